From an optimization exercise on the open Yosys and OpenROAD flow, aimed at small area; shortcuts taken in it are not production practice. The RTL was checked by simulation tests, not by an equivalence proof against the original design. Order is by start time. A run may have started before the one above it ended, and the first run may already hold edits. The series may have gaps, and a smaller design here may also do less where the tests do not look. No driver is modelled on the clock port, so clocking that relies on it looks cheaper here than on a real chip. Power figures rest on the tool's default switching activity, not on a simulated workload.

==> design/flow/design.v <==
package segPkg;
  localparam int NUM_LAYERS = 4;
  localparam int PIX_W = 8;
  typedef logic [PIX_W-1:0] pixel_t;
  typedef logic [PIX_W-1:0] weight_t;
  typedef logic [NUM_LAYERS*PIX_W-1:0] layerVec_t;
  typedef logic [NUM_LAYERS-1:0] layerMask_t;
  localparam weight_t WEIGHT_MAX = 8'd255;
endpackage
`timescale 1ns/1ps
module bgLayerMatch (
  input  segPkg::pixel_t curY_i,
  input  segPkg::pixel_t curU_i,
  input  segPkg::pixel_t curV_i,
  input  segPkg::pixel_t bgY_i,
  input  segPkg::pixel_t bgU_i,
  input  segPkg::pixel_t bgV_i,
  input  segPkg::pixel_t thY_i,
  input  segPkg::pixel_t thU_i,
  input  segPkg::pixel_t thV_i,
  output logic   matched_o
);
  segPkg::pixel_t diffY;
  segPkg::pixel_t diffU;
  segPkg::pixel_t diffV;
  assign diffY = (curY_i > bgY_i) ? (curY_i - bgY_i) : (bgY_i - curY_i);
  assign diffU = (curU_i > bgU_i) ? (curU_i - bgU_i) : (bgU_i - curU_i);
  assign diffV = (curV_i > bgV_i) ? (curV_i - bgV_i) : (bgV_i - curV_i);
  assign matched_o = (diffY < thY_i) && (diffU < thU_i) && (diffV < thV_i);
endmodule
`timescale 1ns/1ps
module fgDecide (
  input  segPkg::layerMask_t matched_i,
  input  segPkg::layerVec_t  bgLayerW_i,
  input  segPkg::weight_t    bgTh_i,
  output logic       mask_o,
  output segPkg::layerMask_t winner_o
);
  segPkg::layerMask_t strongMatch;
  always_comb begin
    for (int i = 0; i < segPkg::NUM_LAYERS; i++) begin
      strongMatch[i] = matched_i[i] && (bgLayerW_i[i*segPkg::PIX_W +: segPkg::PIX_W] > bgTh_i);
    end
  end
  assign mask_o = ~(|strongMatch);
  always_comb begin
    winner_o = '0;
    for (int i = 0; i < segPkg::NUM_LAYERS; i++) begin
      if (matched_i[i]) begin
        winner_o    = '0;
        winner_o[i] = 1'b1;
      end
    end
  end
endmodule
`timescale 1ns/1ps
module bgColorUpdate (
  input  segPkg::layerMask_t winner_i,
  input  segPkg::pixel_t     cur_i,
  input  segPkg::layerVec_t  layer_i,
  output segPkg::layerVec_t  layer_o
);
  always_comb begin
    segPkg::pixel_t bgVal;
    segPkg::pixel_t stepVal;
    bgVal   = '0;
    stepVal = '0;
    layer_o = layer_i;
    if (winner_i == '0) begin
      layer_o[segPkg::PIX_W-1:0] = cur_i;
    end else begin
      for (int i = 0; i < segPkg::NUM_LAYERS; i++) begin
        if (winner_i[i]) begin
          bgVal = layer_i[i*segPkg::PIX_W +: segPkg::PIX_W];
          if (cur_i > bgVal) begin
            stepVal = bgVal + 1'b1;
          end else if (cur_i < bgVal) begin
            stepVal = bgVal - 1'b1;
          end else begin
            stepVal = bgVal;
          end
          layer_o[i*segPkg::PIX_W +: segPkg::PIX_W] = stepVal;
        end
      end
    end
  end
endmodule
`timescale 1ns/1ps
module bgWeightUpdate (
  input  segPkg::layerMask_t winner_i,
  input  segPkg::weight_t    buildStep_i,
  input  segPkg::layerVec_t  weight_i,
  output segPkg::layerVec_t  weight_o
);
  segPkg::weight_t growLimit;
  assign growLimit = segPkg::WEIGHT_MAX - buildStep_i;
  always_comb begin
    segPkg::weight_t w;
    segPkg::weight_t wNew;
    w        = '0;
    wNew     = '0;
    weight_o = '0;
    for (int i = 0; i < segPkg::NUM_LAYERS; i++) begin
      w = weight_i[i*segPkg::PIX_W +: segPkg::PIX_W];
      if (winner_i[i]) begin
        wNew = (w < growLimit) ? (w + buildStep_i) : w;
      end else begin
        wNew = (w == '0) ? '0 : (w - 1'b1);
      end
      weight_o[i*segPkg::PIX_W +: segPkg::PIX_W] = wNew;
    end
    if (winner_i == '0) begin
      weight_o[segPkg::PIX_W-1:0] = '0;
    end
  end
endmodule
`timescale 1ns/1ps
module segOutReg (
  input  logic      clk_i,
  input  logic      arstN_i,
  input  logic      update_i,
  input  logic      mask_i,
  input  segPkg::layerVec_t updY_i,
  input  segPkg::layerVec_t updU_i,
  input  segPkg::layerVec_t updV_i,
  input  segPkg::layerVec_t updW_i,
  input  segPkg::layerVec_t orgY_i,
  input  segPkg::layerVec_t orgU_i,
  input  segPkg::layerVec_t orgV_i,
  input  segPkg::layerVec_t orgW_i,
  output segPkg::layerVec_t newLayerY_o,
  output segPkg::layerVec_t newLayerU_o,
  output segPkg::layerVec_t newLayerV_o,
  output segPkg::layerVec_t newLayerW_o,
  output logic      mask_o
);
  segPkg::layerVec_t selY;
  segPkg::layerVec_t selU;
  segPkg::layerVec_t selV;
  segPkg::layerVec_t selW;
  assign selY = update_i ? updY_i : orgY_i;
  assign selU = update_i ? updU_i : orgU_i;
  assign selV = update_i ? updV_i : orgV_i;
  assign selW = update_i ? updW_i : orgW_i;
  always_ff @(posedge clk_i or negedge arstN_i) begin
    if (!arstN_i) begin
      newLayerY_o <= '0;
      newLayerU_o <= '0;
      newLayerV_o <= '0;
      newLayerW_o <= '0;
      mask_o      <= 1'b0;
    end else begin
      newLayerY_o <= selY;
      newLayerU_o <= selU;
      newLayerV_o <= selV;
      newLayerW_o <= selW;
      mask_o      <= mask_i;
    end
  end
endmodule
`timescale 1ns/1ps
module segCore (
  input  logic      clk_i,
  input  logic      arstN_i,
  input  segPkg::pixel_t    bdThY_i,
  input  segPkg::pixel_t    bdThU_i,
  input  segPkg::pixel_t    bdThV_i,
  input  segPkg::weight_t   bgTh_i,
  input  logic      update_i,
  input  segPkg::weight_t   buildStep_i,
  input  segPkg::pixel_t    curY_i,
  input  segPkg::pixel_t    curU_i,
  input  segPkg::pixel_t    curV_i,
  input  segPkg::layerVec_t bgLayerY_i,
  input  segPkg::layerVec_t bgLayerU_i,
  input  segPkg::layerVec_t bgLayerV_i,
  input  segPkg::layerVec_t bgLayerW_i,
  output segPkg::layerVec_t newLayerY_o,
  output segPkg::layerVec_t newLayerU_o,
  output segPkg::layerVec_t newLayerV_o,
  output segPkg::layerVec_t newLayerW_o,
  output logic      mask_o
);
  segPkg::layerMask_t matched;
  segPkg::layerMask_t winner;
  logic       maskComb;
  segPkg::layerVec_t  updY;
  segPkg::layerVec_t  updU;
  segPkg::layerVec_t  updV;
  segPkg::layerVec_t  updW;
  for (genvar g = 0; g < segPkg::NUM_LAYERS; g++) begin : gLayer
    bgLayerMatch i_match (
      .curY_i    (curY_i),
      .curU_i    (curU_i),
      .curV_i    (curV_i),
      .bgY_i     (bgLayerY_i[g*segPkg::PIX_W +: segPkg::PIX_W]),
      .bgU_i     (bgLayerU_i[g*segPkg::PIX_W +: segPkg::PIX_W]),
      .bgV_i     (bgLayerV_i[g*segPkg::PIX_W +: segPkg::PIX_W]),
      .thY_i     (bdThY_i),
      .thU_i     (bdThU_i),
      .thV_i     (bdThV_i),
      .matched_o (matched[g])
    );
  end
  fgDecide i_decide (
    .matched_i  (matched),
    .bgLayerW_i (bgLayerW_i),
    .bgTh_i     (bgTh_i),
    .mask_o     (maskComb),
    .winner_o   (winner)
  );
  bgColorUpdate i_updY (
    .winner_i (winner),
    .cur_i    (curY_i),
    .layer_i  (bgLayerY_i),
    .layer_o  (updY)
  );
  bgColorUpdate i_updU (
    .winner_i (winner),
    .cur_i    (curU_i),
    .layer_i  (bgLayerU_i),
    .layer_o  (updU)
  );
  bgColorUpdate i_updV (
    .winner_i (winner),
    .cur_i    (curV_i),
    .layer_i  (bgLayerV_i),
    .layer_o  (updV)
  );
  bgWeightUpdate i_updW (
    .winner_i    (winner),
    .buildStep_i (buildStep_i),
    .weight_i    (bgLayerW_i),
    .weight_o    (updW)
  );
  segOutReg i_outReg (
    .clk_i       (clk_i),
    .arstN_i     (arstN_i),
    .update_i    (update_i),
    .mask_i      (maskComb),
    .updY_i      (updY),
    .updU_i      (updU),
    .updV_i      (updV),
    .updW_i      (updW),
    .orgY_i      (bgLayerY_i),
    .orgU_i      (bgLayerU_i),
    .orgV_i      (bgLayerV_i),
    .orgW_i      (bgLayerW_i),
    .newLayerY_o (newLayerY_o),
    .newLayerU_o (newLayerU_o),
    .newLayerV_o (newLayerV_o),
    .newLayerW_o (newLayerW_o),
    .mask_o      (mask_o)
  );
endmodule
==> design/flow/run.sh <==
#!/bin/bash
# synth_recipe.tcl (not shown) runs the flow's synth.tcl, then flattens the netlist and writes it again
# the make line also repeats each setting of config.mk as NAME=value (left out here)
make -C /OpenROAD-flow-scripts/flow DESIGN_CONFIG=/design/flow/config.mk WORK_HOME=/design/flow/orfs CLKGATE_MAP_FILE= SYNTH_SCRIPT=/design/flow/synth_recipe.tcl finish
==> design/flow/config.mk <==
export PLATFORM = sky130hd
export DESIGN_NAME = segCore
export DESIGN_NICKNAME = segCore
export VERILOG_FILES = /design/flow/design.v
export SDC_FILE = /design/flow/constraint.sdc
export NUM_CORES = 4
export LEC_CHECK = 0
export CAP_MARGIN = 20
export CORE_MARGIN = 2
export CORE_UTILIZATION = 40
export SLEW_MARGIN = 20
==> design/flow/constraint.sdc <==
create_clock -name core_clock -period 10.0 [get_ports {clk_i}]
set_input_delay 2.0000 -clock core_clock [delete_from_list [all_inputs] [get_ports {clk_i}]]
set_output_delay 2.0000 -clock core_clock [all_outputs]
set_load 0.01 [all_outputs]
==> summary.txt, run 1 <==
* Average wire per standard cell at roughly 21 microns
* Slew Limit Fails at 0
* Starting Density at 0.406
* Post-route ant nets at 0
* Count of final hold-check violations at 0
* Endpoints failing setup at 0
* Switching part of the total at 0.441
* Root Driver: clkbuf_16
* Row count at 79
* Initial antenna violation count at 2
* Cells after synthesis at 2323
* Post-synthesis sequential area ratio at 0.170
* Layout Cells excl Fill at about 3300
* Placed inst area at 23000 sq um
* CP Max Fanout at 16
* Distinct cells, synth at 85
* Die X at 222 microns
* Clock-pin transition on the worst setup and hold timing paths at 0.07 ns
* Total core area at 46800 sq um
* Status: no timing/DRC/antenna violations
* Post-DP HPWL at 56.0 mm
* Pin count of the biggest net entering global routing at 86
* CTS buffer count at 17
* Least-Margin Pin Slew at 1.07 ns
* CTS Buffer Depth at 2
* Post-CTS setup buffer count at 0
* F_max at 116 MHz
* Post-synth ARST share at 1.00
* H-Tree Depth at 4
* Post-Syn Nets at 2907
* Starting DRT DRC Count at 1712
* Worst EP arrival at 9.04 ns
* Worst setup SP type: input port
* Number of synthesized flops with an enable pin at 0
* PD cells at 137 nW/um^2
* Drt total wl at 69.9 mm
* Ys Warns at 4
* DRT Pass-1 Iters at 5
* Sw power at 1.43 mW
* Worst Hold Class: input port to async pin
* Fraction of layout cells with a size suffix above 1 at 0.0520
* Area growth syn-to-layout at 24.2%
* Nature of the critical path endpoint: flop
* Overall Power at approximately 3.2 mW
* Period utilization at 0.863
* Fin Setup TNS at 0 ns
* WP data required at 10.40 ns
* Post-layout util at 0.505
* Global-route wire length before repair at 107 mm
* Placed cell count at ~3200
* Final instance area at between 20000 and 25000 sq um
* Vias in the first global route at 18535
* Mean area per synthesized cell at 8.18 sq um
* Filler Cell Count at between 4000 and 5000
* Leakage at 10.6 nW
* Via count at 18851
* Clock share of power at 0.201
* Ports at 324
* GRT overflow at 0
* Post-CTS sizing at 0
* Slew HR at 0.288
* PortBufs at 323
* Final #Nets at 3226
* Most used DFF post-synth: dfrtp_1
* CTS tree: done
* GRT Total Usage at 0.280
* CTS hold repair buffers at 0
* Max IR drop VDD at 0.127 mV
* Yosys reg bits at between 100 and 150
* Worst setup margin at 1.37 ns
* DR vias/cell at ~5.8
* Chip Height at 222 microns
* Internal at 1.81 mW
* Kind of critical path: input port to flop
* Final critical-path required period at 8.63 ns
* RePlAce Congestion at slightly above 0.9
* Comb power frac at 0.588
* Max-cap violations at 0
* Die ar. at 49300 sq um
* Post-Synthesis Cell Area at 19000 sq um
* Seq pwr share at 0.211
* RSZ-0062 raised after global routing: no
* Worst hold margin at 1.59 ns
* Clk sinks at 129
* DRC violations left at 0
* Pre-CTS WS at a little under 1 ns
[layout make-up]
type / count / area (sq um) / area share
flip-flops and latches: 129 / 3230 / 0.137
inverters: 218 / 818 / 0.0347
clock inverters: 13 / 126 / 0.00535
well taps: 607 / 759 / 0.0322
diodes: 1 / 2.50 / 0.000106
clock buffers: 19 / 453 / 0.0192
repair buffers: 358 / 3490 / 0.148
multi-input cells: 1918 / 14700 / 0.624
[critical path, cell delays in order]
cell	delay, ns
clkdlybuf4s50_1	0.81
inv_1	0.32
ha_1	0.47
a21oi_1	0.15
o21ai_0	0.17
o21ai_2	0.64
mux2i_1	0.18
a221o_1	0.38
a211oi_1	0.23
o21ai_0	0.13
xor2_1	0.29
ha_1	0.31
nand2_1	0.18
nor3_1	0.12
a22oi_1	0.40
nand4_1	0.36
nor3_1	0.29
buf_4	0.22
nand2_1	0.64
a221oi_1	0.54
xnor2_1	0.18
[layer usage]
metal | track usage | part of all wire | vias up
li1 | - | - | 9099
met1 | 0.367 | 0.44 | 8956
met2 | 0.462 | 0.47 | 686
met3 | 0.0519 | 0.060 | 110
met4 | 0.0983 | 0.028 | 0
met5 | 0 | 0 | -
[cells by family (layout without fill, tap and decap cells)]
kind of cell	after synthesis	count (layout)	share of synthesized area
buffers and inverters	276	608	0.0568
muxes	91	91	0.0500
other	0	1	0
and+or+nand+nor	652	652	0.173
adders and majority gates	389	389	0.267
DFF	129	129	0.170
xor gates and xnor gates	156	156	0.0719
AOI/OAI and AO/OA	630	630	0.211
[registers in the layout (all words and copies together), names as in the netlist]
register,flops
i_outReg.newLayerV_o,32
i_outReg.mask_o,1
i_outReg.newLayerY_o,32
i_outReg.newLayerU_o,32
i_outReg.newLayerW_o,32
[cells in the mapped netlist, types with 18 or more instances]
cell / number / area [sq um]
ha_1: 361 / 4520
inv_1: 218 / 818
a21oi_1: 182 / 911
nand2_1: 164 / 616
nor2_1: 137 / 514
o21ai_0: 134 / 671
dfrtp_1: 129 / 3230
xnor2_1: 120 / 1050
nand4_1: 75 / 469
mux2i_1: 63 / 631
nand3_1: 59 / 295
nor3_1: 54 / 270
a21o_1: 41 / 308
xor2_1: 36 / 315
o22ai_1: 34 / 213
a31oi_1: 30 / 188
clkbuf_1: 29 / 109
fa_1: 28 / 561
mux2_2: 27 / 304
nor4_1: 24 / 150
buf_2: 22 / 110
nand2b_1: 22 / 138
nor2b_1: 22 / 138
a211oi_1: 21 / 158
or2_2: 20 / 125
and3_1: 18 / 113
[worst max-delay path by stage]
stage | startpoint | to | slack, ns | depth (start not counted)
4_1_cts | curU_i[5] | i_outReg.newLayerU_o[14]$_DFF_PN0_ | 1.49 | 21
3_3_place_gp | curU_i[6] | i_outReg.newLayerV_o[19]$_DFF_PN0_ | 1.07 | 21
5_1_grt | bgLayerY_i[24] | i_outReg.newLayerU_o[14]$_DFF_PN0_ | 1.01 | 23
6_report | curU_i[5] | i_outReg.newLayerU_o[14]$_DFF_PN0_ | 1.37 | 21
2_1_floorplan | curY_i[0] | i_outReg.newLayerY_o[6]$_DFF_PN0_ | 3.12 | 21
3_5_place_dp | curU_i[5] | i_outReg.newLayerU_o[14]$_DFF_PN0_ | 0.97 | 21
[power groups by stage]
stage / clock network (mW) / registers (mW) / logic [mW]
2_1_floorplan: 0 / 0.729 / 1.05
3_3_place_gp: 0 / 0.691 / 1.86
3_5_place_dp: 0 / 0.691 / 1.88
4_1_cts: 0.669 / 0.683 / 1.89
5_1_grt: 0.687 / 0.694 / 2.07
6_report: 0.650 / 0.683 / 1.90
[cells in the final DEF (no fill, tap or decap), types with 7 or more instances in the layout]
cell type	instances
inv_1	218
ha_1	361
clkbuf_16	17
o211ai_1	12
and3_1	18
nor4_1	23
a21boi_0	17
dfrtp_1	129
buf_4	35
a2bb2oi_1	13
clkdlybuf4s50_1	321
o21bai_1	7
o21ai_0	134
fa_1	28
a22oi_1	11
a211o_1	10
nand3b_1	8
or2_2	20
nand3_1	59
nor2b_1	22
a22o_1	14
a21o_1	41
a21oi_1	182
a31oi_1	30
nor2_1	137
mux2i_1	63
a221oi_1	8
mux2_2	27
xor2_1	36
nand4_1	75
o22ai_1	34
nand2_1	164
nand2b_1	22
or3_1	17
nor3_1	54
o21a_1	17
xnor2_1	120
a211oi_1	21
and2_1	9
==> run 2: changes to the inputs <==
==> design/flow/design.v (replaced) <==
package segPkg;
  localparam int NUM_LAYERS = 4;
  localparam int PIX_W = 8;
  typedef logic [PIX_W-1:0] pixel_t;
  typedef logic [PIX_W-1:0] weight_t;
  typedef logic [NUM_LAYERS*PIX_W-1:0] layerVec_t;
  typedef logic [NUM_LAYERS-1:0] layerMask_t;
  localparam weight_t WEIGHT_MAX = 8'd255;
endpackage
`timescale 1ns/1ps
module bgLayerMatch (
  input  segPkg::pixel_t    cur_i,
  input  segPkg::pixel_t    th_i,
  input  segPkg::layerVec_t layer_i,
  output logic [3:0]        match_o
);
  function automatic logic lt8(input logic [7:0] x, input logic [7:0] y);
    logic c;
    c = 1'b0;
    for (int k = 0; k < 8; k++) begin
      c = (~x[k] & y[k]) | (~x[k] & c) | (y[k] & c);
    end
    lt8 = c;
  endfunction
  logic [8:0] hi;    
  logic [8:0] lo;    
  always_comb begin
    logic c;
    c = 1'b0;
    for (int k = 0; k < 8; k++) begin
      hi[k] = cur_i[k] ^ th_i[k] ^ c;
      c     = (cur_i[k] & th_i[k]) | (cur_i[k] & c) | (th_i[k] & c);
    end
    hi[8] = c;
    c = 1'b1;
    for (int k = 0; k < 8; k++) begin
      lo[k] = cur_i[k] ^ ~th_i[k] ^ c;
      c     = (cur_i[k] & ~th_i[k]) | (cur_i[k] & c) | (~th_i[k] & c);
    end
    lo[8] = ~c;
  end
  always_comb begin
    for (int i = 0; i < 4; i++) begin
      match_o[i] = (hi[8] | lt8(layer_i[i*8 +: 8], hi[7:0])) &
                   (lo[8] | lt8(lo[7:0], layer_i[i*8 +: 8]));
    end
  end
endmodule
`timescale 1ns/1ps
module fgDecide (
  input  logic [3:0]        matched_i,
  input  segPkg::layerVec_t bgLayerW_i,
  input  segPkg::weight_t   bgTh_i,
  output logic              mask_o,
  output logic [3:0]        winner_o,
  output logic              noMatch_o
);
  function automatic logic lt8(input logic [7:0] x, input logic [7:0] y);
    logic c;
    c = 1'b0;
    for (int k = 0; k < 8; k++) begin
      c = (~x[k] & y[k]) | (~x[k] & c) | (y[k] & c);
    end
    lt8 = c;
  endfunction
  logic [3:0] strongMatch;
  always_comb begin
    for (int i = 0; i < 4; i++) begin
      strongMatch[i] = matched_i[i] & lt8(bgTh_i, bgLayerW_i[i*8 +: 8]);
    end
  end
  assign mask_o = ~(|strongMatch);
  assign winner_o[3] = matched_i[3];
  assign winner_o[2] = matched_i[2] & ~matched_i[3];
  assign winner_o[1] = matched_i[1] & ~(|matched_i[3:2]);
  assign winner_o[0] = matched_i[0] & ~(|matched_i[3:1]);
  assign noMatch_o   = ~(|matched_i);
endmodule
`timescale 1ns/1ps
module bgColorUpdate (
  input  logic              update_i,
  input  logic [3:0]        winner_i,
  input  logic              noMatch_i,
  input  segPkg::pixel_t    cur_i,
  input  segPkg::layerVec_t layer_i,
  output segPkg::layerVec_t layer_o
);
  function automatic logic lt8(input logic [7:0] x, input logic [7:0] y);
    logic c;
    c = 1'b0;
    for (int k = 0; k < 8; k++) begin
      c = (~x[k] & y[k]) | (~x[k] & c) | (y[k] & c);
    end
    lt8 = c;
  endfunction
  segPkg::pixel_t bw;     
  segPkg::pixel_t nw;     
  logic           up, dn;
  always_comb begin
    bw = '0;
    for (int i = 0; i < 4; i++) begin
      bw = bw | (layer_i[i*8 +: 8] & {8{winner_i[i]}});
    end
  end
  assign up = lt8(bw, cur_i);
  assign dn = lt8(cur_i, bw);
  always_comb begin
    logic p;
    p = up | dn;
    for (int k = 0; k < 8; k++) begin
      nw[k] = bw[k] ^ p;
      p     = p & (bw[k] ^ dn);
    end
  end
  always_comb begin
    for (int i = 0; i < 4; i++) begin
      layer_o[i*8 +: 8] = (update_i & winner_i[i]) ? nw : layer_i[i*8 +: 8];
    end
    if (update_i & noMatch_i) layer_o[7:0] = cur_i;
  end
endmodule
`timescale 1ns/1ps
module bgWeightUpdate (
  input  logic              update_i,
  input  logic [3:0]        winner_i,
  input  logic              noMatch_i,
  input  segPkg::weight_t   buildStep_i,
  input  segPkg::layerVec_t weight_i,
  output segPkg::layerVec_t weight_o
);
  segPkg::weight_t ww;     
  segPkg::weight_t wNew;   
  segPkg::layerVec_t dec;  
  always_comb begin
    ww = '0;
    for (int i = 0; i < 4; i++) begin
      ww = ww | (weight_i[i*8 +: 8] & {8{winner_i[i]}});
    end
  end
  always_comb begin
    logic [8:0] s;
    logic c;
    c = 1'b0;
    for (int k = 0; k < 8; k++) begin
      s[k] = ww[k] ^ buildStep_i[k] ^ c;
      c    = (ww[k] & buildStep_i[k]) | (ww[k] & c) | (buildStep_i[k] & c);
    end
    s[8] = c;
    wNew = (s[8] | (&s[7:0])) ? ww : s[7:0];
  end
  always_comb begin
    for (int i = 0; i < 4; i++) begin
      logic [7:0] w;
      logic z;
      w = weight_i[i*8 +: 8];
      z = 1'b1;
      for (int k = 0; k < 8; k++) begin
        dec[i*8 + k] = w[k] ^ (z & (|w));
        z = z & ~w[k];
      end
    end
  end
  always_comb begin
    for (int i = 0; i < 4; i++) begin
      if (!update_i) begin
        weight_o[i*8 +: 8] = weight_i[i*8 +: 8];
      end else if (winner_i[i]) begin
        weight_o[i*8 +: 8] = wNew;
      end else begin
        weight_o[i*8 +: 8] = dec[i*8 +: 8];
      end
    end
    if (update_i & noMatch_i) weight_o[7:0] = '0;
  end
endmodule
`timescale 1ns/1ps
module segOutReg (
  input  logic      clk_i,
  input  logic      arstN_i,
  input  logic      mask_i,
  input  segPkg::layerVec_t updY_i,
  input  segPkg::layerVec_t updU_i,
  input  segPkg::layerVec_t updV_i,
  input  segPkg::layerVec_t updW_i,
  output segPkg::layerVec_t newLayerY_o,
  output segPkg::layerVec_t newLayerU_o,
  output segPkg::layerVec_t newLayerV_o,
  output segPkg::layerVec_t newLayerW_o,
  output logic      mask_o
);
  always_ff @(posedge clk_i or negedge arstN_i) begin
    if (!arstN_i) begin
      newLayerY_o <= '0;
      newLayerU_o <= '0;
      newLayerV_o <= '0;
      newLayerW_o <= '0;
      mask_o      <= 1'b0;
    end else begin
      newLayerY_o <= updY_i;
      newLayerU_o <= updU_i;
      newLayerV_o <= updV_i;
      newLayerW_o <= updW_i;
      mask_o      <= mask_i;
    end
  end
endmodule
`timescale 1ns/1ps
module segCore (
  input  logic      clk_i,
  input  logic      arstN_i,
  input  segPkg::pixel_t    bdThY_i,
  input  segPkg::pixel_t    bdThU_i,
  input  segPkg::pixel_t    bdThV_i,
  input  segPkg::weight_t   bgTh_i,
  input  logic      update_i,
  input  segPkg::weight_t   buildStep_i,
  input  segPkg::pixel_t    curY_i,
  input  segPkg::pixel_t    curU_i,
  input  segPkg::pixel_t    curV_i,
  input  segPkg::layerVec_t bgLayerY_i,
  input  segPkg::layerVec_t bgLayerU_i,
  input  segPkg::layerVec_t bgLayerV_i,
  input  segPkg::layerVec_t bgLayerW_i,
  output segPkg::layerVec_t newLayerY_o,
  output segPkg::layerVec_t newLayerU_o,
  output segPkg::layerVec_t newLayerV_o,
  output segPkg::layerVec_t newLayerW_o,
  output logic      mask_o
);
  logic [3:0] mY, mU, mV, matched;
  logic [3:0] winner;
  logic       noMatch;
  logic       maskComb;
  segPkg::layerVec_t updY, updU, updV, updW;
  bgLayerMatch i_mY (.cur_i(curY_i), .th_i(bdThY_i), .layer_i(bgLayerY_i), .match_o(mY));
  bgLayerMatch i_mU (.cur_i(curU_i), .th_i(bdThU_i), .layer_i(bgLayerU_i), .match_o(mU));
  bgLayerMatch i_mV (.cur_i(curV_i), .th_i(bdThV_i), .layer_i(bgLayerV_i), .match_o(mV));
  assign matched = mY & mU & mV;
  fgDecide i_decide (
    .matched_i  (matched),
    .bgLayerW_i (bgLayerW_i),
    .bgTh_i     (bgTh_i),
    .mask_o     (maskComb),
    .winner_o   (winner),
    .noMatch_o  (noMatch)
  );
  bgColorUpdate i_updY (.update_i(update_i), .winner_i(winner), .noMatch_i(noMatch),
                        .cur_i(curY_i), .layer_i(bgLayerY_i), .layer_o(updY));
  bgColorUpdate i_updU (.update_i(update_i), .winner_i(winner), .noMatch_i(noMatch),
                        .cur_i(curU_i), .layer_i(bgLayerU_i), .layer_o(updU));
  bgColorUpdate i_updV (.update_i(update_i), .winner_i(winner), .noMatch_i(noMatch),
                        .cur_i(curV_i), .layer_i(bgLayerV_i), .layer_o(updV));
  bgWeightUpdate i_updW (
    .update_i    (update_i),
    .winner_i    (winner),
    .noMatch_i   (noMatch),
    .buildStep_i (buildStep_i),
    .weight_i    (bgLayerW_i),
    .weight_o    (updW)
  );
  segOutReg i_outReg (
    .clk_i       (clk_i),
    .arstN_i     (arstN_i),
    .mask_i      (maskComb),
    .updY_i      (updY),
    .updU_i      (updU),
    .updV_i      (updV),
    .updW_i      (updW),
    .newLayerY_o (newLayerY_o),
    .newLayerU_o (newLayerU_o),
    .newLayerV_o (newLayerV_o),
    .newLayerW_o (newLayerW_o),
    .mask_o      (mask_o)
  );
endmodule
==> run 2 against run 1 <==
Against the previous run:
- the layout now fails its checks (negative setup slack)
- final cell count fell by 24%
- count of clock-buffer cells in the layout grew 3
- setup slack got worse by 1.8 ns
- synthesized cell count fell by 31%
- sequential power is 0.7% lower
- critical endpoint is now i_outReg.newLayerW_o[3]$_DFF_PN0_
- hold slack got worse by 0.060 ns
- fmax decreased by 17%
- global-route usage up 5.8 points
- non-clock buffer count rose by 200
- clock power is 2% lower
- via count shrank 21%
- die area shrank 33%
==> summary.txt, run 2 <==
* Top cell type by total area after synthesis: dfrtp_1
* SO Faults: negative setup slack
* CTS tree: done
* Placed cell count at ~2400
* H-Tree Depth at 4
* Max-cap violations at 0
* CTS buffer count at 17
* Crit path max-delay cell type: fa_1
* Clk sinks at between 100 and 150
* Crit path largest cell delay at 0.50 ns
* Post-Syn Nets at 1853
* F_max at ~96 MHz
* CP most frequent cell: fa_2
* Die ar. at 33100 sq um
* DRT Pass-1 Iters at 6
* CTS hold repair buffers at 0
* Via count at 14827
* Count of final hold-check violations at 0
* Post-Synthesis Cell Area at 12700 sq um
* CTS Buffer Depth at 2
* Post-DP HPWL at 43.7 mm
* Diode count at 0
* Initial antenna violation count at 0
* Worst hold margin at about 1.5 ns
* Area growth syn-to-layout at 48.6%
* Starting Density at 0.404
* Pin count of the biggest net entering global routing at 66
* Fraction of layout cells with a size suffix above 1 at 0.222
* Post-synth ARST share at 1.00
* Status: complete, but fails checks
* Yosys reg bits at 129
* Worst EP arrival at 10.73 ns
* Distinct cells, synth at 90
* Final #Nets at approximately 2300
* Top cell type's share of synthesized area at 0.255
* Slew HR at 0.417
* Slew Limit Fails at 0
* Die X at 182 microns
* Most used DFF post-synth: dfrtp_1
* Post-synthesis sequential area ratio at 0.255
* Leakage at 7.78 nW
* Most common cell after layout, fill and taps aside: clkdlybuf4s50_1
* Vias in the first global route at ~14000
* Row count at 65
* Pre-CTS WS at -1.47 ns
* Period utilization at 1.04
* Clock-pin transition on the worst setup and hold timing paths at around 0.06 ns
* Chip Height at 182 microns
* Final instance area at 18800 sq um
* DRC violations left at 0
* Root Driver: clkbuf_16
* PD cells at 220 nW/um^2
* CP Max Fanout at 6
* Least-Margin Pin Slew at between 0.8 and 0.9 ns
* WP data required at 10.34 ns
* Post-route ant nets at 0
* Worst setup margin at -0.386 ns
* Endpoints failing setup at 32
* Worst setup SP type: input port
* Worst Hold Class: input port to async pin
* Ports at about 320
* Max IR drop VDD at 0.132 mV
* Starting DRT DRC Count at 1408
* Total core area at 31400 sq um
* Fin Setup TNS at -9.50 ns
* Cells after synthesis at 1595
* Average wire per standard cell at 22.9 microns
* Layout Cells excl Fill at around 2500
* RSZ-0062 raised after global routing: yes
* Global-route wire length before repair at 85.7 mm
* PortBufs at about 320
* Final critical-path required period at approximately 10 ns
* Ys Warns at 5
* Synth top area cells: dfrtp_1 (25%), fa_1 (7.3%), o21ai_0 (5.9%), nand2_1 (5.2%), a21oi_1 (4.3%)
* Kind of critical path: input port to flop
* Most frequent cells in the layout: clkdlybuf4s50_1 (305), buf_4 (223), nand2_1 (168), o21ai_0 (129), dfrtp_1 (129)
* GRT overflow at 0
* RePlAce Congestion at 0.957
* Placed inst area at approximately 18000 sq um
* Drt total wl at approximately 57 mm
* DR vias/cell at 6.01
* Most numerous cell in the Yosys netlist: nand2_1
* Nature of the critical path endpoint: flop
* GRT Total Usage at 0.338
* Mean area per synthesized cell at 7.95 sq um
* Number of synthesized flops with an enable pin at 0
* Commonest cells post-synth: nand2_1 (174), o21ai_0 (150), dfrtp_1 (129), nor2_1 (118), a21oi_1 (108)
run 2: cell count changes after synthesis, sizes merged, moves of 35 or more:
cell	delta
a21oi	-72
xnor2	-94
mux2i	-45
ha	-344
a21o	-35
inv	-115
clkbuf	+51
maj3	+39
nand4	-70
run 2: report_power, final:
group / internal (mW) / total [mW] / leakage (nW) / switching (mW)
Combinational: 1.32 / 2.82 / 5.98 / 1.50
Sequential: 0.638 / 0.678 / 1.52 / 0.0402
Clock: 0.378 / 0.640 / 0.284 / 0.262
Total: 2.34 / 4.14 / 7.78 / 1.80
run 2: area by class of cell:
cell class | instances | area [sq um]
tap | 402 | 503
timing repair buffer | 558 | 5080
multi-input combinational | 1245 | 9070
clock buffer | 22 | 464
sequential | 129 | 3230
fill | 2851 | 12600
inverter | 103 | 387
clock inverter | 10 | 110
run 2: worst paths after layout:
check	cells past startpoint	startpoint	slack, ns	end
max in group asynchronous	2	arstN_i	7.16	i_outReg.newLayerY_o[11]$_DFF_PN0_
min	1	arstN_i	1.53	i_outReg.newLayerU_o[27]$_DFF_PN0_
min in group core_clock	5	curY_i[0]	2.10	i_outReg.newLayerY_o[0]$_DFF_PN0_
max	34	bdThU_i[0]	-0.39	i_outReg.newLayerW_o[3]$_DFF_PN0_
run 2: repair_timing:
item                       in CTS  in global routing
setup buffers                   6                  5
pin swaps                      43                 17
setup endpoints to repair      71                 45
cloned                          1                  0
resized for setup             131                 28
run 2: stage by stage:
step           power [mW]  utilization
6_report             4.14        0.600
5_1_grt              4.39        0.600
4_1_cts              4.07        0.595
3_5_place_dp         3.32        0.568
3_3_place_gp         3.31        0.568
2_1_floorplan        2.09            -
run 2: critical path: cells and delay by family:
kind | cells | cell delay, ns
AO/OA/AOI/OAI | 8 | 1.77
adder cells (fa/ha/maj) | 16 | 5.37
buffers and inverters | 5 | 0.42
multiplexers | 1 | 0.33
AND/OR/NAND/NOR | 4 | 0.82
run 2: logic make-up (layout without fill, tap and decap cells):
logic type | Yosys count | after routing | share of synthesized area
adder cells (fa/ha/maj) | 102 | 102 | 0.120
buffers and inverters | 221 | 693 | 0.0726
flip-flops | 129 | 129 | 0.255
AO/OA/AOI/OAI | 593 | 593 | 0.318
AND/OR/NAND/NOR | 465 | 465 | 0.168
XOR/XNOR | 35 | 35 | 0.0242
multiplexers | 50 | 50 | 0.0426
run 2: per-layer routing:
layer	share of wire	vias up	GRT usage
li1	-	6817	-
met1	0.42	7162	0.453
met2	0.46	735	0.545
met3	0.086	113	0.0643
met4	0.033	0	0.126
met5	0	-	0
==> run 3: changes to the inputs <==
--- a/design/flow/config.mk
+++ b/design/flow/config.mk
@@ -7,2 +7,3 @@
 export LEC_CHECK = 0
+export ABC_AREA = 1
 export CAP_MARGIN = 20
==> run 3 against run 2 <==
Against the previous run:
- the run now finishes clean
- largest power group unchanged
- via count grew 1.1%
- hold slack gained 0.026 ns
- combinational power shrank 19%
- sequential power shrank 0.6%
- non-clock buffer count shrank 138
- sequential share of layout area grew 1.0 points
- clock power shrank 1%
- critical path depth grew 6
- wire length shrank 4.0%
- critical endpoint is now i_outReg.newLayerW_o[19]$_DFF_PN0_
- global-route usage shrank 0.94 points
==> summary.txt, run 3 <==
* Status: no timing/DRC/antenna violations
* Post-Syn Nets at about 2200
* Internal at between 1.5 and 2 mW
* CP most frequent cell: fa_2
* Ys Warns at 5
* Die ar. at 33200 sq um
* Post-Synthesis Cell Area at 12700 sq um
* DR vias/cell at roughly 5.4
* F_max at 102 MHz
* Initial antenna violation count at 2
* Clk sinks at 129
* Root Driver: clkbuf_16
* Period utilization at 0.977
* Chip Height at 182 microns
* Starting Density at 0.404
* Post-layout util at 0.566
* Worst Setup EP: i_outReg.newLayerW_o[19]$_DFF_PN0_
* Cells after synthesis at 1951
* Post-route ant nets at 0
* Seq pwr share at 0.188
* Slew HR at 0.323
* Yosys reg bits at 129
* Distinct cells, synth at 55
* Fin Setup TNS at 0 ns
* Worst setup margin at between 0.2 and 0.25 ns
* Storage cell area at 3230 sq um
* Area growth syn-to-layout at 40.1%
* PortBufs at 323
* Layout Cells excl Fill at 2760
* Via count at around 15000
* GRT Total Usage at 0.329
* CTS tree: done
* Global-route wire length before repair at 83.6 mm
* Post-DP HPWL at 42.3 mm
* Fraction of layout cells with a size suffix above 1 at 0.134
* Footprint of the multi-input gates at 8010 sq um
* Total core area at 31400 sq um
* Crit path launch: bdThU_i[1]
* CP Max Fanout at 6
* Crit path largest cell delay at 0.50 ns
* Least-Margin Pin Slew at 1.01 ns
* Placed inst area at ~17000 sq um
* Worst Hold Class: input port to async pin
* Mean area per synthesized cell at 6.50 sq um
* WP data required at 10.28 ns
* Die X at 182 microns
* PD cells at 202 nW/um^2
* Most common cell after layout, fill and taps aside: nand2_1
* DRC violations left at 0
* Final instance area at 17800 sq um
* Pre-CTS WS at -0.878 ns
* Placed cell count at 2718
* Filler Cell Count at 3095
* Number of synthesized flops with an enable pin at 0
* Clock share of power at 0.176
* Most numerous cell in the Yosys netlist: nand2_1
* Final critical-path required period at between 9 and 10 ns
* DRT Pass-1 Iters at 5
* Most frequent cells in the layout: nand2_1 (582), inv_1 (343), clkdlybuf4s50_1 (308), dfrtp_1 (129), buf_4 (92)
* Post-synthesis sequential area ratio at 0.254
* Endpoints failing setup at 0
* Ports at approximately 320
* Commonest cells post-synth: nand2_1 (585), inv_1 (362), dfrtp_1 (129), o21ai_0 (96), nor2_1 (95)
* Comb power frac at 0.637
* Crit path max-delay cell type: fa_1
* Row count at 65
* CTS Buffer Depth at 2
* Drt total wl at 54.4 mm
* Clock-pin transition on the worst setup and hold timing paths at 0.06 ns
* GRT overflow at 0
* CTS buffer count at 17
* Kind of critical path: input port to flop
* Most used DFF post-synth: dfrtp_1
* Starting DRT DRC Count at between 1000 and 1500
* Sw power at between 1.5 and 2 mW
* Pin count of the biggest net entering global routing at 72
* Max-cap violations at 0
* Vias in the first global route at roughly 15000
* Top cell type's share of synthesized area at 0.254
* Nature of the critical path endpoint: flop
* Slew Limit Fails at 0
* Synth top area cells: dfrtp_1 (25%), nand2_1 (17%), inv_1 (11%), fa_1 (7.3%), o22ai_1 (4.1%)
* Top cell type by total area after synthesis: dfrtp_1
* Final #Nets at between 2000 and 3000
* Worst EP arrival at 10.05 ns
* Switching part of the total at 0.471
* Post-synth ARST share at 1.00
* Diode count at 0
* Count of final hold-check violations at 0
* RSZ-0062 raised after global routing: no
* Average wire per standard cell at around 20 microns
* Leakage at a little under 9 nW
* H-Tree Depth at 4
* RePlAce Congestion at around 0.96
* Max IR drop VDD at 0.136 mV
* Worst setup SP type: input port
[run 3: cell types whose count changed after synthesis, sizes merged, moves of 25 or more]
cell,previous run,this run
nor3,37,6
mux2,32,0
nand2,174,611
a21oi,111,64
clkbuf,81,30
o221ai,6,31
o22ai,50,85
inv,103,389
maj3,39,0
a22oi,22,49
nand3,39,84
[run 3: cell type report]
class	count	area share
inverters	400	0.0846
multi-input cells	1378	0.451
clock inverters	9	0.00457
repair buffers	420	0.223
flip-flops and latches	129	0.182
clock buffers	22	0.0272
well taps	402	0.0283
[run 3: metrics by stage]
step / power (mW) / hold slack, ns
final: 3.59 / 1.55
after detailed placement: 2.83 / 2.06
after floorplan: 1.93 / 1.70
after CTS: 3.53 / 1.59
after global placement: 2.82 / 2.05
after global routing: 3.84 / 1.60
[run 3: worst min-delay path by stage]
stage / start / end / slack [ns] / cells past startpoint
after floorplan: arstN_i / i_outReg.mask_o$_DFF_PN0_ / 1.70 / 0
after global placement: arstN_i / i_outReg.newLayerV_o[2]$_DFF_PN0_ / 2.05 / 1
after detailed placement: arstN_i / i_outReg.newLayerV_o[2]$_DFF_PN0_ / 2.06 / 1
after CTS: arstN_i / i_outReg.newLayerV_o[2]$_DFF_PN0_ / 1.59 / 1
after global routing: arstN_i / i_outReg.newLayerV_o[1]$_DFF_PN0_ / 1.60 / 1
final: arstN_i / i_outReg.newLayerV_o[0]$_DFF_PN0_ / 1.55 / 1
[run 3: cell families (layout without fill, tap and decap cells)]
family | Yosys count | after routing | share of synthesized area
xor+xnor | 26 | 26 | 0.0191
flops | 129 | 129 | 0.254
mux | 1 | 1 | 0.000789
simple gates | 842 | 842 | 0.281
fa+ha+maj | 63 | 63 | 0.0893
buf+inv | 444 | 851 | 0.136
compound gates | 446 | 446 | 0.219
[run 3: repair_timing]
action / in CTS / in global routing
resized for setup: 61 / 49
cloned: 0 / 0
pin swaps: 28 / 27
setup buffers: 8 / 3
hold buffers: 0 / 0
setup endpoints to repair: 32 / 32
[run 3: power groups by stage]
| stage | Combinational [mW] | Clock (mW) | Sequential [mW] |
|---|---|---|---|
| floorplan | 1.20 | 0 | 0.735 |
| global placement | 2.13 | 0 | 0.684 |
| detailed placement | 2.15 | 0 | 0.683 |
| CTS | 2.22 | 0.638 | 0.675 |
| global route | 2.49 | 0.661 | 0.684 |
| finish | 2.29 | 0.631 | 0.674 |
[run 3: worst max-delay path: cells and delay by family]
kind,cells,cell delay (ns)
AO/OA/AOI/OAI,7,0.86
buffers and inverters,8,0.79
adder cells (fa/ha/maj),15,5.36
AND/OR/NAND/NOR,10,1.02
[run 3: layer usage]
layer | routed length [microns] | part of all wire | up-vias | track usage
li1 | - | - | 7097 | -
met1 | 23200 | 0.43 | 7064 | 0.442
met2 | 24800 | 0.46 | 721 | 0.530
met3 | 4720 | 0.087 | 97 | 0.0663
met4 | 1590 | 0.029 | 4 | 0.113
met5 | 26 | 0.00048 | - | 0
==> run 4: changes to the inputs <==
==> design/flow/flow/run.sh (new file) <==
#!/bin/bash
# Layout flow: the standard ORFS flow with
#  - synthesis: the standard script, without the full-adder extraction and
#    with an area-oriented ABC script (registers untouched),
#  - port buffers of the smallest buffer cell,
#  - a clock tree of small clock buffers, without dummy loads.
set -euo pipefail
export MY_WORK=$PWD
export MY_ABC_SCRIPT=$PWD/flow/abc.script
bash standard.sh SYNTH_SCRIPT=$PWD/flow/my_synth.tcl ADDER_MAP_FILE= synth > synth.log 2>&1
bash standard.sh \
  "BUFFER_PORTS_ARGS=-buffer_cell sky130_fd_sc_hd__buf_1" \
  "CTS_ARGS=-sink_clustering_enable -repair_clock_nets -dont_use_dummy_load -buf_list sky130_fd_sc_hd__clkbuf_8" \
  finish > layout.log 2>&1
==> design/flow/flow/abc.script (new file) <==
strash
balance
rewrite
refactor
balance
rewrite
rewrite -z
balance
refactor -z
rewrite -z
balance
dch
amap
==> design/flow/flow/my_synth.tcl (new file) <==
# The standard synthesis (synth_recipe.tcl), with only the combinational
# mapping script given to ABC replaced by flow/abc.script.
proc abc {args} {
  set i [lsearch -exact $args -script]
  if {$i >= 0} {
    lset args [expr {$i + 1}] $::env(MY_ABC_SCRIPT)
  }
  yosys abc {*}$args
}
source $::env(MY_WORK)/synth_recipe.tcl
==> design/flow/standard.sh (new file) <==
#!/bin/bash
# synth_recipe.tcl (not shown) runs the flow's synth.tcl, then flattens the netlist and writes it again
# the make line also repeats each setting of config.mk as NAME=value (left out here)
make -C /OpenROAD-flow-scripts/flow DESIGN_CONFIG=/design/flow/config.mk WORK_HOME=/design/flow/orfs CLKGATE_MAP_FILE= SYNTH_SCRIPT=/design/flow/synth_recipe.tcl "${@:-finish}"
removed: design/flow/run.sh
==> run 4 against run 3 <==
Against the previous run:
- count of clock-buffer cells in the layout decreased by 5
- non-clock buffer count down 53
- final area shrank 27%
- sequential power barely moved
- wire length shrank 13%
- hold slack improved by 0.12 ns
- power shrank 30%
- clock power shrank 43%
- setup slack improved by 0.55 ns
- first-iteration DRC count up 23%
- sequential share of layout area grew 6.6 points
- critical path type unchanged
- critical endpoint is now i_outReg.newLayerY_o[7]$_DFF_PN0_
==> summary.txt, run 4 <==
* PD cells at 193 nW/um^2
* CP Max Fanout at 8
* Yosys reg bits at 129
* H-Tree Depth at 4
* DRC violations left at 0
* CTS Buffer Depth at 2
* Top cell type by total area after synthesis: dfrtp_1
* CTS tree: done
* Most common cell after layout, fill and taps aside: buf_1
* Cells after synthesis at between 1500 and 2000
* WP data required at approximately 10 ns
* Period utilization at 0.921
* Max-cap violations at 0
* Most numerous cell in the Yosys netlist: a21oi_1
* Starting DRT DRC Count at 1557
* Mean area per synthesized cell at 6.72 sq um
* Post-synthesis sequential area ratio at 0.301
* DR vias/cell at between 6 and 7
* Pre-CTS WS at -0.110 ns
* Post-synth ARST share at 1.00
* Count of final hold-check violations at 0
* Slew HR at 0.386
* Post-Syn Nets at ~1800
* Global routing's busiest layer: met2
* Kind of critical path: input port to flop
* Complex-gate fraction of the synthesized area at 0.465
* Total core area at 26200 sq um
* Placed inst area at 12700 sq um
* Worst setup SP type: input port
* Commonest cells post-synth: a21oi_1 (295), clkinv_1 (279), nor2_1 (242), o21ai_0 (233), dfrtp_1 (129)
* Nature of the critical path endpoint: flop
* Via count at approximately 14000
* GRT Total Usage at 0.323
* Vias in the first global route at 12921
* Ys Warns at 5
* Chip Height at between 150 and 200 microns
* Overall Power at 2.52 mW
* Area growth syn-to-layout at 21.6%
* Max IR drop VDD at 0.0752 mV
* Final critical-path required period at 9.21 ns
* Slew Limit Fails at 0
* Root Driver: clkbuf_8
* F_max at 109 MHz
* Worst hold margin at around 1.7 ns
* Distinct cells, synth at 37
* Post-DP HPWL at 35.9 mm
* DRT Pass-1 Iters at 7
* Final #Nets at 2179
* Ports at approximately 320
* Fraction of layout cells with a size suffix above 1 at 0.0439
* Worst EP arrival at 9.52 ns
* Met2 usage at 0.515
* Global-route wire length before repair at 71.3 mm
* Mux contribution to synthesized area at 0
* Synth top area cells: dfrtp_1 (30%), a21oi_1 (14%), o21ai_0 (11%), clkinv_1 (9.8%), nor2_1 (8.5%)
* Worst setup margin at 0.787 ns
* Largest family of logic cells by synthesized area: compound AO/OA/AOI/OAI gates
* Die X at 168 microns
* Clock-pin transition on the worst setup and hold timing paths at 0.08 ns
* Number of synthesized flops with an enable pin at 0
* Placed cell count at 2297
* Drt total wl at 47.2 mm
* Endpoints failing setup at 0
* Filler Cell Count at 2832
* Row count at between 50 and 60
* Die ar. at 28200 sq um
* CTS buffer count at 17
* PortBufs at 323
* Post-synthesis simple-gate area fraction at 0.137
* Most used DFF post-synth: dfrtp_1
* Adder-cell share of the synthesized area at 0
* Final instance area at 13100 sq um
* Initial antenna violation count at 3
* Average wire per standard cell at 20.4 microns
* RePlAce Congestion at 0.942
* Layout Cells excl Fill at 2320
* M1 GR Usage at 0.452
* Top cell type's share of synthesized area at 0.301
* Least-Margin Pin Slew at 0.921 ns
* Worst Hold Class: input port to async pin
* Crit path max-delay cell type: a21oi_1
* Post-Synthesis Cell Area at 10700 sq um
* GRT overflow at 0
* Crit path largest cell delay at 0.31 ns
* Met3 Use GR at 0.0618
* Most frequent cells in the layout: buf_1 (322), a21oi_1 (292), clkinv_1 (277), nor2_1 (236), o21ai_0 (214)
* Post-route ant nets at 0
* Pin count of the biggest net entering global routing at 69
* Status: no timing/DRC/antenna violations
* XOR/XNOR Fraction of Synth Area at 0
* Starting Density at 0.410
* Clk sinks at 129
* Leakage at 4.64 nW
[run 4: cell types whose count changed in the layout (fill, tap and decap cells not counted), sizes merged, moves of 23 or more]
cell	delta
a222oi	+38
a21oi	+231
a22oi	-33
fa	-46
buf	+265
o21a	+35
xor2	-23
o21ai	+76
clkdlybuf4s50	-308
nand3	-81
clkinv	+262
inv	-389
nor2	+134
nand2	-545
[run 4: timing repair]
item / in CTS / in global routing
setup buffers: 0 / 3
resized for setup: 0 / 39
hold buffers: 0 / 0
setup endpoints to repair: 0 / 99
[run 4: critical path: cells and delay by family]
kind	cells	cell delay (ns)
AO/OA/AOI/OAI	22	3.67
buffers and inverters	10	1.48
AND/OR/NAND/NOR	18	2.37
[run 4: stage by stage]
| step | setup TNS [ns] | util |
|---|---|---|
| final | 0 | 0.498 |
| after global routing | -0.199 | 0.498 |
| after CTS | 0 | 0.494 |
| after detailed placement | -0.204 | 0.485 |
| after global placement | 0 | 0.485 |
| after floorplan | 0 | - |
[run 4: cell type report]
| cell class | instances | area [sq um] | share of cell area |
|---|---|---|---|
| Timing Repair Buffer | 367 | 1550 | 0.118 |
| Multi-Input combinational cell | 1190 | 6570 | 0.503 |
| Inverter | 279 | 1050 | 0.0805 |
| Clock buffer | 17 | 234 | 0.0179 |
| Tap cell | 335 | 419 | 0.0321 |
| Antenna cell | 3 | 7.51 | 0.000575 |
| Sequential cell | 129 | 3230 | 0.247 |
[run 4: per-layer routing]
metal | wire, microns | up-vias
met1 | 21000 | 6467
met5 | 30 | -
met4 | 840 | 4
li1 | - | 6688
met3 | 4300 | 63
met2 | 21100 | 713
[run 4: logic make-up after synthesis]
group | Yosys count
compound gates | 830
buf+inv | 279
flops | 129
simple gates | 360
[run 4: worst paths after layout]
check                         startpoint  depth (start not counted)  slack, ns                            endpoint
worst max-delay path           curY_i[0]                         50       0.79   i_outReg.newLayerY_o[7]$_DFF_PN0_
worst min-delay path             arstN_i                          1       1.67  i_outReg.newLayerU_o[11]$_DFF_PN0_
max in group asynchronous        arstN_i                          2       6.87  i_outReg.newLayerW_o[29]$_DFF_PN0_
min in group core_clock    bgLayerY_i[9]                          3       1.84   i_outReg.newLayerY_o[9]$_DFF_PN0_
[run 4: where the power goes]
group	switching, mW	leakage [nW]	internal, mW
Clock	0.209	0.122	0.150
Sequential	0.0404	1.51	0.633
Combinational	1.01	3.01	0.476
==> run 5: changes to the inputs <==
--- a/design/flow/design.v
+++ b/design/flow/design.v
@@ -130,42 +130,27 @@
 );
-  segPkg::weight_t ww;     
-  segPkg::weight_t wNew;   
-  segPkg::layerVec_t dec;  
+  logic [7:0] ww, dW;
   always_comb begin
     ww = '0;
-    for (int i = 0; i < 4; i++) begin
-      ww = ww | (weight_i[i*8 +: 8] & {8{winner_i[i]}});
-    end
-  end
-  always_comb begin
-    logic [8:0] s;
-    logic c;
-    c = 1'b0;
-    for (int k = 0; k < 8; k++) begin
-      s[k] = ww[k] ^ buildStep_i[k] ^ c;
-      c    = (ww[k] & buildStep_i[k]) | (ww[k] & c) | (buildStep_i[k] & c);
-    end
-    s[8] = c;
-    wNew = (s[8] | (&s[7:0])) ? ww : s[7:0];
-  end
-  always_comb begin
-    for (int i = 0; i < 4; i++) begin
-      logic [7:0] w;
-      logic z;
+    for (int i = 0; i < 4; i++) ww = ww | (weight_i[i*8 +: 8] & {8{winner_i[i]}});
+  end
+  always_comb begin
+    logic c, g;
+    c = 1'b0; g = 1'b1;
+    for (int k = 0; k < 8; k++) begin
+      dW[k] = buildStep_i[k] ^ c;
+      c = (ww[k] & buildStep_i[k]) | (ww[k] & c) | (buildStep_i[k] & c);
+      g = (ww[k] & buildStep_i[k]) | (ww[k] & g) | (buildStep_i[k] & g);
+    end
+    dW = dW & {8{~g}};
+  end
+  always_comb begin
+    for (int i = 0; i < 4; i++) begin
+      logic [7:0] w; logic z, a, b;
       w = weight_i[i*8 +: 8];
+      a = update_i & ~winner_i[i] & (|w);
+      b = update_i & winner_i[i];
       z = 1'b1;
       for (int k = 0; k < 8; k++) begin
-        dec[i*8 + k] = w[k] ^ (z & (|w));
+        weight_o[i*8 + k] = w[k] ^ ((a & z) | (b & dW[k]));
         z = z & ~w[k];
-      end
-    end
-  end
-  always_comb begin
-    for (int i = 0; i < 4; i++) begin
-      if (!update_i) begin
-        weight_o[i*8 +: 8] = weight_i[i*8 +: 8];
-      end else if (winner_i[i]) begin
-        weight_o[i*8 +: 8] = wNew;
-      end else begin
-        weight_o[i*8 +: 8] = dec[i*8 +: 8];
       end
--- a/design/flow/config.mk
+++ b/design/flow/config.mk
@@ -11,2 +11,3 @@
 export CORE_UTILIZATION = 40
+export GPL_TIMING_DRIVEN = 0
 export SLEW_MARGIN = 20
==> run 5 against run 4 <==
Against the previous run:
- still clean
- final cell count is 4.6% lower
- utilization hardly changed
- count of clock-buffer cells in the layout stayed put
- fmax fell by 1.8%
- power fell by 5.7%
- combinational power fell by 8%
- sequential power fell by 3%
- critical endpoint unchanged
- largest cell class unchanged
- largest power group unchanged
- highest routed layer unchanged
==> summary.txt, run 5 <==
* Status: no timing/DRC/antenna violations
* Average wire per standard cell at just over 20 microns
* CP Max Fanout at 19
* Vias in the first global route at 12116
* Post-DP HPWL at around 34 mm
* DR vias/cell at 6.02
* Final #Nets at 2075
* Post-synthesis sequential area ratio at 0.310
* Chip Height at 165 microns
* Most frequent cells in the layout: buf_1 (322), clkinv_1 (265), a21oi_1 (241), nor2_1 (219), o21ai_0 (189)
* GRT overflow at 0
* Worst setup SP type: input port
* DRC violations left at 0
* Fraction of layout cells with a size suffix above 1 at 0.0458
* Number of synthesized flops with an enable pin at 0
* Storage cell area at approximately 3200 sq um
* Root Driver: clkbuf_8
* Crit path max-delay cell type: o21ai_0
* Clk sinks at between 100 and 150
* GRT Total Usage at 0.323
* Filler Cell Count at approximately 2700
* Leakage at roughly 4.4 nW
* Commonest cells post-synth: clkinv_1 (272), a21oi_1 (247), nor2_1 (230), o21ai_0 (205), o22ai_1 (131)
* Crit path launch: curY_i[0]
* Fin Setup TNS at 0 ns
* Final critical-path required period at 9.39 ns
* Via count at 13321
* Crit path largest cell delay at 0.57 ns
* Starting DRT DRC Count at roughly 1400
* Initial antenna violation count at 3
* Synth top area cells: dfrtp_1 (31%), a21oi_1 (12%), o21ai_0 (9.9%), clkinv_1 (9.8%), nor2_1 (8.3%)
* Ys Warns at 5
* Max IR drop VDD at 0.0788 mV
* Die X at 165 microns
* Slew HR at 0.271
* Starting Density at 0.403
* Count of final hold-check violations at 0
* Post-route ant nets at 0
* Clock-pin transition on the worst setup and hold timing paths at 0.07 ns
* Distinct cells, synth at 32
* Most numerous cell in the Yosys netlist: clkinv_1
* Post-layout util at 0.498
* F_max at 107 MHz
* PD cells at approximately 180 nW/um^2
* Top cell type by total area after synthesis: dfrtp_1
* Worst EP arrival at 9.68 ns
* Overall Power at 2.37 mW
* CP most frequent cell: o21ai_0
* Worst Hold Class: input port to async pin
* Footprint of the multi-input gates at 6390 sq um
* Yosys reg bits at 129
* Pin count of the biggest net entering global routing at 36
* RePlAce Congestion at between 0.9 and 1
* Kind of critical path: input port to flop
* Least-Margin Pin Slew at 1.09 ns
* Placed inst area at roughly 12000 sq um
* Worst setup margin at 0.614 ns
* Drt total wl at about 45 mm
* Period utilization at 0.939
* Most used DFF post-synth: dfrtp_1
* PortBufs at 323
* CTS Buffer Depth at 2
* Slew Limit Fails at 0
* Die ar. at 27300 sq um
* Area growth syn-to-layout at 23.6%
* CTS tree: done
* DRT Pass-1 Iters at 9
* Cells after synthesis at approximately 1500
* WP data required at 10.29 ns
* Post-Synthesis Cell Area at around 10000 sq um
* H-Tree Depth at 4
* Post-synth ARST share at 1.00
* Top cell type's share of synthesized area at 0.310
* Nature of the critical path endpoint: flop
* Max-cap violations at 0
* Final instance area at 12900 sq um
* Total core area at 25800 sq um
* Endpoints failing setup at 0
* CTS hold repair buffers at 0
* CTS buffer count at 17
* Post-Syn Nets at 1714
* Ports at 324
* Most common cell after layout, fill and taps aside: buf_1
* Row count at between 50 and 60
* Global-route wire length before repair at 66.9 mm
* Mean area per synthesized cell at roughly 6.9 sq um
* Pre-CTS WS at -1.48 ns
## run 5: cell types whose count changed after synthesis, sizes merged, moves of 8 or more
cell	delta
a21oi	-48
o22ai	+32
o21ai	-28
nand2	-13
nor2	-12
or3	+9
a222oi	+8
o21a	-8
o22a	-8
## run 5: power breakdown
| part | internal (mW) | switching (mW) |
|---|---|---|
| clock | 0.150 | 0.200 |
| combinational | 0.439 | 0.932 |
| sequential | 0.621 | 0.0311 |
## run 5: final timing paths
kind	to	slack, ns	cells after the start
max	i_outReg.newLayerY_o[7]$_DFF_PN0_	0.61	45
min	i_outReg.newLayerU_o[27]$_DFF_PN0_	1.40	1
max in group asynchronous	i_outReg.newLayerY_o[0]$_DFF_PN0_	7.91	3
min in group core_clock	i_outReg.newLayerW_o[17]$_DFF_PN0_	1.77	2
## run 5: what timing repair did
| action | 4_1_cts | 5_1_grt |
|---|---|---|
| pin swaps | 1 | 2 |
| endpoints found under the hold margin | 0 | 0 |
| gates resized for setup | 11 | 48 |
| endpoints found under the setup margin | 119 | 111 |
| setup buffers | 3 | 5 |
## run 5: cell type report
cell class	count	share of cell area
diodes	1	0.000195
well taps	335	0.0326
inverters	272	0.0807
repair buffers	342	0.121
clock buffers	17	0.0182
flip-flops and latches	129	0.251
multi-input cells	1118	0.497
## run 5: logic make-up (layout without fill, tap and decap cells)
group,Yosys count,in the layout,synth area share
AO/OA/AOI/OAI,771,771,0.452
AND/OR/NAND/NOR,347,347,0.140
buffers and inverters,272,631,0.0981
flip-flops,129,129,0.310
other,0,1,0
## run 5: per-layer routing
layer / share of wire / track usage
met1: 0.42 / 0.434
met2: 0.45 / 0.509
met3: 0.10 / 0.0689
met4: 0.033 / 0.121
met5: 0.00022 / 0
## run 5: worst max-delay path: cells and delay by family
kind                   cells  cell delay, ns
AOI/OAI and AO/OA         23            4.31
and+or+nand+nor           13            1.73
buffers and inverters      9            1.60
## run 5: through the flow
step,instances,hold slack (ns)
3_5_place_dp,2188,1.86
4_1_cts,2208,1.38
6_report,2214,1.40
2_1_floorplan,1519,1.70
5_1_grt,2213,1.37
3_3_place_gp,2177,2.26
==> run 6: changes to the inputs <==
--- a/design/flow/flow/run.sh
+++ b/design/flow/flow/run.sh
@@ -12,3 +12,3 @@
   "BUFFER_PORTS_ARGS=-buffer_cell sky130_fd_sc_hd__buf_1" \
-  "CTS_ARGS=-sink_clustering_enable -repair_clock_nets -dont_use_dummy_load -buf_list sky130_fd_sc_hd__clkbuf_8" \
+  "CTS_ARGS=-sink_clustering_enable -repair_clock_nets -dont_use_dummy_load -buf_list sky130_fd_sc_hd__clkbuf_4 -root_buf sky130_fd_sc_hd__clkbuf_8" \
   finish > layout.log 2>&1
--- a/design/flow/config.mk
+++ b/design/flow/config.mk
@@ -8,6 +8,7 @@
 export ABC_AREA = 1
-export CAP_MARGIN = 20
+export CAP_MARGIN = 0
 export CORE_MARGIN = 2
-export CORE_UTILIZATION = 40
+export CORE_UTILIZATION = 65
 export GPL_TIMING_DRIVEN = 0
-export SLEW_MARGIN = 20
+export PLACE_DENSITY = 0.75
+export SLEW_MARGIN = 0
==> run 6 against run 5 <==
Against the previous run:
- now fails the layout checks on max-capacitance violations, max-slew violations
- sequential share of layout area is 0.64 points higher
- first-iteration DRC count is 94% higher
- wire length is 6.0% lower
- global-route usage is 15 points higher
- final area is 2.5% lower
- critical endpoint is now i_outReg.newLayerU_o[3]$_DFF_PN0_
- largest cell class unchanged
- critical path depth stayed put
- sequential cell count stayed put
- largest power group unchanged
- fmax is 2.8% lower
==> summary.txt, run 6 <==
* Number of synthesized flops with an enable pin at 0
* Final critical-path required period at approximately 9.7 ns
* Post-synthesis sequential area ratio at 0.310
* WP data required at 10.25 ns
* Final #Nets at 2077
* Filler Cell Count at ~1200
* Post-Syn Nets at 1714
* PD cells at 182 nW/um^2
* Worst setup SP type: input port
* Total core area at 15800 sq um
* Cells after synthesis at about 1500
* DRT Pass-1 Iters at 11
* Fin Setup TNS at 0 ns
* Root Driver: clkbuf_8
* Initial antenna violation count at 2
* Final instance area at 12500 sq um
* Top cell type by total area after synthesis: dfrtp_1
* Drt total wl at 42.8 mm
* Worst hold margin at 1.63 ns
* GRT Total Usage at 0.477
* SO Faults: max-capacitance violations, max-slew violations
* DR vias/cell at 6.86
* Mean area per synthesized cell at between 6 and 7 sq um
* GRT overflow at 0
* CP Buf/Inv Count at 8
* Top cell type's share of synthesized area at 0.310
* Metal2 WL at 18.1 mm
* Most common cell after layout, fill and taps aside: buf_1
* Crit path max-delay cell type: nor4b_1
* Starting Density at 0.660
* Count of final hold-check violations at 0
* Clock-pin transition on the worst setup and hold timing paths at about 0.10 ns
* Die X at around 130 microns
* Ports at 324
* RePlAce Congestion at slightly above 1
* Vias in the first global route at 12687
* DRC violations left at 0
* Clk sinks at between 100 and 150
* Overall Power at between 2 and 2.5 mW
* Post-DP HPWL at 30.9 mm
* Starting DRT DRC Count at between 2000 and 3000
* Pre-CTS WS at -1.70 ns
* Via count at 14391
* Kind of cell adding the most delay to the critical path: compound AO/OA/AOI/OAI gates
* Distinct cells, synth at 32
* Least-Margin Pin Slew at 1.51 ns
* Average wire per standard cell at slightly above 20 microns
* Period utilization at 0.965
* Placed inst area at between 10000 and 15000 sq um
* Kind of critical path: input port to flop
* Most numerous cell in the Yosys netlist: clkinv_1
* Post-layout util at 0.795
* Worst Hold Class: input port to async pin
* Slew Limit Fails at 36
* Nature of the critical path endpoint: flop
* CP most frequent cell: a21oi_1
* Area growth syn-to-layout at 20.5%
* CTS Buffer Depth at 2
* Top Metal Used: met5
* Leakage at ~4.4 nW
* CTS tree: done
* Fraction of layout cells with a size suffix above 1 at 0.0457
* Status: complete, but fails checks
* Ys Warns at 5
* Post-route ant nets at 0
* Yosys reg bits at 129
* Post-synth ARST share at 1.00
* Most used DFF post-synth: dfrtp_1
* Routed length on met1 at roughly 14 mm
* Post-Synthesis Cell Area at around 10000 sq um
* Pin count of the biggest net entering global routing at slightly above 40
* Die ar. at 17000 sq um
* Crit path largest cell delay at 0.50 ns
* Max-cap violations at 2
* Layout Cells excl Fill at 2097
* Max IR drop VDD at 0.110 mV
* CTS buffer count at 17
* F_max at 104 MHz
* Worst EP arrival at 9.90 ns
* Most frequent cells in the layout: buf_1 (322), clkinv_1 (268), a21oi_1 (241), nor2_1 (217), o21ai_0 (186)
* Chip Height at 131 microns
* Endpoints failing setup at 0
* H-Tree Depth at 4
* Row count at 46
* Worst setup margin at 0.348 ns
* PortBufs at ~320
* Commonest cells post-synth: clkinv_1 (272), a21oi_1 (247), nor2_1 (230), o21ai_0 (205), o22ai_1 (131)
* Synth top area cells: dfrtp_1 (31%), a21oi_1 (12%), o21ai_0 (9.9%), clkinv_1 (9.8%), nor2_1 (8.3%)
* Placed cell count at 2068
* Met3 wire len at about 7.1 mm
* Slew HR at -0.0124
* CP Max Fanout at 20
* Global-route wire length before repair at approximately 63 mm
[run 6: cell types whose count changed in the layout (fill, tap and decap cells not counted), sizes merged]
cell      delta
nor2         +1
clkinv       +1
buf          +1
inv          -2
clkinvlp     +1
[run 6: path summary, 6_finish.rpt]
check | startpoint | to | slack [ns] | depth (start not counted)
hold / removal | arstN_i | i_outReg.newLayerU_o[16]$_DFF_PN0_ | 1.63 | 1
min in group core_clock | bgLayerW_i[27] | i_outReg.newLayerW_o[27]$_DFF_PN0_ | 1.79 | 2
max in group asynchronous | arstN_i | i_outReg.newLayerY_o[20]$_DFF_PN0_ | 7.46 | 3
setup / recovery | curU_i[0] | i_outReg.newLayerU_o[3]$_DFF_PN0_ | 0.35 | 45
[run 6: power by group]
part           switching, mW  internal [mW]
clock                  0.177         0.0832
sequential            0.0298          0.621
combinational          0.940          0.430
[run 6: repair_timing]
| action | CTS | global route |
|---|---|---|
| hold buffers | 0 | 0 |
| pin swaps | 1 | 4 |
| cloned | 1 | 0 |
| gates resized for setup | 12 | 53 |
| setup endpoints to repair | 121 | 117 |
| setup buffers | 4 | 5 |
[run 6: cell type report]
type	instances	area, sq um	share of cell area
Multi-Input combinational cell	1119	6370	0.508
Sequential cell	129	3230	0.257
Timing Repair Buffer	343	1500	0.120
Inverter	272	1030	0.0824
Tap cell	216	270	0.0215
Clock buffer	17	134	0.0107
Antenna cell	1	2.50	0.000200
[run 6: cells by family (layout without fill, tap and decap cells)]
kind of cell / count (synthesis) / after routing / share of synthesized area
buffers and inverters: 272 / 632 / 0.0981
other: 0 / 1 / 0
AO/OA/AOI/OAI: 771 / 771 / 0.452
AND/OR/NAND/NOR: 347 / 348 / 0.140
flip-flops: 129 / 129 / 0.310
[run 6: layer usage]
layer,vias to the layer above,GRT usage
met4,2,0.309
li1,6375,-
met5,-,0
met2,1382,0.722
met1,6272,0.575
met3,360,0.171
==> run 7: changes to the inputs <==
--- a/design/flow/flow/run.sh
+++ b/design/flow/flow/run.sh
@@ -12,3 +12,3 @@
   "BUFFER_PORTS_ARGS=-buffer_cell sky130_fd_sc_hd__buf_1" \
-  "CTS_ARGS=-sink_clustering_enable -repair_clock_nets -dont_use_dummy_load -buf_list sky130_fd_sc_hd__clkbuf_4 -root_buf sky130_fd_sc_hd__clkbuf_8" \
+  "CTS_ARGS=-sink_clustering_enable -repair_clock_nets -dont_use_dummy_load -buf_list sky130_fd_sc_hd__clkbuf_8" \
   finish > layout.log 2>&1
==> run 7 against run 6 <==
Against the previous run:
- largest cell class unchanged
- setup slack gained 0.060 ns
- final cell count is essentially flat
- sequential cell count is the same
- via count grew 0.26%
- still fails the layout checks on max-capacitance violations, max-slew violations
==> summary.txt, run 7 <==
* Drt total wl at around 43 mm
* Pin count of the biggest net entering global routing at 41
* Crit path largest cell delay at 0.40 ns
* Internal at 1.20 mW
* DR vias/cell at 6.88
* Top cell type by total area after synthesis: dfrtp_1
* Root Driver: clkbuf_8
* Post-Synthesis Cell Area at 10400 sq um
* GRT overflow at 0
* CP Max Fanout at 14
* SO Faults: max-capacitance violations, max-slew violations
* Least-Margin Pin Slew at 1.50 ns
* Clock-pin transition on the worst setup and hold timing paths at about 0.060 ns
* CP most frequent cell: nor2_1
* Commonest cells post-synth: clkinv_1 (272), a21oi_1 (247), nor2_1 (230), o21ai_0 (205), o22ai_1 (131)
* Crit path max-delay cell type: clkinvlp_4
* Number of synthesized flops with an enable pin at 0
* Mean area per synthesized cell at roughly 7 sq um
* PortBufs at ~320
* Initial antenna violation count at 2
* Most common cell after layout, fill and taps aside: buf_1
* Die ar. at ~17000 sq um
* Starting DRT DRC Count at approximately 2600
* Nature of the critical path endpoint: flop
* Post-layout util at 0.798
* Distinct cells, synth at 32
* Row count at 46
* Starting Density at 0.660
* H-Tree Depth at 4
* Clk sinks at 129
* Post-DP HPWL at 30.9 mm
* Comb power frac at 0.578
* CTS tree: done
* CTS Buffer Depth at 2
* Final #Nets at 2076
* Post-Syn Nets at ~1700
* PD cells at roughly 190 nW/um^2
* Storage cell area at 3230 sq um
* Sw power at 1.15 mW
* Worst Hold Class: input port to async pin
* Yosys reg bits at 129
* Worst setup SP type: input port
* Total core area at between 15000 and 20000 sq um
* Synth top area cells: dfrtp_1 (31%), a21oi_1 (12%), o21ai_0 (9.9%), clkinv_1 (9.8%), nor2_1 (8.3%)
* Via count at 14429
* Slew Limit Fails at 1
* Chip Height at 131 microns
* Cells after synthesis at roughly 1500
* Period utilization at 0.959
* Leakage at 4.40 nW
* Seq pwr share at 0.277
* Most numerous cell in the Yosys netlist: clkinv_1
* Status: complete, but fails checks
* RePlAce Congestion at about 1.0
* Slew HR at -0.00458
* Max-cap violations at 3
* Filler Cell Count at 1194
* CTS hold repair buffers at 0
* Post-synthesis sequential area ratio at 0.310
* Ys Warns at 5
* DRT Pass-1 Iters at 13
* Clock share of power at 0.145
* Post-route ant nets at 0
* Overall Power at about 2.3 mW
* CTS buffer count at 17
* Count of final hold-check violations at 0
* Fin Setup TNS at 0 ns
* DRC violations left at 0
* Die X at 131 microns
* GRT Total Usage at 0.479
* Most frequent cells in the layout: buf_1 (322), clkinv_1 (268), a21oi_1 (242), nor2_1 (218), o21ai_0 (191)
* Fraction of layout cells with a size suffix above 1 at 0.0410
* Post-synth ARST share at 1.00
* Vias in the first global route at approximately 13000
* Global-route wire length before repair at 63.7 mm
* Endpoints failing setup at 0
* Worst EP arrival at 9.91 ns
* Switching part of the total at 0.491
* WP data required at 10.31 ns
* Footprint of the multi-input gates at 6340 sq um
* F_max at 104 MHz
* Average wire per standard cell at 20.3 microns
* Kind of critical path: input port to flop
* Max IR drop VDD at 0.132 mV
* Ports at 324
* Most used DFF post-synth: dfrtp_1
* Top cell type's share of synthesized area at 0.310
* Area growth syn-to-layout at 20.8%
* Final critical-path required period at about 9.6 ns
[run 7: final cells by class]
cell class,count,area share
sequential,129,0.257
multi-input combinational,1119,0.504
inverter,272,0.0822
timing repair buffer,342,0.117
antenna,1,0.000199
tap,216,0.0215
clock buffer,17,0.0186
[run 7: logic make-up after synthesis]
kind of cell / count (synthesis) / synth area share
AO/OA/AOI/OAI: 771 / 0.452
AND/OR/NAND/NOR: 347 / 0.140
buffers and inverters: 272 / 0.0981
flip-flops: 129 / 0.310
[run 7: routing by layer]
| metal | vias to the layer above | share of wire | global-route usage |
|---|---|---|---|
| li1 | 6374 | - | - |
| met1 | 6251 | 0.33 | 0.583 |
| met2 | 1426 | 0.42 | 0.733 |
| met3 | 378 | 0.16 | 0.156 |
| met4 | 0 | 0.082 | 0.311 |
| met5 | - | 0 | 0 |
[run 7: power by group through the flow]
stage	sequential, mW	clock [mW]	combinational [mW]
after global routing	0.660	0.357	1.46
after global placement	0.657	0	1.18
final	0.652	0.340	1.36
after detailed placement	0.660	0	1.23
after CTS	0.651	0.336	1.26
after floorplan	0.714	0	0.749
[run 7: final timing paths]
path | from | endpoint | slack (ns) | cells after the start
setup / recovery | bdThV_i[0] | i_outReg.newLayerV_o[7]$_DFF_PN0_ | 0.41 | 46
hold / removal | arstN_i | i_outReg.newLayerU_o[19]$_DFF_PN0_ | 1.62 | 1
max in group asynchronous | arstN_i | i_outReg.newLayerY_o[12]$_DFF_PN0_ | 7.49 | 3
min in group core_clock | bgLayerW_i[17] | i_outReg.newLayerW_o[17]$_DFF_PN0_ | 1.77 | 2
[run 7: through the flow]
stage | setup slack (ns) | hold WS (ns) | std cells | instance area [sq um]
global route | -0.197 | 1.67 | 2095 | 12600
floorplan | 0.544 | 1.70 | 1519 | 10400
detailed placement | -1.70 | 2.10 | 2068 | 12100
global placement | -4.52 | 2.26 | 2058 | 11900
CTS | 0.00492 | 1.62 | 2091 | 12400
finish | 0.408 | 1.62 | 2096 | 12600
[run 7: worst max-delay path, delay by kind of cell]
family          cells  cell delay (ns)
simple gates       14             2.38
compound gates     20             3.54
buf+inv            12             1.96
[run 7: what timing repair did]
action | CTS | global route
resized for setup | 9 | 44
endpoints found under the setup margin | 121 | 128
gates cloned | 1 | 0
setup buffers | 5 | 4
pin swaps | 1 | 3
==> run 8: changes to the inputs <==
==> design/flow/flow/abc.script (replaced) <==
strash
&get -n
&deepsyn -T 30
&nf -R 1000
&put
--- a/design/flow/config.mk
+++ b/design/flow/config.mk
@@ -8,7 +8,6 @@
 export ABC_AREA = 1
-export CAP_MARGIN = 0
+export CAP_MARGIN = 20
 export CORE_MARGIN = 2
-export CORE_UTILIZATION = 65
+export CORE_UTILIZATION = 40
 export GPL_TIMING_DRIVEN = 0
-export PLACE_DENSITY = 0.75
-export SLEW_MARGIN = 0
+export SLEW_MARGIN = 20
==> run 8 against run 7 <==
Against the previous run:
- count of clock-buffer cells in the layout did not move
- sequential share of layout area grew 0.84 points
- the run now finishes clean
- die area rose by 52%
- critical endpoint is now i_outReg.newLayerW_o[1]$_DFF_PN0_
==> summary.txt, run 8 <==
* Status: no timing/DRC/antenna violations
* Chip Height at 161 microns
* Most frequent cells in the layout: buf_1 (322), nand2_1 (173), dfrtp_1 (129), nor2_1 (128), o21ai_0 (127)
* Ports at 324
* Period utilization at 0.961
* DRC violations left at 0
* Global-route wire length before repair at slightly above 60 mm
* Placed inst area at roughly 12000 sq um
* Top cell type's share of synthesized area at 0.327
* CTS tree: done
* Overall Power at 2.43 mW
* PortBufs at between 300 and 400
* Worst setup SP type: input port
* Root Driver: clkbuf_8
* Final #Nets at 1783
* Post-Syn Nets at 1425
* H-Tree Depth at 4
* Placed cell count at ~1900
* Endpoints failing setup at 0
* Post-layout util at 0.502
* Least-Margin Pin Slew at 0.862 ns
* Max IR drop VDD at 0.104 mV
* Crit path max-delay cell type: a2111oi_2
* Count of final hold-check violations at 0
* CP most frequent cell: maj3_1
* Pin count of the biggest net entering global routing at 63
* Slew HR at 0.420
* Clk sinks at between 100 and 150
* Via count at 11157
* Max-cap violations at 0
* Most used DFF post-synth: dfrtp_1
* Worst EP arrival at approximately 10 ns
* Worst Hold Class: input port to async pin
* Footprint of the multi-input gates at 6500 sq um
* Pre-CTS WS at -0.951 ns
* Final critical-path required period at just under 10 ns
* CTS Buffer Depth at 2
* Distinct cells, synth at 52
* Area growth syn-to-layout at 23.4%
* Most common cell after layout, fill and taps aside: buf_1
* Crit path largest cell delay at 0.44 ns
* Clock-pin transition on the worst setup and hold timing paths at about 0.09 ns
* Worst setup margin at 0.390 ns
* DRT Pass-1 Iters at 6
* Number of synthesized flops with an enable pin at 0
* Drt total wl at about 40 mm
* Post-DP HPWL at 31.2 mm
* Average wire per standard cell at between 20 and 25 microns
* Slew Limit Fails at 0
* Post-route ant nets at 0
* Starting Density at 0.407
* WP data required at 10.36 ns
* Top cell type by total area after synthesis: dfrtp_1
* Leakage at 4.42 nW
* Mean area per synthesized cell at 8.02 sq um
* Post-synth ARST share at 1.00
* Fin Setup TNS at 0 ns
* Post-Synthesis Cell Area at roughly 9900 sq um
* Worst hold margin at 1.54 ns
* PD cells at about 200 nW/um^2
* F_max at about 100 MHz
* Starting DRT DRC Count at 1133
* RSZ-0062 raised after global routing: no
* DR vias/cell at a little under 6
* Initial antenna violation count at 2
* CTS hold repair buffers at 0
* Die X at 161 microns
* Kind of critical path: input port to flop
* Commonest cells post-synth: nand2_1 (177), dfrtp_1 (129), nor2_1 (129), o21ai_0 (129), maj3_1 (121)
* GRT Total Usage at 0.308
* Vias in the first global route at 10920
* Total core area at ~24000 sq um
* RePlAce Congestion at between 0.9 and 1
* Cells after synthesis at around 1200
* Post-synthesis sequential area ratio at 0.327
* Ys Warns at 5
* CP Max Fanout at 22
* CTS buffer count at 17
* Die ar. at 26000 sq um
* GRT overflow at 0
* Storage cell area at 3230 sq um
* Nature of the critical path endpoint: flop
* Row count at 57
* Yosys reg bits at 129
* Final instance area at approximately 12000 sq um
* Layout Cells excl Fill at between 1500 and 2000
* Synth top area cells: dfrtp_1 (33%), maj3_1 (12%), nand2_1 (6.7%), o21ai_0 (6.5%), xnor2_1 (6.1%)
* Filler Cell Count at 2506
* Fraction of layout cells with a size suffix above 1 at 0.0353
* Most numerous cell in the Yosys netlist: nand2_1
-- run 8: cell count changes in the layout (fill, tap and decap cells not counted), moves of 20 or more --
| cell | change |
|---|---|
| a21oi_1 | -136 |
| clkinv_1 | -196 |
| maj3_1 | +121 |
| nand2_1 | +120 |
| nor2_1 | -90 |
| o21a_1 | -25 |
| o21ai_0 | -64 |
| o221ai_1 | -29 |
| o22ai_1 | -93 |
| xnor2_1 | +68 |
| xor2_1 | +20 |
-- run 8: worst max-delay path, delay by kind of cell --
family | cells | cell delay (ns)
AO/OA/AOI/OAI | 12 | 2.48
XOR/XNOR | 1 | 0.20
adder cells (fa/ha/maj) | 9 | 3.54
buffers and inverters | 3 | 0.72
AND/OR/NAND/NOR | 7 | 1.00
-- run 8: cell type report --
type                            count  area share
Multi-Input combinational cell   1029       0.534
Sequential cell                   129       0.265
Timing Repair Buffer              339       0.126
Tap cell                          324      0.0333
Inverter                           72      0.0222
Clock buffer                       17      0.0192
Antenna cell                        3    0.000616
-- run 8: timing repair --
item / 4_1_cts / 5_1_grt
endpoints found under the setup margin: 32 / 89
setup buffers: 4 / 0
pin swaps: 0 / 1
resized for setup: 2 / 13
-- run 8: routing by layer --
metal | part of all wire | vias to the layer above | track usage
li1 | - | 5269 | -
met1 | 0.42 | 5275 | 0.402
met2 | 0.47 | 535 | 0.512
met3 | 0.080 | 76 | 0.0570
met4 | 0.027 | 2 | 0.112
met5 | 0.00030 | - | 0
-- run 8: worst max-delay path by stage --
stage                                         to  slack, ns       start  depth (start not counted)
2_1_floorplan  i_outReg.newLayerW_o[3]$_DFF_PN0_       0.07  bdThV_i[2]                         30
3_3_place_gp   i_outReg.newLayerW_o[4]$_DFF_PN0_      -3.38   curV_i[1]                         30
3_5_place_dp   i_outReg.newLayerW_o[4]$_DFF_PN0_      -0.95   curV_i[1]                         32
4_1_cts        i_outReg.newLayerW_o[4]$_DFF_PN0_       0.07   curV_i[1]                         32
5_1_grt        i_outReg.newLayerW_o[4]$_DFF_PN0_      0.005   curV_i[2]                         32
6_report       i_outReg.newLayerW_o[1]$_DFF_PN0_       0.39   curV_i[1]                         32
-- run 8: logic make-up after synthesis --
logic type | after synthesis | share of synthesized area
compound gates | 411 | 0.263
fa+ha+maj | 121 | 0.123
buf+inv | 72 | 0.0274
simple gates | 401 | 0.174
mux | 7 | 0.00723
flops | 129 | 0.327
xor+xnor | 89 | 0.0790
-- run 8: power breakdown --
| part | switching [mW] | internal (mW) |
|---|---|---|
| Combinational | 0.917 | 0.493 |
| Sequential | 0.0345 | 0.642 |
| Clock | 0.197 | 0.150 |
==> run 9: changes to the inputs <==
==> design/flow/flow/run.sh (replaced) <==
#!/bin/bash
# Layout flow: the standard ORFS flow with
#  - synthesis: the standard script, without the full-adder extraction and
#    with an area-oriented ABC script (registers untouched),
#  - port buffers of the smallest buffer cell,
#  - a clock tree of small clock buffers, without dummy loads,
#  - the largest buffers kept out of the layout's repairs.
set -euo pipefail
export MY_WORK=$PWD
export MY_ABC_SCRIPT=$PWD/flow/abc.script
bash standard.sh SYNTH_SCRIPT=$PWD/flow/my_synth.tcl ADDER_MAP_FILE= synth > synth.log 2>&1
DU="sky130_fd_sc_hd__probe_p_8 sky130_fd_sc_hd__probec_p_8 sky130_fd_sc_hd__lpflow_bleeder_1 sky130_fd_sc_hd__lpflow_clkbufkapwr_1 sky130_fd_sc_hd__lpflow_clkbufkapwr_16 sky130_fd_sc_hd__lpflow_clkbufkapwr_2 sky130_fd_sc_hd__lpflow_clkbufkapwr_4 sky130_fd_sc_hd__lpflow_clkbufkapwr_8 sky130_fd_sc_hd__lpflow_clkinvkapwr_1 sky130_fd_sc_hd__lpflow_clkinvkapwr_16 sky130_fd_sc_hd__lpflow_clkinvkapwr_2 sky130_fd_sc_hd__lpflow_clkinvkapwr_4 sky130_fd_sc_hd__lpflow_clkinvkapwr_8 sky130_fd_sc_hd__lpflow_decapkapwr_12 sky130_fd_sc_hd__lpflow_decapkapwr_3 sky130_fd_sc_hd__lpflow_decapkapwr_4 sky130_fd_sc_hd__lpflow_decapkapwr_6 sky130_fd_sc_hd__lpflow_decapkapwr_8 sky130_fd_sc_hd__lpflow_inputiso0n_1 sky130_fd_sc_hd__lpflow_inputiso0p_1 sky130_fd_sc_hd__lpflow_inputiso1n_1 sky130_fd_sc_hd__lpflow_inputiso1p_1 sky130_fd_sc_hd__lpflow_inputisolatch_1 sky130_fd_sc_hd__lpflow_isobufsrc_1 sky130_fd_sc_hd__lpflow_isobufsrc_16 sky130_fd_sc_hd__lpflow_isobufsrc_2 sky130_fd_sc_hd__lpflow_isobufsrc_4 sky130_fd_sc_hd__lpflow_isobufsrc_8 sky130_fd_sc_hd__lpflow_isobufsrckapwr_16 sky130_fd_sc_hd__lpflow_lsbuf_lh_hl_isowell_tap_1 sky130_fd_sc_hd__lpflow_lsbuf_lh_hl_isowell_tap_2 sky130_fd_sc_hd__lpflow_lsbuf_lh_hl_isowell_tap_4 sky130_fd_sc_hd__lpflow_lsbuf_lh_isowell_4 sky130_fd_sc_hd__lpflow_lsbuf_lh_isowell_tap_1 sky130_fd_sc_hd__lpflow_lsbuf_lh_isowell_tap_2 sky130_fd_sc_hd__lpflow_lsbuf_lh_isowell_tap_4"
DU="$DU $(cat flow/dont_use.txt)"
bash standard.sh \
  "DONT_USE_CELLS=$DU" \
  "BUFFER_PORTS_ARGS=-buffer_cell sky130_fd_sc_hd__buf_1" \
  "CTS_ARGS=$(cat flow/cts_args.txt)" \
  finish > layout.log 2>&1
==> design/flow/flow/cts_args.txt (new file) <==
-sink_clustering_enable -repair_clock_nets -dont_use_dummy_load -buf_list sky130_fd_sc_hd__clkbuf_8
==> design/flow/flow/dont_use.txt (new file) <==
sky130_fd_sc_hd__buf_8 sky130_fd_sc_hd__buf_12 sky130_fd_sc_hd__buf_16 sky130_fd_sc_hd__clkbuf_16
==> run 9 against run 8 <==
Against the previous run:
- still clean
- setup slack got worse by 0.086 ns
- non-clock buffer count fell by 2
- global-route usage barely moved
- hold slack got worse by 0.031 ns
- area after synthesis did not move
- power fell by 1.1%
- final cell count fell by 0.10%
- clock power barely moved
==> summary.txt, run 9 <==
* RePlAce Congestion at 0.949
* Least-Margin Pin Slew at 0.901 ns
* Endpoints failing setup at 0
* Top cell type's share of synthesized area at 0.327
* CTS hold repair buffers at 0
* H-Tree Depth at 4
* Global-route wire length before repair at 61.6 mm
* F_max at 103 MHz
* Fraction of layout cells with a size suffix above 1 at 0.0347
* CP Buf/Inv Count at 3
* Clk sinks at 129
* DRT Pass-1 Iters at 8
* WP data required at 10.37 ns
* Post-Syn Nets at 1425
* CTS tree: done
* Max-cap violations at 0
* Fin Setup TNS at 0 ns
* Crit path largest cell delay at about 0.44 ns
* Initial antenna violation count at 2
* GRT Total Usage at 0.308
* GRT overflow at 0
* Most used DFF post-synth: dfrtp_1
* Leakage at 4.35 nW
* Chip Height at 161 microns
* Ys Warns at 5
* Period utilization at 0.970
* Distinct cells, synth at 52
* Storage cell area at between 3000 and 4000 sq um
* Status: no timing/DRC/antenna violations
* Final critical-path required period at 9.70 ns
* Most common cell after layout, fill and taps aside: buf_1
* Synth top area cells: dfrtp_1 (33%), maj3_1 (12%), nand2_1 (6.7%), o21ai_0 (6.5%), xnor2_1 (6.1%)
* Yosys reg bits at 129
* Drt total wl at 40.5 mm
* DRC violations left at 0
* Commonest cells post-synth: nand2_1 (177), dfrtp_1 (129), nor2_1 (129), o21ai_0 (129), maj3_1 (121)
* Final instance area at ~12000 sq um
* Root Driver: clkbuf_8
* Starting Density at 0.407
* Average wire per standard cell at 21.2 microns
* Placed cell count at about 1900
* Layout Cells excl Fill at 1911
* Clock-pin transition on the worst setup and hold timing paths at ~0.09 ns
* Footprint of the multi-input gates at roughly 6500 sq um
* Total core area at 24200 sq um
* PD cells at 200 nW/um^2
* Placed inst area at 11700 sq um
* Filler Cell Count at 2506
* Post-Synthesis Cell Area at around 9900 sq um
* DR vias/cell at 5.78
* Final #Nets at 1781
* Ports at 324
* Crit path max-delay cell type: a2111oi_2
* Number of synthesized flops with an enable pin at 0
* Row count at 57
* Overall Power at 2.40 mW
* Die X at 161 microns
* Worst setup SP type: input port
* Mean area per synthesized cell at 8.02 sq um
* Post-DP HPWL at 31.1 mm
* PortBufs at 323
* Post-synth ARST share at 1.00
* Worst EP arrival at 10.07 ns
* Worst Hold Class: input port to async pin
* Pin count of the biggest net entering global routing at 63
* Kind of cell adding the most delay to the critical path: adder cells
* Top cell type by total area after synthesis: dfrtp_1
* Most numerous cell in the Yosys netlist: nand2_1
* Area growth syn-to-layout at 21.7%
* CTS buffer count at 17
* Nature of the critical path endpoint: flop
* Cells after synthesis at roughly 1200
* CTS Buffer Depth at 2
* Post-route ant nets at 0
* Starting DRT DRC Count at 1092
* Max IR drop VDD at 0.0872 mV
* Post-synthesis sequential area ratio at 0.327
* Count of final hold-check violations at 0
* Most frequent cells in the layout: buf_1 (322), nand2_1 (173), dfrtp_1 (129), nor2_1 (128), o21ai_0 (127)
* Slew HR at 0.395
* CP Max Fanout at 22
* RSZ-0062 raised after global routing: no
* Vias in the first global route at ~11000
* Crit path launch: curV_i[2]
* Via count at between 10000 and 15000
* Post-layout util at 0.495
* Die ar. at 26000 sq um
* Kind of critical path: input port to flop
* Slew Limit Fails at 0
* CP most frequent cell: maj3_1
run 9: cells by family (layout without fill, tap and decap cells):
| family | Yosys count | in the layout | share of synthesized area |
|---|---|---|---|
| adders and majority gates | 121 | 121 | 0.123 |
| xor gates and xnor gates | 89 | 89 | 0.0790 |
| and+or+nand+nor | 401 | 401 | 0.174 |
| other | 0 | 3 | 0 |
| buffers and inverters | 72 | 426 | 0.0274 |
| DFF | 129 | 129 | 0.327 |
| AOI/OAI and AO/OA | 411 | 411 | 0.263 |
| muxes | 7 | 7 | 0.00723 |
run 9: report_power, final:
group / internal [mW] / switching (mW)
clock: 0.150 / 0.195
sequential: 0.642 / 0.0343
combinational: 0.468 / 0.917
run 9: path summary, 6_finish.rpt:
| kind | to | cells past startpoint |
|---|---|---|
| setup / recovery | i_outReg.newLayerW_o[1]$_DFF_PN0_ | 32 |
| hold / removal | i_outReg.newLayerV_o[25]$_DFF_PN0_ | 1 |
| max in group asynchronous | i_outReg.newLayerU_o[22]$_DFF_PN0_ | 3 |
| min in group core_clock | i_outReg.newLayerY_o[16]$_DFF_PN0_ | 3 |
run 9: cell type report:
class | instances | share of cell area
Sequential cell | 129 | 0.269
Clock buffer | 17 | 0.0195
Inverter | 72 | 0.0225
Antenna cell | 3 | 0.000625
Tap cell | 324 | 0.0338
Multi-Input combinational cell | 1029 | 0.542
Timing Repair Buffer | 337 | 0.113
run 9: repair_timing:
| action | 4_1_cts | 5_1_grt |
|---|---|---|
| gates resized for setup | 2 | 13 |
| setup endpoints to repair | 32 | 85 |
| endpoints found under the hold margin | 0 | 0 |
| setup buffers | 2 | 0 |
run 9: stage by stage:
step                      worst slack, ns  hold slack (ns)
after floorplan                    0.0696             1.70
after global placement              -3.38             2.27
after detailed placement            -1.05             2.00
after CTS                          0.0738             1.50
after global routing              0.00294             1.52
final                               0.304             1.51
run 9: metal layers:
metal  vias up  GRT usage  wire (microns)
li1       5270          -               -
met1      5166      0.402           16900
met2       523      0.507           18900
met3        80     0.0601            3440
met4         0      0.117            1260
met5         -          0               0
==> run 10: changes to the inputs <==
==> design/flow/flow/dont_use.txt (replaced) <==
sky130_fd_sc_hd__buf_6 sky130_fd_sc_hd__buf_8 sky130_fd_sc_hd__buf_12 sky130_fd_sc_hd__buf_16 sky130_fd_sc_hd__clkbuf_16
==> run 10 against run 9 <==
Against the previous run:
- sequential power about the same
- die area unchanged
- final area up 1.8%
- highest routed layer unchanged
==> summary.txt, run 10 <==
* Fraction of layout cells with a size suffix above 1 at 0.0397
* Worst hold margin at 1.50 ns
* Most frequent cells in the layout: buf_1 (320), nand2_1 (173), dfrtp_1 (129), nor2_1 (127), o21ai_0 (127)
* Yosys reg bits at 129
* Post-synth ARST share at 1.00
* Die ar. at ~26000 sq um
* Area growth syn-to-layout at 23.8%
* Global-route wire length before repair at 61.7 mm
* Number of synthesized flops with an enable pin at 0
* Filler Cell Count at 2484
* Clock-pin transition on the worst setup and hold timing paths at 0.09 ns
* WP data required at approximately 10 ns
* Starting Density at 0.407
* Post-route ant nets at 0
* Post-synthesis sequential area ratio at 0.327
* Kind of critical path: input port to flop
* Top cell type by total area after synthesis: dfrtp_1
* H-Tree Depth at 4
* CTS Buffer Depth at 2
* Via count at 11105
* Slew HR at 0.303
* DRT Pass-1 Iters at 8
* Worst setup margin at ~0.35 ns
* Initial antenna violation count at 3
* Nature of the critical path endpoint: flop
* Seq pwr share at 0.277
* PD cells at 200 nW/um^2
* CP Max Fanout at 17
* Final critical-path required period at 9.65 ns
* Count of final hold-check violations at 0
* CP Buf/Inv Count at 2
* GRT overflow at 0
* RSZ-0062 raised after global routing: no
* Most numerous cell in the Yosys netlist: nand2_1
* Ys Warns at 5
* Least-Margin Pin Slew at 1.03 ns
* Switching part of the total at 0.470
* Pre-CTS WS at -1.19 ns
* Sw power at 1.15 mW
* Max-cap violations at 0
* CTS buffer count at 17
* Top cell type's share of synthesized area at 0.327
* Final #Nets at 1782
* Leakage at 4.47 nW
* Worst Hold Class: input port to async pin
* Ports at 324
* Total core area at 24200 sq um
* Root Driver: clkbuf_8
* CTS tree: done
* Crit path largest cell delay at 0.45 ns
* RePlAce Congestion at 0.949
* GRT Total Usage at 0.310
* Clock share of power at 0.140
* Max IR drop VDD at 0.0842 mV
* Commonest cells post-synth: nand2_1 (177), dfrtp_1 (129), nor2_1 (129), o21ai_0 (129), maj3_1 (121)
* Kind of cell adding the most delay to the critical path: adder cells
* Die X at between 150 and 200 microns
* Worst EP arrival at approximately 10 ns
* Synth top area cells: dfrtp_1 (33%), maj3_1 (12%), nand2_1 (6.7%), o21ai_0 (6.5%), xnor2_1 (6.1%)
* DRC violations left at 0
* Pin count of the biggest net entering global routing at between 60 and 70
* CP most frequent cell: maj3_1
* Distinct cells, synth at 52
* Post-Synthesis Cell Area at just under 10000 sq um
* Post-Syn Nets at ~1400
* Slew Limit Fails at 0
* Row count at 57
* Average wire per standard cell at 21.2 microns
* Worst setup SP type: input port
* Internal at 1.29 mW
* F_max at between 100 and 150 MHz
* PortBufs at 323
* DR vias/cell at 5.80
* Overall Power at 2.44 mW
* Chip Height at 161 microns
* Most used DFF post-synth: dfrtp_1
* Drt total wl at approximately 40 mm
* Comb power frac at 0.582
* Crit path max-delay cell type: maj3_1
* Endpoints failing setup at 0
* Status: no timing/DRC/antenna violations
* Mean area per synthesized cell at 8.02 sq um
* Most common cell after layout, fill and taps aside: buf_1
* Post-DP HPWL at 31.1 mm
* Starting DRT DRC Count at roughly 1100
* Cells after synthesis at roughly 1200
* Vias in the first global route at 10922
* Fin Setup TNS at 0 ns
* Clk sinks at 129
* Period utilization at 0.965
==> run 10: cell types whose count changed in the layout (fill, tap and decap cells not counted), sizes merged <==
cell | before | now
buf | 337 | 322
bufbuf | 0 | 13
o22ai | 33 | 34
clkbuf | 17 | 19
diode | 3 | 5
==> run 10: power by group through the flow <==
stage                     registers [mW]  clock network [mW]  logic, mW
after CTS                          0.677               0.354       1.38
after detailed placement           0.686                   0       1.37
after global placement             0.688                   0       1.31
after floorplan                    0.752                   0      0.783
final                              0.677               0.343       1.42
after global routing               0.688               0.375       1.56
==> run 10: timing repair <==
item	CTS	global route
gates cloned	0	1
gates resized for setup	5	18
hold buffers	0	0
pin swaps	0	1
setup buffers	1	1
endpoints found under the hold margin	0	0
setup endpoints to repair	35	101
==> run 10: cell families (layout without fill, tap and decap cells) <==
group	after synthesis	in the layout	synth area share
simple gates	401	401	0.174
fa+ha+maj	121	121	0.123
buf+inv	72	426	0.0274
mux	7	7	0.00723
compound gates	411	412	0.263
other cells	0	5	0
flops	129	129	0.327
xor+xnor	89	89	0.0790
==> run 10: path summary, 6_finish.rpt <==
check,cells after the start,endpoint,startpoint
hold / removal,1,i_outReg.newLayerV_o[25]$_DFF_PN0_,arstN_i
min in group core_clock,3,i_outReg.newLayerY_o[16]$_DFF_PN0_,bgLayerY_i[16]
max in group asynchronous,3,i_outReg.newLayerU_o[22]$_DFF_PN0_,arstN_i
setup / recovery,32,i_outReg.newLayerW_o[3]$_DFF_PN0_,bdThV_i[1]
==> run 10: layer usage <==
layer / vias to the layer above / part of all wire / track usage
li1: 5276 / - / -
met1: 5254 / 0.42 / 0.405
met2: 493 / 0.47 / 0.509
met3: 82 / 0.080 / 0.0601
met4: 0 / 0.029 / 0.116
met5: - / 0 / 0
==> run 10: layout make-up <==
type	instances	area, sq um	area share
antenna	5	12.5	0.00102
clock buffer	17	234	0.0191
inverter	72	270	0.0221
multi-input combinational	1030	6550	0.536
sequential	129	3230	0.264
tap	324	405	0.0332
timing repair buffer	337	1520	0.125
==> run 10: per-stage QoR <==
| step | cell area [sq um] | instances | utilization |
|---|---|---|---|
| 2_1_floorplan | 9870 | 1230 | - |
| 3_3_place_gp | 11500 | 1877 | 0.474 |
| 3_5_place_dp | 11800 | 1889 | 0.487 |
| 4_1_cts | 12100 | 1907 | 0.499 |
| 5_1_grt | 12200 | 1911 | 0.504 |
| 6_report | 12200 | 1914 | 0.504 |
==> run 11: changes to the inputs <==
==> design/flow/flow/cts_args.txt (replaced) <==
-sink_clustering_enable -repair_clock_nets -dont_use_dummy_load -buf_list sky130_fd_sc_hd__clkbuf_4 -root_buf sky130_fd_sc_hd__clkbuf_8 -sink_buffer_max_cap_derate 0.6
==> design/flow/flow/dont_use.txt (replaced) <==
sky130_fd_sc_hd__buf_8 sky130_fd_sc_hd__buf_12 sky130_fd_sc_hd__buf_16 sky130_fd_sc_hd__clkbuf_16
--- a/design/flow/config.mk
+++ b/design/flow/config.mk
@@ -10,4 +10,5 @@
 export CORE_MARGIN = 2
-export CORE_UTILIZATION = 40
+export CORE_UTILIZATION = 55
 export GPL_TIMING_DRIVEN = 0
+export PLACE_DENSITY = 0.7
 export SLEW_MARGIN = 20
==> run 11 against run 10 <==
Against the previous run:
- setup slack gained 0.092 ns
- utilization is 17 points higher
- sequential power hardly changed
- largest power group unchanged
- highest routed layer unchanged
==> summary.txt, run 11 <==
* Status: no timing/DRC/antenna violations
* Most common cell after layout, fill and taps aside: buf_1
* Placed inst area at 11500 sq um
* Worst EP arrival at slightly below 10 ns
* Via count at between 10000 and 15000
* Final #Nets at about 1800
* CTS tree: done
* Final instance area at 11700 sq um
* Worst Hold Class: input port to async pin
* Post-DP HPWL at 27.3 mm
* Nature of the critical path endpoint: flop
* Slew HR at 0.361
* Post-route ant nets at 0
* Vias in the first global route at 10351
* DRC violations left at 0
* Post-Syn Nets at ~1400
* Crit path max-delay cell type: or4_1
* RePlAce Congestion at 0.933
* Endpoints failing setup at 0
* Mean area per synthesized cell at 8.02 sq um
* Slew Limit Fails at 0
* Crit path largest cell delay at about 0.6 ns
* Area growth syn-to-layout at 19.0%
* Pin count of the biggest net entering global routing at 63
* Storage cell area at 3230 sq um
* Most used DFF post-synth: dfrtp_1
* Commonest cells post-synth: nand2_1 (177), dfrtp_1 (129), nor2_1 (129), o21ai_0 (129), maj3_1 (121)
* Total core area at between 15000 and 20000 sq um
* Post-synthesis sequential area ratio at 0.327
* GRT Total Usage at 0.377
* GRT overflow at 0
* Fraction of layout cells with a size suffix above 1 at 0.0322
* Leakage at about 4.3 nW
* CTS Buffer Depth at 2
* Overall Power at between 2 and 2.5 mW
* Clk sinks at 129
* Footprint of the multi-input gates at 6500 sq um
* Number of synthesized flops with an enable pin at 0
* CP Max Fanout at 27
* Die X at 138 microns
* Worst setup margin at 0.437 ns
* Max IR drop VDD at 0.0994 mV
* Crit path launch: curU_i[1]
* Die ar. at 19000 sq um
* Cells after synthesis at 1230
* Top cell type's share of synthesized area at 0.327
* Row count at 48
* DR vias/cell at approximately 6.3
* Final critical-path required period at roughly 9.6 ns
* H-Tree Depth at 4
* Ports at about 320
* Most frequent cells in the layout: buf_1 (320), nand2_1 (172), dfrtp_1 (129), nor2_1 (128), o21ai_0 (127)
* Average wire per standard cell at about 20 microns
* Initial antenna violation count at 0
* Filler Cell Count at between 1500 and 2000
* Drt total wl at 36.4 mm
* F_max at 105 MHz
* PD cells at 194 nW/um^2
* Starting DRT DRC Count at 1199
* Worst setup SP type: input port
* Post-layout util at 0.674
* Count of final hold-check violations at 0
* Clock-pin transition on the worst setup and hold timing paths at approximately 0.10 ns
* Root Driver: clkbuf_8
* Least-Margin Pin Slew at 0.956 ns
* Fin Setup TNS at 0 ns
* Global-route wire length before repair at about 55 mm
* Starting Density at 0.567
* CTS buffer count at 17
* CP most frequent cell: maj3_1
* Ys Warns at 5
* PortBufs at 323
* Distinct cells, synth at 52
* Diode count at 0
* Yosys reg bits at ~130
* Synth top area cells: dfrtp_1 (33%), maj3_1 (12%), nand2_1 (6.7%), o21ai_0 (6.5%), xnor2_1 (6.1%)
* Post-Synthesis Cell Area at 9870 sq um
* Most numerous cell in the Yosys netlist: nand2_1
* Pre-CTS WS at -1.04 ns
* Max-cap violations at 0
* Period utilization at 0.956
* Kind of critical path: input port to flop
* Top cell type by total area after synthesis: dfrtp_1
* WP data required at roughly 10 ns
* Post-synth ARST share at 1.00
* DRT Pass-1 Iters at 10
* Chip Height at 138 microns
-- run 11: cell count changes in the layout (fill, tap and decap cells not counted), moves of 2 or more --
cell	change
clkbuf_4	+16
clkbuf_8	-16
buf_6	+9
bufbuf_8	-9
diode_2	-5
bufbuf_16	-4
a31oi_1	+2
a31oi_2	-2
and2_1	+2
and2_2	-2
buf_2	+2
-- run 11: routing by layer --
layer | wire length [microns] | up-vias | global-route usage
met1 | 14000 | 5183 | 0.479
met2 | 16700 | 726 | 0.608
li1 | - | 5268 | -
met5 | 0 | - | 0
met3 | 4240 | 117 | 0.0958
met4 | 1470 | 0 | 0.163
-- run 11: area by class of cell --
type / instances / area share
Timing Repair Buffer: 334 / 0.113
Multi-Input combinational cell: 1030 / 0.554
Clock buffer: 17 / 0.0114
Tap cell: 225 / 0.0240
Inverter: 72 / 0.0230
Sequential cell: 129 / 0.275
-- run 11: kinds of logic (layout without fill, tap and decap cells) --
| group | after synthesis | count (layout) | synth area share |
|---|---|---|---|
| AO/OA/AOI/OAI | 411 | 412 | 0.263 |
| buffers and inverters | 72 | 423 | 0.0274 |
| AND/OR/NAND/NOR | 401 | 401 | 0.174 |
| XOR/XNOR | 89 | 89 | 0.0790 |
| multiplexers | 7 | 7 | 0.00723 |
| flip-flops | 129 | 129 | 0.327 |
| adder cells (fa/ha/maj) | 121 | 121 | 0.123 |
-- run 11: timing repair --
action                                  4_1_cts  5_1_grt
hold buffers                                  0        0
resized for setup                             1       15
endpoints found under the setup margin       40       90
cloned                                        0        1
pin swaps                                     0        2
setup buffers                                 1        1
-- run 11: metrics by stage --
stage,hold WS [ns],std cells
floorplan,1.70,1230
global placement,2.28,1778
detailed placement,2.09,1787
CTS,1.62,1805
global route,1.64,1807
finish,1.62,1807
-- run 11: worst max path at each step --
stage | end | depth (start not counted)
final | i_outReg.newLayerW_o[3]$_DFF_PN0_ | 30
after global routing | i_outReg.newLayerW_o[0]$_DFF_PN0_ | 35
after CTS | i_outReg.newLayerW_o[6]$_DFF_PN0_ | 33
after detailed placement | i_outReg.newLayerW_o[6]$_DFF_PN0_ | 33
after global placement | i_outReg.newLayerW_o[6]$_DFF_PN0_ | 30
after floorplan | i_outReg.newLayerW_o[3]$_DFF_PN0_ | 30
-- run 11: power by group --
group	total [mW]	internal (mW)	switching (mW)	leakage, nW
clock network	0.264	0.0833	0.181	0.0808
logic	1.34	0.463	0.881	2.71
registers	0.676	0.641	0.0351	1.51
-- run 11: worst max-delay path, delay by kind of cell --
family	cells	cell delay [ns]
xor+xnor	1	0.25
simple gates	10	2.10
compound gates	8	1.55
buf+inv	2	0.50
fa+ha+maj	9	3.49
==> run 12: changes to the inputs <==
--- a/design/flow/config.mk
+++ b/design/flow/config.mk
@@ -10,5 +10,5 @@
 export CORE_MARGIN = 2
-export CORE_UTILIZATION = 55
+export CORE_UTILIZATION = 50
 export GPL_TIMING_DRIVEN = 0
-export PLACE_DENSITY = 0.7
+export PLACE_DENSITY = 0.65
 export SLEW_MARGIN = 20
==> run 12 against run 11 <==
Against the previous run:
- still clean on timing, DRC and antenna
- global-route usage down 2.2 points
- via count down 1.5%
- critical path depth unchanged
- wire length up 2.0%
- setup slack worse by 0.070 ns
- synthesized cell count unchanged
==> summary.txt, run 12 <==
* Status: no timing/DRC/antenna violations
* Most used DFF post-synth: dfrtp_1
* Pre-CTS WS at -1.05 ns
* Ports at approximately 320
* Switching part of the total at 0.482
* Crit path largest cell delay at 0.53 ns
* Max IR drop VDD at 0.0930 mV
* Pin count of the biggest net entering global routing at 63
* Crit path launch: curY_i[1]
* Drt total wl at 37.2 mm
* RePlAce Congestion at 0.912
* Footprint of the multi-input gates at 6530 sq um
* Crit path max-delay cell type: or4_1
* Most frequent cells in the layout: buf_1 (320), nand2_1 (172), dfrtp_1 (129), nor2_1 (128), o21ai_0 (127)
* Kind of critical path: input port to flop
* Post-synthesis simple-gate area fraction at 0.174
* DR vias/cell at ~6
* DRT Pass-1 Iters at 7
* Global-route wire length before repair at 56.9 mm
* CP most frequent cell: maj3_1
* Clock-pin transition on the worst setup and hold timing paths at 0.10 ns
* Leakage at 4.34 nW
* PD cells at 194 nW/um^2
* Nature of the critical path endpoint: flop
* Post-DP HPWL at 28.7 mm
* Period utilization at 0.963
* Worst setup SP type: input port
* Chip Height at 145 microns
* Adder-cell share of the synthesized area at 0.123
* GRT Total Usage at 0.355
* Worst hold margin at 1.41 ns
* Distinct cells, synth at 52
* Worst Setup EP: i_outReg.newLayerW_o[0]$_DFF_PN0_
* Post-layout util at 0.612
* Clk sinks at 129
* Post-Synthesis Cell Area at 9870 sq um
* Number of synthesized flops with an enable pin at 0
* Via count at 11125
* Die X at 145 microns
* H-Tree Depth at 4
* Placed cell count at 1832
* Slew HR at 0.344
* Top cell type's share of synthesized area at 0.327
* CTS hold repair buffers at 0
* DRC violations left at 0
* Mean area per synthesized cell at 8.02 sq um
* Slew Limit Fails at 0
* PortBufs at 323
* XOR/XNOR Fraction of Synth Area at 0.0790
* Top cell type by total area after synthesis: dfrtp_1
* CP Buf/Inv Count at 2
* WP data required at 10.33 ns
* Sw power at 1.11 mW
* Post-route ant nets at 0
* Comb power frac at 0.591
* Area growth syn-to-layout at 20.4%
* Post-Syn Nets at about 1400
* Final critical-path required period at 9.63 ns
* Post-synth ARST share at 1.00
* Synth top area cells: dfrtp_1 (33%), maj3_1 (12%), nand2_1 (6.7%), o21ai_0 (6.5%), xnor2_1 (6.1%)
* Average wire per standard cell at 20.1 microns
* CTS tree: done
* Most common cell after layout, fill and taps aside: buf_1
* Final #Nets at 1784
* Post-synthesis sequential area ratio at 0.327
* Least-Margin Pin Slew at 0.976 ns
* Clock share of power at 0.116
* Initial antenna violation count at 0
* Commonest cells post-synth: nand2_1 (177), dfrtp_1 (129), nor2_1 (129), o21ai_0 (129), maj3_1 (121)
* Complex-gate fraction of the synthesized area at 0.263
* Filler Cell Count at 1902
* Crit. path cell count at 30
* Row count at 51
* Total core area at a little under 20000 sq um
* Count of final hold-check violations at 0
* Worst EP arrival at 9.97 ns
* Starting Density at 0.509
* CP Max Fanout at 24
* Worst Hold Class: input port to async pin
* Seq pwr share at 0.293
* Most numerous cell in the Yosys netlist: nand2_1
* Internal at 1.19 mW
* Root Driver: clkbuf_8
* Largest family of logic cells by synthesized area: compound AO/OA/AOI/OAI gates
* Ys Warns at 5
* CTS Buffer Depth at 2
* Die ar. at 20900 sq um
* Worst setup margin at 0.367 ns
* Storage cell area at 3230 sq um
* Yosys reg bits at 129
* Kind of cell adding the most delay to the critical path: adder cells
* Endpoints failing setup at 0
* Starting DRT DRC Count at 1390
* F_max at slightly above 100 MHz
* Max-cap violations at 0
* Diode count at 0
* Cells after synthesis at 1230
* Mux contribution to synthesized area at 0.00723
* CTS buffer count at 17
* Fraction of layout cells with a size suffix above 1 at 0.0391
* GRT overflow at 0
* Layout Cells excl Fill at 1852
* Vias in the first global route at 10426
[run 12: cell counts after synthesis]
No cell type changed its count.
[run 12: cell families after synthesis]
family	after synthesis
AOI/OAI and AO/OA	411
and+or+nand+nor	401
DFF	129
adders and majority gates	121
xor gates and xnor gates	89
buffers and inverters	72
muxes	7
[run 12: cell type report]
class	instances	area share
well taps	265	0.0279
repair buffers	339	0.116
multi-input cells	1030	0.550
flip-flops and latches	129	0.272
inverters	72	0.0227
clock buffers	17	0.0113
[run 12: repair_timing]
item	CTS	global route
setup buffers	1	1
endpoints found under the setup margin	32	77
pin swaps	0	2
cloned	0	1
resized for setup	2	18
[run 12: worst min path at each step]
stage / from / end / cells past startpoint
final: arstN_i / i_outReg.newLayerV_o[17]$_DFF_PN0_ / 1
after global placement: bgLayerY_i[8] / i_outReg.newLayerY_o[8]$_DFF_PN0_ / 3
after detailed placement: arstN_i / i_outReg.newLayerV_o[17]$_DFF_PN0_ / 1
after CTS: arstN_i / i_outReg.newLayerV_o[17]$_DFF_PN0_ / 1
after floorplan: arstN_i / i_outReg.mask_o$_DFF_PN0_ / 0
after global routing: arstN_i / i_outReg.newLayerV_o[17]$_DFF_PN0_ / 1
[run 12: stage by stage]
stage                     TNS, ns  instance area (sq um)  power (mW)
final                           0                  11900        2.31
after global routing      -0.0682                  11900        2.48
after CTS                       0                  11800        2.27
after detailed placement   -29.87                  11600        2.00
after global placement    -293.49                  11400        1.96
after floorplan                 0                   9870        1.53
[run 12: metal layers]
metal | routed length (microns) | GRT usage
met5 | 0 | 0
met4 | 1090 | 0.123
met3 | 3760 | 0.0762
met2 | 16800 | 0.563
met1 | 15500 | 0.480
[run 12: power by group through the flow]
stage	registers [mW]	logic (mW)	clock network, mW
4_1_cts	0.676	1.32	0.270
3_5_place_dp	0.686	1.31	0
3_3_place_gp	0.688	1.27	0
6_report	0.676	1.36	0.268
5_1_grt	0.690	1.50	0.291
2_1_floorplan	0.752	0.783	0
==> run 13: changes to the inputs <==
--- a/design/flow/config.mk
+++ b/design/flow/config.mk
@@ -10,5 +10,5 @@
 export CORE_MARGIN = 2
-export CORE_UTILIZATION = 50
+export CORE_UTILIZATION = 60
 export GPL_TIMING_DRIVEN = 0
-export PLACE_DENSITY = 0.65
+export PLACE_DENSITY = 0.75
 export SLEW_MARGIN = 20
==> run 13 against run 12 <==
Against the previous run:
- area after synthesis is the same
- critical path type unchanged
- hold slack improved by 0.16 ns
- combinational power hardly changed
- setup slack better by 0.21 ns
- die area fell by 16%
- critical path depth rose by 2
- via count grew 3.1%
- power shrank 0.99%
- wire length decreased by 3.7%
==> summary.txt, run 13 <==
* Post-Synthesis Cell Area at between 9000 and 10000 sq um
* Count of final hold-check violations at 0
* Placed inst area at between 10000 and 15000 sq um
* Least-Margin Pin Slew at between 0.9 and 1 ns
* Top cell type by total area after synthesis: dfrtp_1
* Die ar. at 17500 sq um
* Endpoints failing setup at 0
* Via count at 11471
* Worst setup SP type: input port
* Placed cell count at 1780
* Initial antenna violation count at 0
* Top cell type's share of synthesized area at 0.327
* Worst setup margin at 0.573 ns
* Starting Density at 0.617
* DRC violations left at 0
* Post-synth ARST share at 1.00
* Post-layout util at 0.734
* Pre-CTS WS at -0.844 ns
* Row count at 46
* RSZ-0062 raised after global routing: no
* Drt total wl at approximately 36 mm
* CTS buffer count at 17
* Average wire per standard cell at 19.9 microns
* CP most frequent cell: maj3_1
* Ports at 324
* CTS tree: done
* Slew HR at 0.390
* Layout Cells excl Fill at 1798
* Fraction of layout cells with a size suffix above 1 at 0.0341
* Cells after synthesis at between 1000 and 1500
* Clk sinks at 129
* Crit path max-delay cell type: a2111oi_2
* DRT Pass-1 Iters at 8
* F_max at 106 MHz
* Chip Height at 132 microns
* CTS Buffer Depth at 2
* GRT Total Usage at 0.399
* Yosys reg bits at roughly 130
* CTS hold repair buffers at 0
* Max-cap violations at 0
* Worst EP arrival at 9.78 ns
* Final instance area at ~12000 sq um
* Final #Nets at 1779
* Post-synthesis sequential area ratio at 0.327
* Die X at 132 microns
* CP Max Fanout at 23
* Pin count of the biggest net entering global routing at 63
* Post-route ant nets at 0
* Final critical-path required period at around 9.4 ns
* Status: no timing/DRC/antenna violations
* RePlAce Congestion at 1.00
* Max IR drop VDD at 0.105 mV
* Starting DRT DRC Count at 1480
* Leakage at between 4 and 5 nW
* Worst Hold Class: input port to async pin
* Vias in the first global route at 10787
* Crit path largest cell delay at 0.43 ns
* H-Tree Depth at 4
* Ys Warns at 5
* Most frequent cells in the layout: buf_1 (320), nand2_1 (173), dfrtp_1 (129), nor2_1 (128), o21ai_0 (127)
* Global-route wire length before repair at 55.5 mm
* PD cells at 194 nW/um^2
* Slew Limit Fails at 0
* Most numerous cell in the Yosys netlist: nand2_1
* Number of synthesized flops with an enable pin at 0
* Nature of the critical path endpoint: flop
* Diode count at 0
* Post-DP HPWL at 26.9 mm
* Clock-pin transition on the worst setup and hold timing paths at 0.12 ns
* Total core area at 16000 sq um
* Synth top area cells: dfrtp_1 (33%), maj3_1 (12%), nand2_1 (6.7%), o21ai_0 (6.5%), xnor2_1 (6.1%)
* Distinct cells, synth at 52
* DR vias/cell at 6.38
* Period utilization at 0.943
* Area growth syn-to-layout at 19.0%
* Most common cell after layout, fill and taps aside: buf_1
* Overall Power at 2.28 mW
* WP data required at 10.35 ns
* Mean area per synthesized cell at about 8 sq um
* Root Driver: clkbuf_8
* GRT overflow at 0
* Commonest cells post-synth: nand2_1 (177), dfrtp_1 (129), nor2_1 (129), o21ai_0 (129), maj3_1 (121)
* Most used DFF post-synth: dfrtp_1
* Kind of critical path: input port to flop
* Post-Syn Nets at 1425
* PortBufs at 323
-- run 13: kinds of logic after synthesis --
family | synth area share
AO/OA/AOI/OAI | 0.263
flip-flops | 0.327
AND/OR/NAND/NOR | 0.174
XOR/XNOR | 0.0790
buffers and inverters | 0.0274
adder cells (fa/ha/maj) | 0.123
multiplexers | 0.00723
-- run 13: final timing paths --
check / startpoint / to / cells past startpoint
max in group asynchronous: arstN_i / i_outReg.newLayerY_o[6]$_DFF_PN0_ / 3
min in group core_clock: bgLayerY_i[8] / i_outReg.newLayerY_o[8]$_DFF_PN0_ / 3
worst max-delay path: curV_i[0] / i_outReg.newLayerW_o[6]$_DFF_PN0_ / 32
worst min-delay path: arstN_i / i_outReg.newLayerV_o[19]$_DFF_PN0_ / 1
-- run 13: metal layers --
layer / vias to the layer above / GRT usage / wire length [microns]
li1: 5258 / - / -
met1: 5261 / 0.514 / 13600
met2: 814 / 0.651 / 16400
met5: - / 0 / 0
met3: 138 / 0.0934 / 4390
met4: 0 / 0.159 / 1370
-- run 13: what timing repair did --
action / in CTS / in global routing
resized for setup: 1 / 18
gates cloned: 0 / 0
setup endpoints to repair: 28 / 82
setup buffers: 1 / 0
pin swaps: 0 / 0
-- run 13: final cells by class --
cell class	count	area, sq um
clock buffer	17	134
inverter	72	270
multi-input combinational	1029	6500
fill	1356	4250
timing repair buffer	335	1340
tap	216	270
sequential	129	3230
-- run 13: power breakdown --
group	leakage, nW	switching, mW	total, mW	internal (mW)
clock	0.0808	0.182	0.265	0.0832
combinational	2.71	0.880	1.34	0.463
sequential	1.51	0.0350	0.676	0.641
-- run 13: critical path, delay by kind of cell --
family | cells | cell delay, ns
buf+inv | 2 | 0.47
compound gates | 13 | 2.73
fa+ha+maj | 9 | 3.40
simple gates | 8 | 1.18
-- run 13: through the flow --
step	hold slack [ns]	setup TNS [ns]
after floorplan	1.70	0
after global placement	2.28	-251.45
after detailed placement	2.08	-22.02
after CTS	1.60	0
after global routing	1.62	0
final	1.58	0
==> run 14: changes to the inputs <==
--- a/design/flow/flow/run.sh
+++ b/design/flow/flow/run.sh
@@ -16,2 +16,3 @@
   "BUFFER_PORTS_ARGS=-buffer_cell sky130_fd_sc_hd__buf_1" \
+  "POST_CTS_TCL=$PWD/flow/post_cts.tcl" \
   "CTS_ARGS=$(cat flow/cts_args.txt)" \
==> design/flow/flow/post_cts.tcl (new file) <==
estimate_parasitics -placement
set upsized 0
foreach buf [get_cells clkbuf*] {
  if {[get_property $buf ref_name] != "sky130_fd_sc_hd__clkbuf_4"} { continue }
  set out [get_pins -of_objects $buf -filter "direction==output"]
  set worst 0
  foreach pin [get_pins -of_objects [get_nets -of_objects $out] -filter "direction==input"] {
    foreach prop {slew_max_rise slew_max_fall} {
      set s [get_property $pin $prop]
      if {$s > $worst} { set worst $s }
    }
  }
  if {$worst > 0.100} {
    puts "post_cts: [get_full_name $buf] sink slew $worst, now clkbuf_8"
    replace_cell $buf sky130_fd_sc_hd__clkbuf_8
    incr upsized
  }
}
puts "post_cts: upsized $upsized clock buffers"
if {$upsized > 0} {
  detailed_placement
  check_placement -verbose
}
==> run 14 against run 13 <==
Against the previous run:
- final cell count is the same
- global-route usage is 0.14 points higher
- clock power up 9.1%
- first-iteration DRC count grew 1.9%
- hold slack improved by 0.0037 ns
- critical path type unchanged
- critical endpoint is now i_outReg.newLayerW_o[3]$_DFF_PN0_
==> summary.txt, run 14 <==
* Sw power at 1.11 mW
* Fraction of layout cells with a size suffix above 1 at 0.0341
* Kind of critical path: input port to flop
* Post-Synthesis Cell Area at 9870 sq um
* PD cells at 197 nW/um^2
* Least-Margin Pin Slew at 0.890 ns
* Count of final hold-check violations at 0
* Distinct cells, synth at 52
* Max IR drop VDD at roughly 0.10 mV
* Kind of cell adding the most delay to the critical path: adder cells
* Yosys reg bits at about 130
* PortBufs at 323
* Die ar. at between 15000 and 20000 sq um
* Starting Density at 0.617
* Post-synth ARST share at 1.00
* Switching part of the total at 0.478
* WP data required at 10.37 ns
* Area growth syn-to-layout at 19.4%
* Die X at 132 microns
* Post-layout util at 0.736
* Nature of the critical path endpoint: flop
* Seq pwr share at 0.292
* Final critical-path required period at ~9.5 ns
* Synth top area cells: dfrtp_1 (33%), maj3_1 (12%), nand2_1 (6.7%), o21ai_0 (6.5%), xnor2_1 (6.1%)
* Initial antenna violation count at 0
* Top cell type by total area after synthesis: dfrtp_1
* Drt total wl at 36.0 mm
* Starting DRT DRC Count at about 1500
* Row count at 46
* Clk sinks at around 130
* Number of synthesized flops with an enable pin at 0
* CP Max Fanout at 23
* Average wire per standard cell at 20.0 microns
* Post-route ant nets at 0
* RePlAce Congestion at approximately 1.0
* Post-DP HPWL at 26.9 mm
* Endpoints failing setup at 0
* Pin count of the biggest net entering global routing at 63
* CTS tree: done
* Chip Height at 132 microns
* GRT overflow at 0
* Most frequent cells in the layout: buf_1 (320), nand2_1 (173), dfrtp_1 (129), nor2_1 (128), o21ai_0 (128)
* Max-cap violations at 0
* Worst EP arrival at 9.83 ns
* Leakage at 4.32 nW
* Clock share of power at 0.125
* Worst Hold Class: input port to async pin
* DR vias/cell at 6.39
* Vias in the first global route at 10809
* Clock-pin transition on the worst setup and hold timing paths at 0.11 ns
* Ports at 324
* CP Buf/Inv Count at 2
* Final #Nets at 1779
* GRT Total Usage at 0.400
* CP most frequent cell: maj3_1
* Slew HR at 0.402
* DRC violations left at 0
* RSZ-0062 raised after global routing: no
* Crit path max-delay cell type: a2111oi_2
* DRT Pass-1 Iters at 9
* Top cell type's share of synthesized area at 0.327
* Diode count at 0
* Internal at 1.21 mW
* Global-route wire length before repair at 55.7 mm
* Post-synthesis sequential area ratio at 0.327
* Comb power frac at 0.583
* Post-Syn Nets at approximately 1400
* Total core area at approximately 16000 sq um
* Crit path largest cell delay at 0.42 ns
* Most common cell after layout, fill and taps aside: buf_1
* Slew Limit Fails at 0
* Commonest cells post-synth: nand2_1 (177), dfrtp_1 (129), nor2_1 (129), o21ai_0 (129), maj3_1 (121)
* Overall Power at 2.32 mW
* Cells after synthesis at approximately 1200
* Status: no timing/DRC/antenna violations
* Via count at 11492
* Ys Warns at 5
* Mean area per synthesized cell at 8.02 sq um
* Most numerous cell in the Yosys netlist: nand2_1
* Most used DFF post-synth: dfrtp_1
* Worst setup SP type: input port
* Period utilization at 0.947
* F_max at between 100 and 150 MHz
[run 14: path summary, 6_finish.rpt]
kind / to / slack, ns / depth (start not counted) / start
worst max-delay path: i_outReg.newLayerW_o[3]$_DFF_PN0_ / 0.53 / 32 / curV_i[2]
worst min-delay path: i_outReg.newLayerU_o[23]$_DFF_PN0_ / 1.58 / 1 / arstN_i
max in group asynchronous: i_outReg.newLayerY_o[17]$_DFF_PN0_ / 7.30 / 3 / arstN_i
min in group core_clock: i_outReg.newLayerU_o[21]$_DFF_PN0_ / 1.83 / 3 / bgLayerU_i[21]
[run 14: area by class of cell]
type                            instances  area (sq um)
Multi-Input combinational cell       1029          6500
Timing Repair Buffer                  335          1340
Sequential cell                       129          3230
Tap cell                              216           270
Fill cell                            1348          4220
Inverter                               72           270
Clock buffer                           17           165
[run 14: metrics by stage]
step	instance area [sq um]	TNS [ns]	setup WS [ns]	cells	hold slack (ns)
final	11800	0	0.534	1798	1.58
after global routing	11800	0	0.0205	1798	1.64
after detailed placement	11500	-22.02	-0.844	1780	2.08
after global placement	11400	-251.45	-2.61	1769	2.28
after floorplan	9870	0	0.0696	1230	1.70
[run 14: power groups by stage]
stage / registers (mW) / logic [mW] / clock network (mW)
floorplan: 0.752 / 0.783 / 0
global placement: 0.685 / 1.25 / 0
detailed placement: 0.685 / 1.29 / 0
global route: 0.684 / 1.46 / 0.312
finish: 0.676 / 1.35 / 0.289
[run 14: logic make-up (layout without fill, tap and decap cells)]
family,Yosys count,count (layout),share of synthesized area
multiplexers,7,7,0.00723
buffers and inverters,72,424,0.0274
AO/OA/AOI/OAI,411,411,0.263
adder cells (fa/ha/maj),121,121,0.123
XOR/XNOR,89,89,0.0790
flip-flops,129,129,0.327
AND/OR/NAND/NOR,401,401,0.174
[run 14: metal layers]
layer / share of wire / up-vias / GRT usage
li1: - / 5262 / -
met1: 0.38 / 5266 / 0.514
met2: 0.45 / 826 / 0.655
met3: 0.12 / 138 / 0.0946
met4: 0.038 / 0 / 0.159
met5: 0 / - / 0
==> run 15: changes to the inputs <==
--- a/design/flow/config.mk
+++ b/design/flow/config.mk
@@ -10,5 +10,5 @@
 export CORE_MARGIN = 2
-export CORE_UTILIZATION = 60
+export CORE_UTILIZATION = 70
 export GPL_TIMING_DRIVEN = 0
-export PLACE_DENSITY = 0.75
+export PLACE_DENSITY = 0.8
 export SLEW_MARGIN = 20
==> run 15 against run 14 <==
Against the previous run:
- still clean
- utilization grew 11 points
- first-iteration DRC count is 56% higher
- sequential share of layout area increased by 0.16 points
- die area down 14%
- critical path depth shrank 3
- sequential cell count unchanged
- count of clock-buffer cells in the layout did not move
- combinational power barely moved
- global-route usage grew 8.7 points
- final cell count fell by 1.8%
- clock power is 3% lower
- highest routed layer unchanged
==> summary.txt, run 15 <==
* Max IR drop VDD at 0.100 mV
* Post-synth ARST share at 1.00
* CP Max Fanout at 18
* Post-DP HPWL at 27.5 mm
* Switching part of the total at 0.483
* Global-route wire length before repair at 56.5 mm
* XOR/XNOR Fraction of Synth Area at 0.0790
* Worst setup SP type: input port
* Ys Warns at 5
* Post-synthesis simple-gate area fraction at 0.174
* Total core area at ~14000 sq um
* Via count at 12157
* Most common cell after layout, fill and taps aside: buf_1
* WP data required at a little over 10 ns
* Post-Syn Nets at about 1400
* Clock share of power at 0.120
* Internal at around 1.2 mW
* Mux contribution to synthesized area at 0.00723
* Status: no timing/DRC/antenna violations
* Filler Cell Count at 886
* RePlAce Congestion at a little over 1
* Yosys reg bits at 129
* Top cell type by total area after synthesis: dfrtp_1
* Adder-cell share of the synthesized area at 0.123
* Cells after synthesis at approximately 1200
* Comb power frac at 0.588
* Sw power at approximately 1.1 mW
* Final critical-path required period at between 9 and 10 ns
* Pin count of the biggest net entering global routing at 63
* Synth top area cells: dfrtp_1 (33%), maj3_1 (12%), nand2_1 (6.7%), o21ai_0 (6.5%), xnor2_1 (6.1%)
* Max-cap violations at 0
* DR vias/cell at 6.89
* Overall Power at between 2 and 2.5 mW
* Starting DRT DRC Count at about 2300
* Top cell type's share of synthesized area at 0.327
* Commonest cells post-synth: nand2_1 (177), dfrtp_1 (129), nor2_1 (129), o21ai_0 (129), maj3_1 (121)
* Endpoints failing setup at 0
* Post-Synthesis Cell Area at 9870 sq um
* Worst EP arrival at 10.06 ns
* Count of final hold-check violations at 0
* Initial antenna violation count at 0
* Most numerous cell in the Yosys netlist: nand2_1
* PortBufs at 323
* Die ar. at 15100 sq um
* Crit path largest cell delay at 0.66 ns
* Clk sinks at 129
* GRT Total Usage at 0.487
* F_max at a little over 100 MHz
* RSZ-0062 raised after global routing: no
* Number of synthesized flops with an enable pin at 0
* DRC violations left at 0
* Crit path max-delay cell type: nor4_1
* GRT overflow at 0
* Period utilization at 0.970
* Least-Margin Pin Slew at 1.01 ns
* Seq pwr share at 0.292
* Nature of the critical path endpoint: flop
* Post-synthesis sequential area ratio at 0.327
* Post-layout util at 0.847
* Chip Height at 123 microns
* Vias in the first global route at 11366
* Distinct cells, synth at 52
* Drt total wl at 37.3 mm
* Clock-pin transition on the worst setup and hold timing paths at 0.11 ns
* CTS tree: done
* Most frequent cells in the layout: buf_1 (322), nand2_1 (173), dfrtp_1 (129), nor2_1 (128), o21ai_0 (127)
* Worst Hold Class: input port to async pin
* Die X at 123 microns
* Largest family of logic cells by synthesized area: compound AO/OA/AOI/OAI gates
* Leakage at 4.31 nW
* PD cells at 199 nW/um^2
* DRT Pass-1 Iters at 11
* CP Buf/Inv Count at 1
* Kind of cell adding the most delay to the critical path: adder cells
* Slew HR at 0.320
* Slew Limit Fails at 0
* Area growth syn-to-layout at 18.7%
* Final #Nets at 1781
* Most used DFF post-synth: dfrtp_1
* Complex-gate fraction of the synthesized area at 0.263
* Row count at between 40 and 50
* Fin Setup TNS at 0 ns
* Starting Density at 0.714
* Kind of critical path: input port to flop
* Mean area per synthesized cell at approximately 8 sq um
* Average wire per standard cell at 21.1 microns
* Post-route ant nets at 0
* CP most frequent cell: maj3_1
* Ports at around 320
* Fraction of layout cells with a size suffix above 1 at 0.0322
==> run 15: power by group through the flow <==
stage | combinational, mW | sequential (mW) | clock [mW]
3_5_place_dp | 1.29 | 0.689 | 0
5_1_grt | 1.47 | 0.688 | 0.298
2_1_floorplan | 0.783 | 0.752 | 0
6_report | 1.37 | 0.680 | 0.279
3_3_place_gp | 1.23 | 0.684 | 0
==> run 15: cell families after synthesis <==
group | count (synthesis)
AOI/OAI and AO/OA | 411
xor gates and xnor gates | 89
DFF | 129
buffers and inverters | 72
adders and majority gates | 121
and+or+nand+nor | 401
muxes | 7
==> run 15: worst max-delay path by stage <==
stage	endpoint	depth (start not counted)	startpoint	slack, ns
2_1_floorplan	i_outReg.newLayerW_o[3]$_DFF_PN0_	30	bdThV_i[2]	0.07
6_report	i_outReg.newLayerW_o[5]$_DFF_PN0_	29	curY_i[2]	0.30
3_3_place_gp	i_outReg.newLayerW_o[6]$_DFF_PN0_	30	curV_i[1]	-2.39
3_5_place_dp	i_outReg.newLayerW_o[6]$_DFF_PN0_	32	curV_i[2]	-0.80
5_1_grt	i_outReg.newLayerW_o[5]$_DFF_PN0_	29	curU_i[1]	0.03
==> run 15: area by class of cell <==
type | count | area (sq um) | area share
Antenna cell | 1 | 2.50 | 0.000214
Timing Repair Buffer | 336 | 1340 | 0.114
Clock buffer | 17 | 159 | 0.0136
Sequential cell | 129 | 3230 | 0.276
Multi-Input combinational cell | 1030 | 6490 | 0.554
Inverter | 72 | 270 | 0.0231
Tap cell | 180 | 225 | 0.0192
==> run 15: through the flow <==
step           worst slack [ns]  instances  instance area (sq um)  hold WS, ns
2_1_floorplan            0.0696       1230                   9870         1.70
6_report                  0.298       1765                  11700         1.41
3_5_place_dp             -0.800       1743                  11500         1.90
5_1_grt                  0.0306       1764                  11700         1.43
3_3_place_gp              -2.39       1733                  11300         2.25
==> run 15: layer usage <==
metal | share of wire | vias up | global-route usage
met5 | 0 | - | 0
met4 | 0.068 | 0 | 0.321
met3 | 0.15 | 299 | 0.164
met2 | 0.45 | 1151 | 0.748
met1 | 0.33 | 5431 | 0.580
li1 | - | 5276 | -
==> run 16: changes to the inputs <==
--- a/design/flow/config.mk
+++ b/design/flow/config.mk
@@ -10,5 +10,6 @@
 export CORE_MARGIN = 2
-export CORE_UTILIZATION = 70
+export CORE_UTILIZATION = 60
+export GPL_ROUTABILITY_DRIVEN = 0
 export GPL_TIMING_DRIVEN = 0
-export PLACE_DENSITY = 0.8
+export PLACE_DENSITY = 0.75
 export SLEW_MARGIN = 20
==> run 16 against run 15 <==
Against the previous run:
- still clean
- synthesized cell count unchanged
- area after synthesis did not move
- sequential power decreased by 0.6%
- wire length shrank 5.0%
- critical path depth increased by 3
- hold slack better by 0.16 ns
- combinational power barely moved
- clock power grew 6%
- die area grew 16%
- setup slack gained 0.14 ns
- critical path type unchanged
- largest cell class unchanged
- largest power group unchanged
==> summary.txt, run 16 <==
* Status: no timing/DRC/antenna violations
* RSZ-0062 raised after global routing: no
* Most frequent cells in the layout: buf_1 (322), nand2_1 (173), dfrtp_1 (129), nor2_1 (128), o21ai_0 (127)
* Via count at 11398
* WP data required at 10.35 ns
* Area growth syn-to-layout at 19.3%
* Vias in the first global route at 10726
* Worst EP arrival at just under 10 ns
* Cells after synthesis at 1230
* Global routing's busiest layer: met2
* Met3 Use GR at 0.0934
* Footprint of the multi-input gates at 6480 sq um
* Slew Limit Fails at 0
* GRT overflow at 0
* Ports at between 300 and 400
* Most common cell after layout, fill and taps aside: buf_1
* Drt total wl at between 30 and 40 mm
* Leakage at approximately 4.3 nW
* Commonest cells post-synth: nand2_1 (177), dfrtp_1 (129), nor2_1 (129), o21ai_0 (129), maj3_1 (121)
* Fin Setup TNS at 0 ns
* M1 GR Usage at 0.509
* Kind of critical path: input port to flop
* Mean area per synthesized cell at 8.02 sq um
* Post-synthesis sequential area ratio at 0.327
* Kind of cell adding the most delay to the critical path: adder cells
* Pre-CTS WS at -0.622 ns
* Final #Nets at about 1800
* Crit path max-delay cell type: maj3_1
* Number of synthesized flops with an enable pin at 0
* Post-Synthesis Cell Area at 9870 sq um
* Met2 usage at 0.636
* Global-route wire length before repair at 54.9 mm
* Yosys reg bits at 129
* Endpoints failing setup at 0
* Post-route ant nets at 0
* DR vias/cell at 6.33
* Distinct cells, synth at 52
* Final instance area at 11800 sq um
* Worst setup SP type: input port
* Post-DP HPWL at 26.5 mm
* Worst Hold Class: input port to async pin
* Storage cell area at 3230 sq um
* Ys Warns at 5
* Most used DFF post-synth: dfrtp_1
* Max IR drop VDD at 0.0993 mV
* Most numerous cell in the Yosys netlist: nand2_1
* Starting DRT DRC Count at 1510
* Placed inst area at 11500 sq um
* Total core area at 16000 sq um
* Fraction of layout cells with a size suffix above 1 at 0.0309
* Die X at 132 microns
* Synth top area cells: dfrtp_1 (33%), maj3_1 (12%), nand2_1 (6.7%), o21ai_0 (6.5%), xnor2_1 (6.1%)
* Clk sinks at 129
* Post-synth ARST share at 1.00
* Die ar. at 17500 sq um
* Max-cap violations at 0
* PortBufs at 323
* DRC violations left at 0
* DRT Pass-1 Iters at 11
* Nature of the critical path endpoint: flop
* Starting Density at 0.617
* Period utilization at 0.956
* Post-Syn Nets at ~1400
* Slew HR at 0.351
* CP most frequent cell: maj3_1
* CTS tree: done
* Clock-pin transition on the worst setup and hold timing paths at 0.11 ns
* GRT Total Usage at 0.395
* F_max at 105 MHz
* Initial antenna violation count at 0
* Least-Margin Pin Slew at just under 1 ns
* CP Buf/Inv Count at 2
* CP Max Fanout at 23
* Row count at between 40 and 50
* Average wire per standard cell at 19.7 microns
* Diode count at 0
* Count of final hold-check violations at 0
* Top cell type by total area after synthesis: dfrtp_1
* Top cell type's share of synthesized area at 0.327
* Pin count of the biggest net entering global routing at 63
* PD cells at approximately 200 nW/um^2
* Worst setup margin at approximately 0.44 ns
* Crit path largest cell delay at roughly 0.42 ns
* Filler Cell Count at 1366
* Final critical-path required period at ~9.6 ns
* Chip Height at 132 microns
## run 16: cell counts after synthesis
Identical to the previous run, type by type.
## run 16: metrics by stage
step	instances	utilization	power, mW	hold slack, ns
2_1_floorplan	1230	-	1.53	1.70
3_5_place_dp	1779	0.720	1.97	2.08
3_3_place_gp	1769	0.710	1.93	2.28
6_report	1800	0.736	2.31	1.57
5_1_grt	1800	0.736	2.46	1.63
## run 16: routing by layer
layer  vias to the layer above  routed length, microns
met5                         -                       0
met4                         0                    1530
met3                       132                    4340
met2                       829                   16200
met1                      5176                   13400
li1                       5261                       -
## run 16: path summary, 6_finish.rpt
check / start / endpoint / slack (ns) / cells after the start
max: curV_i[2] / i_outReg.newLayerW_o[3]$_DFF_PN0_ / 0.44 / 32
min: arstN_i / i_outReg.newLayerU_o[14]$_DFF_PN0_ / 1.57 / 1
max in group asynchronous: arstN_i / i_outReg.newLayerY_o[1]$_DFF_PN0_ / 7.31 / 3
min in group core_clock: bgLayerU_i[21] / i_outReg.newLayerU_o[21]$_DFF_PN0_ / 1.82 / 3
## run 16: layout make-up
class / instances / area share
flip-flops and latches: 129 / 0.274
well taps: 216 / 0.0230
clock buffers: 17 / 0.0151
repair buffers: 337 / 0.114
inverters: 72 / 0.0230
multi-input cells: 1029 / 0.551
## run 16: cells by family after synthesis
| family | count (synthesis) | share of synthesized area |
|---|---|---|
| muxes | 7 | 0.00723 |
| and+or+nand+nor | 401 | 0.174 |
| AOI/OAI and AO/OA | 411 | 0.263 |
| adders and majority gates | 121 | 0.123 |
| buffers and inverters | 72 | 0.0274 |
| DFF | 129 | 0.327 |
| xor gates and xnor gates | 89 | 0.0790 |
## run 16: where the power goes
part	internal, mW	total (mW)	switching [mW]
Combinational	0.463	1.34	0.876
Clock	0.112	0.296	0.184
Sequential	0.641	0.676	0.0348
Total	1.22	2.31	1.09

[what the ideal ports hide]
Ports are ideal in the flow. The routed layouts listed here were re-timed in OpenROAD. Step 1, drivers: a clkbuf_16 drives clk_i and a buf_2 each remaining input, both assumed. Step 2 also shifts input and output timing later by t, the mid clock arrival at the registers, as if the neighbouring blocks saw the same clock. Slacks: no drivers / after step 1 / after step 2; pairs: no drivers / after step 1.
| run | t (ns) | slack for setup (ns) | hold slack, ns | slew at the worst register clock pin (ns) |
|---|---|---|---|---|
| run 1 | 0.546 | 1.365 / 1.391 / 0.845 | 1.588 / 1.574 / 2.120 | 0.07 / 0.07 |
| run 2 | 0.514 | -0.386 / -0.366 / -0.880 | 1.528 / 1.510 / 2.023 | 0.07 / 0.07 |
| run 3 | 0.493 | 0.234 / 0.259 / -0.234 | 1.554 / 1.534 / 2.027 | 0.07 / 0.07 |
| run 4 | 0.492 | 0.787 / 0.813 / 0.321 | 1.670 / 1.650 / 2.142 | 0.09 / 0.09 |
| run 5 | 0.488 | 0.614 / 0.642 / 0.154 | 1.400 / 1.372 / 1.860 | 0.10 / 0.10 |
| run 6 | 0.477 | 0.348 / 0.367 / -0.110 | 1.633 / 1.616 / 2.093 | 0.12 / 0.12 |
| run 7 | 0.499 | 0.408 / 0.424 / -0.076 | 1.615 / 1.598 / 2.097 | 0.08 / 0.08 |
| run 8 | 0.482 | 0.390 / 0.414 / -0.068 | 1.543 / 1.524 / 2.006 | 0.09 / 0.09 |
| run 9 | 0.487 | 0.304 / 0.331 / -0.156 | 1.512 / 1.486 / 1.973 | 0.09 / 0.09 |
| run 10 | 0.483 | 0.345 / 0.362 / -0.121 | 1.496 / 1.471 / 1.953 | 0.09 / 0.09 |
| run 11 | 0.474 | 0.437 / 0.455 / -0.019 | 1.617 / 1.601 / 2.075 | 0.12 / 0.12 |
| run 12 | 0.483 | 0.367 / 0.383 / -0.100 | 1.415 / 1.394 / 1.876 | 0.12 / 0.12 |
| run 13 | 0.474 | 0.573 / 0.590 / 0.116 | 1.578 / 1.559 / 2.033 | 0.12 / 0.12 |
| run 14 | 0.485 | 0.534 / 0.547 / 0.062 | 1.582 / 1.561 / 2.045 | 0.11 / 0.11 |
| run 15 | 0.485 | 0.298 / 0.318 / -0.167 | 1.405 / 1.385 / 1.870 | 0.11 / 0.11 |
| run 16 | 0.495 | 0.440 / 0.449 / -0.046 | 1.567 / 1.548 / 2.043 | 0.11 / 0.11 |
The setup slack of run 1, which loses most, moves by +0.026 ns with the drivers and by -0.520 ns with both steps.
